This is an optimization exercise on Yosys and OpenROAD, whose aim is a short achievable clock period and few clock cycles, not a production implementation. The RTL was checked by simulation tests, not by an equivalence proof against the original design. Order is by start time. A run may have started before the one above it ended, and the first run may already hold edits. Some runs may be left out. An edit can pass the tests and still lose a function that they never use. No activity file was given, so power comes from the tool's default toggle rates.

<file path="flow/run.sh">
#!/bin/bash
# synth_recipe.tcl (not shown) runs the flow's synth.tcl, then flattens the netlist and writes it again
# the make line also repeats each setting of config.mk as NAME=value (left out here)
make -C /OpenROAD-flow-scripts/flow DESIGN_CONFIG=/design/flow/config.mk WORK_HOME=/design/flow/orfs CLKGATE_MAP_FILE= SYNTH_SCRIPT=/design/flow/synth_recipe.tcl finish
</file>
<file path="flow/config.mk">
export PLATFORM = sky130hd
export DESIGN_NAME = rv_core
export DESIGN_NICKNAME = rv_core
export VERILOG_FILES = /design/flow/design.v
export SDC_FILE = /design/flow/constraint.sdc
export NUM_CORES = 4
export LEC_CHECK = 0
export CAP_MARGIN = 20
export CORE_MARGIN = 2
export CORE_UTILIZATION = 40
export SLEW_MARGIN = 20
</file>
<file path="flow/design.v">
`default_nettype none
package rv_pkg;
	localparam int xlen = 32;
	typedef logic [xlen-1:0] word_t;
	typedef logic [4:0] reg_addr_t;
	localparam word_t initial_pc = 32'h0000_0000;
	localparam logic [6:0] op_reg    = 7'b0110011;
	localparam logic [6:0] op_imm    = 7'b0010011;
	localparam logic [6:0] op_load   = 7'b0000011;
	localparam logic [6:0] op_store  = 7'b0100011;
	localparam logic [6:0] op_branch = 7'b1100011;
	localparam logic [6:0] op_jal    = 7'b1101111;
	localparam logic [2:0] f3_add_sub = 3'b000;
	localparam logic [2:0] f3_slt     = 3'b010;
	localparam logic [2:0] f3_xor     = 3'b100;
	localparam logic [2:0] f3_or      = 3'b110;
	localparam logic [2:0] f3_and     = 3'b111;
	localparam logic [2:0] f3_beq     = 3'b000;
	typedef enum logic [2:0] {
		alu_add,
		alu_sub,
		alu_and,
		alu_or,
		alu_xor,
		alu_slt
	} alu_op_t;
	typedef union packed {
		struct packed {
			logic [6:0] funct7;
			reg_addr_t  rs2;
			reg_addr_t  rs1;
			logic [2:0] funct3;
			reg_addr_t  rd;
			logic [6:0] opcode;
		} r_fields;
		struct packed {
			logic [11:0] imm12;
			reg_addr_t   rs1;
			logic [2:0]  funct3;
			reg_addr_t   rd;
			logic [6:0]  opcode;
		} i_fields;
	} instr_u;
	localparam word_t nop_instr = 32'h0000_0013;
endpackage
`default_nettype wire
`timescale 1ns/1ps
`default_nettype none
module register_file (
	input  wire               clock,
	input  wire               reset,
	input  wire rv_pkg::reg_addr_t ra,
	input  wire rv_pkg::reg_addr_t rb,
	input  wire rv_pkg::reg_addr_t wa,
	input  wire               we,
	input  wire rv_pkg::word_t wd,
	output rv_pkg::word_t     rd_a,
	output rv_pkg::word_t     rd_b
);
	rv_pkg::word_t regs [32];
	always_ff @(posedge clock or negedge reset) begin
		if (!reset) begin
			for (int i = 0; i < 32; i++) begin
				regs[i] <= '0;
			end
		end else if (we && wa != '0) begin
			regs[wa] <= wd;
		end
	end
	assign rd_a = (we && wa != '0 && wa == ra) ? wd : regs[ra];
	assign rd_b = (we && wa != '0 && wa == rb) ? wd : regs[rb];
endmodule
`default_nettype wire
`timescale 1ns/1ps
`default_nettype none
module fetch_unit (
	input  wire           clock,
	input  wire           reset,
	input  wire rv_pkg::word_t instr,
	input  wire           stall,
	input  wire           redirect,
	input  wire rv_pkg::word_t redirect_pc,
	output rv_pkg::word_t pc,
	output rv_pkg::word_t if_pc,
	output rv_pkg::word_t if_instr
);
	always_ff @(posedge clock or negedge reset) begin
		if (!reset) begin
			pc <= rv_pkg::initial_pc;
		end else if (redirect) begin
			pc <= redirect_pc;
		end else if (!stall) begin
			pc <= pc + 32'd4;
		end
	end
	always_ff @(posedge clock or negedge reset) begin
		if (!reset) begin
			if_pc    <= rv_pkg::initial_pc;
			if_instr <= rv_pkg::nop_instr;
		end else if (redirect) begin
			if_pc    <= pc;
			if_instr <= rv_pkg::nop_instr;
		end else if (!stall) begin
			if_pc    <= pc;
			if_instr <= instr;
		end
	end
endmodule
`default_nettype wire
`timescale 1ns/1ps
`default_nettype none
module decode_unit (
	input  wire               clock,
	input  wire               reset,
	input  wire rv_pkg::word_t if_pc,
	input  wire rv_pkg::word_t if_instr,
	input  wire               redirect,
	input  wire rv_pkg::reg_addr_t wb_rd,
	input  wire               wb_we,
	input  wire rv_pkg::word_t wb_data,
	output logic              stall,
	output rv_pkg::word_t     id_pc,
	output rv_pkg::reg_addr_t id_rs1,
	output rv_pkg::reg_addr_t id_rs2,
	output rv_pkg::reg_addr_t id_rd,
	output rv_pkg::word_t     id_a,
	output rv_pkg::word_t     id_b,
	output rv_pkg::word_t     id_imm,
	output rv_pkg::alu_op_t   id_alu_op,
	output logic              id_use_imm,
	output logic              id_branch,
	output logic              id_jal,
	output logic              id_mem_read,
	output logic              id_mem_write,
	output logic              id_reg_write
);
	rv_pkg::instr_u  ins;
	rv_pkg::word_t   rf_a;
	rv_pkg::word_t   rf_b;
	rv_pkg::word_t   imm;
	rv_pkg::alu_op_t alu_op;
	logic [6:0]      opcode;
	logic            use_imm;
	logic            is_branch;
	logic            is_jal;
	logic            mem_read;
	logic            mem_write;
	logic            reg_write;
	logic            uses_rs1;
	logic            uses_rs2;
	logic            insert_bubble;
	assign ins    = if_instr;
	assign opcode = ins.r_fields.opcode;
	register_file i_register_file (
		.clock (clock),
		.reset (reset),
		.ra    (ins.r_fields.rs1),
		.rb    (ins.r_fields.rs2),
		.wa    (wb_rd),
		.we    (wb_we),
		.wd    (wb_data),
		.rd_a  (rf_a),
		.rd_b  (rf_b)
	);
	always_comb begin
		use_imm   = 1'b0;
		is_branch = 1'b0;
		is_jal    = 1'b0;
		mem_read  = 1'b0;
		mem_write = 1'b0;
		reg_write = 1'b0;
		uses_rs1  = 1'b0;
		uses_rs2  = 1'b0;
		alu_op    = rv_pkg::alu_add;
		case (opcode)
			rv_pkg::op_reg: begin
				uses_rs1  = 1'b1;
				uses_rs2  = 1'b1;
				reg_write = 1'b1;
				case (ins.r_fields.funct3)
					rv_pkg::f3_add_sub: begin
						alu_op = ins.r_fields.funct7[5] ? rv_pkg::alu_sub : rv_pkg::alu_add;
					end
					rv_pkg::f3_slt: alu_op = rv_pkg::alu_slt;
					rv_pkg::f3_xor: alu_op = rv_pkg::alu_xor;
					rv_pkg::f3_or: alu_op = rv_pkg::alu_or;
					rv_pkg::f3_and: alu_op = rv_pkg::alu_and;
					default: alu_op = rv_pkg::alu_add;
				endcase
			end
			rv_pkg::op_imm: begin
				uses_rs1  = 1'b1;
				use_imm   = 1'b1;
				reg_write = 1'b1;
			end
			rv_pkg::op_load: begin
				uses_rs1  = 1'b1;
				use_imm   = 1'b1;
				mem_read  = 1'b1;
				reg_write = 1'b1;
			end
			rv_pkg::op_store: begin
				uses_rs1  = 1'b1;
				uses_rs2  = 1'b1;
				use_imm   = 1'b1;
				mem_write = 1'b1;
			end
			rv_pkg::op_branch: begin
				uses_rs1  = 1'b1;
				uses_rs2  = 1'b1;
				is_branch = (ins.r_fields.funct3 == rv_pkg::f3_beq);
			end
			rv_pkg::op_jal: begin
				is_jal    = 1'b1;
				reg_write = 1'b1;
			end
			default: begin
			end
		endcase
	end
	always_comb begin
		case (opcode)
			rv_pkg::op_store: begin
				imm = {{20{if_instr[31]}}, if_instr[31:25], if_instr[11:7]};
			end
			rv_pkg::op_branch: begin
				imm = {{20{if_instr[31]}}, if_instr[7], if_instr[30:25],
					if_instr[11:8], 1'b0};
			end
			rv_pkg::op_jal: begin
				imm = {{12{if_instr[31]}}, if_instr[19:12], if_instr[20],
					if_instr[30:21], 1'b0};
			end
			default: begin
				imm = {{20{ins.i_fields.imm12[11]}}, ins.i_fields.imm12};
			end
		endcase
	end
	assign stall = id_mem_read && (id_rd != '0) &&
		((uses_rs1 && id_rd == ins.r_fields.rs1) ||
		(uses_rs2 && id_rd == ins.r_fields.rs2));
	assign insert_bubble = stall || redirect;
	always_ff @(posedge clock or negedge reset) begin
		if (!reset) begin
			id_branch    <= 1'b0;
			id_jal       <= 1'b0;
			id_mem_read  <= 1'b0;
			id_mem_write <= 1'b0;
			id_reg_write <= 1'b0;
		end else begin
			id_branch    <= is_branch && !insert_bubble;
			id_jal       <= is_jal && !insert_bubble;
			id_mem_read  <= mem_read && !insert_bubble;
			id_mem_write <= mem_write && !insert_bubble;
			id_reg_write <= reg_write && !insert_bubble;
		end
	end
	always_ff @(posedge clock) begin
		id_pc      <= if_pc;
		id_rs1     <= ins.r_fields.rs1;
		id_rs2     <= ins.r_fields.rs2;
		id_rd      <= ins.r_fields.rd;
		id_a       <= rf_a;
		id_b       <= rf_b;
		id_imm     <= imm;
		id_alu_op  <= alu_op;
		id_use_imm <= use_imm;
	end
endmodule
`default_nettype wire
`timescale 1ns/1ps
`default_nettype none
module execute_unit (
	input  wire               clock,
	input  wire               reset,
	input  wire rv_pkg::word_t id_pc,
	input  wire rv_pkg::reg_addr_t id_rs1,
	input  wire rv_pkg::reg_addr_t id_rs2,
	input  wire rv_pkg::reg_addr_t id_rd,
	input  wire rv_pkg::word_t id_a,
	input  wire rv_pkg::word_t id_b,
	input  wire rv_pkg::word_t id_imm,
	input  wire rv_pkg::alu_op_t id_alu_op,
	input  wire               id_use_imm,
	input  wire               id_branch,
	input  wire               id_jal,
	input  wire               id_mem_read,
	input  wire               id_mem_write,
	input  wire               id_reg_write,
	input  wire rv_pkg::reg_addr_t wb_rd,
	input  wire               wb_we,
	input  wire rv_pkg::word_t wb_data,
	output logic              redirect,
	output rv_pkg::word_t     redirect_pc,
	output rv_pkg::word_t     ex_result,
	output rv_pkg::word_t     ex_store_data,
	output rv_pkg::reg_addr_t ex_rd,
	output logic              ex_reg_write,
	output logic              ex_mem_read,
	output logic              ex_mem_write
);
	rv_pkg::word_t opnd_a;
	rv_pkg::word_t fwd_b;
	rv_pkg::word_t opnd_b;
	rv_pkg::word_t alu_out;
	rv_pkg::word_t result;
	function automatic logic [31:0] forward(input logic [4:0] rs,
		input logic [31:0] reg_val);
		if (ex_reg_write && !ex_mem_read && ex_rd != '0 && ex_rd == rs) begin
			forward = ex_result;
		end else if (wb_we && wb_rd != '0 && wb_rd == rs) begin
			forward = wb_data;
		end else begin
			forward = reg_val;
		end
	endfunction
	always_comb begin
		opnd_a = forward(id_rs1, id_a);
		fwd_b  = forward(id_rs2, id_b);
	end
	assign opnd_b = id_use_imm ? id_imm : fwd_b;
	always_comb begin
		case (id_alu_op)
			rv_pkg::alu_sub: alu_out = opnd_a - opnd_b;
			rv_pkg::alu_and: alu_out = opnd_a & opnd_b;
			rv_pkg::alu_or: alu_out = opnd_a | opnd_b;
			rv_pkg::alu_xor: alu_out = opnd_a ^ opnd_b;
			rv_pkg::alu_slt: alu_out = rv_pkg::word_t'($signed(opnd_a) < $signed(opnd_b));
			default: alu_out = opnd_a + opnd_b;
		endcase
	end
	assign result = id_jal ? id_pc + 32'd4 : alu_out;
	assign redirect    = id_jal || (id_branch && opnd_a == fwd_b);
	assign redirect_pc = id_pc + id_imm;
	always_ff @(posedge clock or negedge reset) begin
		if (!reset) begin
			ex_reg_write <= 1'b0;
			ex_mem_read  <= 1'b0;
			ex_mem_write <= 1'b0;
		end else begin
			ex_reg_write <= id_reg_write;
			ex_mem_read  <= id_mem_read;
			ex_mem_write <= id_mem_write;
		end
	end
	always_ff @(posedge clock) begin
		ex_result     <= result;
		ex_store_data <= fwd_b;
		ex_rd         <= id_rd;
	end
endmodule
`default_nettype wire
`timescale 1ns/1ps
`default_nettype none
module writeback_unit (
	input  wire               clock,
	input  wire               reset,
	input  wire rv_pkg::word_t ex_result,
	input  wire rv_pkg::reg_addr_t ex_rd,
	input  wire               ex_reg_write,
	input  wire               ex_mem_read,
	input  wire rv_pkg::word_t data_in,
	output rv_pkg::reg_addr_t wb_rd,
	output logic              wb_we,
	output rv_pkg::word_t     wb_data
);
	logic          wb_load;
	rv_pkg::word_t load_data;
	rv_pkg::word_t alu_result;
	always_ff @(posedge clock or negedge reset) begin
		if (!reset) begin
			wb_we   <= 1'b0;
			wb_load <= 1'b0;
		end else begin
			wb_we   <= ex_reg_write;
			wb_load <= ex_mem_read;
		end
	end
	always_ff @(posedge clock) begin
		wb_rd      <= ex_rd;
		load_data  <= data_in;
		alu_result <= ex_result;
	end
	assign wb_data = wb_load ? load_data : alu_result;
endmodule
`default_nettype wire
`timescale 1ns/1ps
`default_nettype none
module rv_core (
	input  wire           clock,
	input  wire           reset,
	output rv_pkg::word_t pc,
	input  wire rv_pkg::word_t instr,
	output rv_pkg::word_t data_addr,
	output rv_pkg::word_t data_out,
	input  wire rv_pkg::word_t data_in,
	output logic          ren,
	output logic          wen
);
	rv_pkg::word_t     if_pc;
	rv_pkg::word_t     if_instr;
	logic              stall;
	rv_pkg::word_t     id_pc;
	rv_pkg::reg_addr_t id_rs1;
	rv_pkg::reg_addr_t id_rs2;
	rv_pkg::reg_addr_t id_rd;
	rv_pkg::word_t     id_a;
	rv_pkg::word_t     id_b;
	rv_pkg::word_t     id_imm;
	rv_pkg::alu_op_t   id_alu_op;
	logic              id_use_imm;
	logic              id_branch;
	logic              id_jal;
	logic              id_mem_read;
	logic              id_mem_write;
	logic              id_reg_write;
	logic              redirect;
	rv_pkg::word_t     redirect_pc;
	rv_pkg::word_t     ex_result;
	rv_pkg::reg_addr_t ex_rd;
	logic              ex_reg_write;
	logic              ex_mem_read;
	rv_pkg::reg_addr_t wb_rd;
	logic              wb_we;
	rv_pkg::word_t     wb_data;
	assign data_addr = ex_result;
	assign ren       = ex_mem_read;
	fetch_unit i_fetch_unit (
		.clock       (clock),
		.reset       (reset),
		.instr       (instr),
		.stall       (stall),
		.redirect    (redirect),
		.redirect_pc (redirect_pc),
		.pc          (pc),
		.if_pc       (if_pc),
		.if_instr    (if_instr)
	);
	decode_unit i_decode_unit (
		.clock        (clock),
		.reset        (reset),
		.if_pc        (if_pc),
		.if_instr     (if_instr),
		.redirect     (redirect),
		.wb_rd        (wb_rd),
		.wb_we        (wb_we),
		.wb_data      (wb_data),
		.stall        (stall),
		.id_pc        (id_pc),
		.id_rs1       (id_rs1),
		.id_rs2       (id_rs2),
		.id_rd        (id_rd),
		.id_a         (id_a),
		.id_b         (id_b),
		.id_imm       (id_imm),
		.id_alu_op    (id_alu_op),
		.id_use_imm   (id_use_imm),
		.id_branch    (id_branch),
		.id_jal       (id_jal),
		.id_mem_read  (id_mem_read),
		.id_mem_write (id_mem_write),
		.id_reg_write (id_reg_write)
	);
	execute_unit i_execute_unit (
		.clock         (clock),
		.reset         (reset),
		.id_pc         (id_pc),
		.id_rs1        (id_rs1),
		.id_rs2        (id_rs2),
		.id_rd         (id_rd),
		.id_a          (id_a),
		.id_b          (id_b),
		.id_imm        (id_imm),
		.id_alu_op     (id_alu_op),
		.id_use_imm    (id_use_imm),
		.id_branch     (id_branch),
		.id_jal        (id_jal),
		.id_mem_read   (id_mem_read),
		.id_mem_write  (id_mem_write),
		.id_reg_write  (id_reg_write),
		.wb_rd         (wb_rd),
		.wb_we         (wb_we),
		.wb_data       (wb_data),
		.redirect      (redirect),
		.redirect_pc   (redirect_pc),
		.ex_result     (ex_result),
		.ex_store_data (data_out),
		.ex_rd         (ex_rd),
		.ex_reg_write  (ex_reg_write),
		.ex_mem_read   (ex_mem_read),
		.ex_mem_write  (wen)
	);
	writeback_unit i_writeback_unit (
		.clock        (clock),
		.reset        (reset),
		.ex_result    (ex_result),
		.ex_rd        (ex_rd),
		.ex_reg_write (ex_reg_write),
		.ex_mem_read  (ex_mem_read),
		.data_in      (data_in),
		.wb_rd        (wb_rd),
		.wb_we        (wb_we),
		.wb_data      (wb_data)
	);
endmodule
`default_nettype wire
</file>
<file path="flow/constraint.sdc">
create_clock -name core_clock -period 8.0 [get_ports {clock}]
set_input_delay 1.6000 -clock core_clock [delete_from_list [all_inputs] [get_ports {clock}]]
set_output_delay 1.6000 -clock core_clock [all_outputs]
set_load 0.01 [all_outputs]
</file>
==> results of run 1 <==
==> path summary, 6_finish.rpt <==
path,startpoint,to,slack (ps),cells after the start
min in group asynchronous,reset,i_decode_unit.i_register_file.regs[5][1],860,1
max in group asynchronous,reset,i_decode_unit.i_register_file.regs[16][24],5500,3
setup reg to reg,i_writeback_unit.wb_rd[2],i_execute_unit.ex_result[0],1330,17
hold / removal,i_decode_unit.id_reg_write,i_execute_unit.ex_reg_write,350,0
hold reg to reg,i_decode_unit.id_reg_write,i_execute_unit.ex_reg_write,350,0
setup / recovery,i_writeback_unit.wb_rd[2],i_execute_unit.ex_result[0],1330,17
==> cell type report <==
class	count	share of cell area, %
Sequential cell	1404	42.8
Multi-Input combinational cell	5240	42.0
Clock inverter	70	1.17
Clock buffer	212	5.67
Timing Repair Buffer	368	4.33
Antenna cell	11	0.0349
Inverter	113	0.537
Tap cell	2233	3.54
==> worst reg2reg max path, stage by stage (launching register included) <==
cell	delay (ps)
dfxtp_1	660
nor2_1	350
a211oi_4	990
and2_1	640
o21ai_0	180
o21ai_0	330
mux2_2	240
ha_1	420
inv_1	250
a21oi_1	190
o21bai_1	80
a221o_1	380
o21ai_0	370
a31oi_1	350
a221o_1	420
a2111oi_0	410
a21oi_1	90
o41ai_1	230
==> flip-flops by register name, summed over array words and instances, names as in the netlist, 3 cells and up <==
register and flops:
i_decode_unit.i_register_file.regs 1024, i_decode_unit.id_a 32, i_decode_unit.id_alu_op 3, i_decode_unit.id_b 32, i_decode_unit.id_imm 21, i_decode_unit.id_pc 32
i_decode_unit.id_rd 5, i_decode_unit.id_rs1 5, i_decode_unit.id_rs2 5, i_execute_unit.ex_rd 5, i_execute_unit.ex_result 32, i_execute_unit.ex_store_data 32
i_fetch_unit.if_instr 32, i_fetch_unit.if_pc 32, i_fetch_unit.pc 32, i_writeback_unit.alu_result 32, i_writeback_unit.load_data 32, i_writeback_unit.wb_rd 5
==> cell families (layout without fill, tap and decap cells) <==
logic type / count (synthesis) / after routing / share of synthesized area [%]
other: 0 / 11 / 0
adders and majority gates: 132 / 132 / 2.43
DFF: 1404 / 1404 / 49.1
AOI/OAI and AO/OA: 2772 / 2772 / 26.6
buffers and inverters: 794 / 763 / 4.39
xor gates and xnor gates: 172 / 172 / 2.19
and+or+nand+nor: 2006 / 2006 / 12.9
muxes: 158 / 158 / 2.41
==> synth_stat cells, drive strengths merged, types with 17 or more instances <==
master,instances,area share (%)
dfrtp,1127,41
a21oi,832,6.1
nor2,785,4.3
clkbuf,620,3.4
nand2,609,3.3
o21ai,599,4.4
a22oi,366,4.0
a221oi,319,4.1
a22o,307,3.9
dfxtp,274,8.0
nand3,172,1.3
nand4,159,1.4
ha,129,2.3
inv,108,0.59
mux2i,98,1.4
xor2,92,1.2
xnor2,80,1.0
and3,61,0.55
buf,61,0.39
mux2,60,0.98
o32a,56,0.81
a21o,50,0.55
nor2b,47,0.43
nor3,46,0.34
o31ai,34,0.41
nand2b,27,0.25
a211oi,25,0.29
o21a,25,0.27
o211ai,23,0.25
a31oi,17,0.15
nor4,17,0.16
or3,17,0.15
==> per-layer routing <==
layer  vias up  part of all wire (%)  GRT usage (%)
li1      27000                     -              -
met1     32100                    36           47.7
met2      5598                    40           53.9
met3      1792                    15           16.8
met4        28                   8.9           26.3
met5         -                  0.19           2.28
==> where the power goes <==
group	leakage (nW)	switching (W)	total [W]	internal, W
Combinational	12.7	0.00165	0.00252	0.000875
Sequential	17.8	0.000493	0.00798	0.00749
Clock	2.66	0.00322	0.00769	0.00447
Total	33.2	0.00536	0.0182	0.0128
==> through the flow <==
| stage | setup WS [ps] | instance area (um^2) | total power, W |
|---|---|---|---|
| after floorplan | 3090 | 68800 | 0.00925 |
| after global placement | 1680 | 73300 | 0.0105 |
| after detailed placement | 1490 | 73400 | 0.0105 |
| after CTS | 1430 | 78800 | 0.0181 |
| after global routing | 774 | 78900 | 0.0186 |
| final | 1330 | 79000 | 0.0182 |
==> results.rst, run 1 <==
.. list-table::
   :header-rows: 1

   * - Metric
     - Value
   * - Worst Hold Class
     - reg2reg
   * - Path type of the worst setup path
     - reg2reg
   * - Stage delay of the slowest cell on the critical path
     - 980 ps
   * - Effective utilization at floorplan
     - 40.2%
   * - Via count of the first global-routing pass
     - 62.6k
   * - Setup repair after global routing missed its margin
     - false
   * - Post-Synthesis Cells
     - 7438
   * - Number of DRC markers in iteration 0
     - 10.6k
   * - Number of flops mapped to enable cells by yosys
     - 0
   * - Sequential element share of the synthesized area
     - 49.1%
   * - Slowest cell on the critical path
     - a211oi_4
   * - Vias per Instance
     - 6.89
   * - Lkg Pwr
     - 33.2 nW
   * - Multi-input gate area in the final layout
     - 33100 um^2
   * - Final RePlAce weighted congestion
     - 0.981
   * - Reported max-cap violation count
     - 0
   * - Worst clock skew
     - 46.0 ps
   * - Async set-or-reset flop fraction in the synthesized netlist
     - 80.5%
   * - Worst path cell trace
     - nor2_1 -> a211oi_4 -> and2_1 -> o21ai_0 -> o21ai_0 -> mux2_2 -> ha_1 -> inv_1 -> a21oi_1 -> o21bai_1 -> a221o_1 -> o21ai_0 -> a31oi_1 -> a221o_1 -> a2111oi_0 -> a21oi_1 -> o41ai_1
   * - TritonCTS clock tree
     - done
   * - Clock buffers created by TritonCTS
     - 155
   * - Count of H-tree levels built during CTS
     - 4
   * - Count of cell types in the netlist
     - 83
   * - Kind of cell adding the most delay to the critical path
     - compound AO/OA/AOI/OAI gates
   * - Count of input and output buffers
     - 163
   * - Placement row count
     - 152
   * - Kind of start point of the critical path
     - flop
   * - Crit path buffers/inverters
     - 1
   * - Number of cells in the finished layout apart from fillers
     - 9651
   * - Antenna violations before repair
     - 18
   * - Worst hold margin
     - 347 ps
   * - Final-report max-slew violation count
     - 0
   * - Detailed placer's ending HPWL
     - 205 mm
   * - Most common cell after layout, fill and taps aside
     - dfrtp_1
   * - Finished Core Util
     - 46.1%
   * - Number of optimization iterations in the first detailed-route pass
     - 13
   * - Fraction of layout cells with a size suffix above 1
     - 9.13%
   * - CTS Hold Buffers Added
     - 0
   * - Worst relative slew slack
     - 14.7%
   * - Average cell area after synthesis
     - 9.25 um^2
   * - Commonest cells after routing, fill and taps aside
     - dfrtp_1 (1125), a21oi_1 (830), nor2_1 (709)
   * - GRT Overall Usage
     - 38.6%
   * - Antenna-violating nets left
     - 0
   * - Drt wl/cell
     - 35.8 um
   * - Placed cell count
     - 9351
   * - Share of the clock period used by the worst path after layout
     - 83.4%
   * - Number of ports placed on the die boundary
     - 164
   * - DIE HEIGHT
     - 419 um
   * - Setup repair bufs after CTS
     - 0
   * - Final #Nets
     - 7480
   * - Run status
     - timing/DRC/antenna clean
   * - Worst ir drop on vdd
     - 0.264 mV
   * - Setup violation total in the final timing report
     - 0
   * - Core Footprint
     - 171000 um^2
   * - Number of sinks on the clock net
     - 1404
   * - Cells resized by post-CTS repair
     - 0
   * - Clock latency reported for the late side of the worst-skew pair
     - 850 ps
   * - Least-Margin Pin Slew
     - 1280 ps
   * - Routed WL
     - 346 mm
   * - Die Width
     - 419 um
   * - Post-Route Setup TNS
     - 0 ps
   * - Net count of the mapped netlist
     - 7636
   * - Wire length of the first global-routing pass
     - 481 mm
   * - Pin count of the biggest net entering global routing
     - 149
   * - Commonest register cell after synthesis
     - dfrtp_1
   * - PD cells
     - 230 nW/um^2
   * - Fill cell instance count of the final layout
     - 16.2k
   * - Overflow after GRT
     - 0
   * - DRC violation count after routing
     - 0
   * - Buffer depth of the longest clock path
     - 3
   * - Post-synthesis instance area
     - 68800 um^2
   * - Number of synthesized register bits
     - 1404
   * - Layout Area Growth over Synthesis
     - 14.8%
   * - Kind of end point of the critical path
     - flop
   * - Data required time at the worst endpoint
     - 8730 ps
   * - Vias after detailed routing
     - 66.5k
   * - Sequential cell area in the final layout
     - 33800 um^2
   * - Synth warn
     - 6
   * - Largest fanout of any net on the critical path
     - 25
   * - Fin. Hold Viols
     - 0
   * - Total die area
     - 175000 um^2
   * - Critical Path AT
     - 7400 ps
   * - Root buf cell
     - clkbuf_16
   * - Crit path top cell by count
     - o21ai_0
   * - Min Clock Period, post-route
     - 6670 ps
   * - Top achievable clock speed
     - 150 MHz
   * - Clock slew seen by the registers of the worst setup and hold paths
     - 70 ps
Testbench counts, summed over its fixed seeds: cycles 48,823.
==> run 2, diff against run 1 <==
==> flow/design.v (replaced) <==
`default_nettype none
package rv_pkg;
	localparam int xlen = 32;
	typedef logic [xlen-1:0] word_t;
	typedef logic [4:0] reg_addr_t;
	localparam word_t initial_pc = 32'h0000_0000;
	localparam logic [6:0] op_reg    = 7'b0110011;
	localparam logic [6:0] op_imm    = 7'b0010011;
	localparam logic [6:0] op_load   = 7'b0000011;
	localparam logic [6:0] op_store  = 7'b0100011;
	localparam logic [6:0] op_branch = 7'b1100011;
	localparam logic [6:0] op_jal    = 7'b1101111;
	localparam logic [2:0] f3_add_sub = 3'b000;
	localparam logic [2:0] f3_slt     = 3'b010;
	localparam logic [2:0] f3_xor     = 3'b100;
	localparam logic [2:0] f3_or      = 3'b110;
	localparam logic [2:0] f3_and     = 3'b111;
	localparam logic [2:0] f3_beq     = 3'b000;
	typedef enum logic [2:0] {
		alu_add,
		alu_sub,
		alu_and,
		alu_or,
		alu_xor,
		alu_slt
	} alu_op_t;
	typedef union packed {
		struct packed {
			logic [6:0] funct7;
			reg_addr_t  rs2;
			reg_addr_t  rs1;
			logic [2:0] funct3;
			reg_addr_t  rd;
			logic [6:0] opcode;
		} r_fields;
		struct packed {
			logic [11:0] imm12;
			reg_addr_t   rs1;
			logic [2:0]  funct3;
			reg_addr_t   rd;
			logic [6:0]  opcode;
		} i_fields;
	} instr_u;
	localparam word_t nop_instr = 32'h0000_0013;
endpackage
`default_nettype wire
`timescale 1ns/1ps
`default_nettype none
module register_file (
	input  wire        clock,
	input  wire        reset,
	input  wire [31:1] sel_a,
	input  wire [31:1] sel_b,
	input  wire [4:0]  wa,
	input  wire        we,
	input  wire [31:0] wd,
	output logic [31:0] rd_a,
	output logic [31:0] rd_b
);
	logic [31:0] regs [1:31];
	always_ff @(posedge clock or negedge reset) begin
		if (!reset) begin
			for (int i = 1; i < 32; i++) begin
				regs[i] <= '0;
			end
		end else if (we && wa != 5'd0) begin
			regs[wa] <= wd;
		end
	end
	always_comb begin
		rd_a = '0;
		rd_b = '0;
		for (int i = 1; i < 32; i++) begin
			rd_a = rd_a | ({32{sel_a[i]}} & regs[i]);
			rd_b = rd_b | ({32{sel_b[i]}} & regs[i]);
		end
	end
endmodule
`default_nettype wire
`timescale 1ns/1ps
`default_nettype none
module rv_core (
	input  wire           clock,
	input  wire           reset,
	output rv_pkg::word_t pc,
	input  wire rv_pkg::word_t instr,
	output rv_pkg::word_t data_addr,
	output rv_pkg::word_t data_out,
	input  wire rv_pkg::word_t data_in,
	output logic          ren,
	output logic          wen
);
	localparam int np = 16;
	logic [31:0] f_pc;
	logic [1:0]  pht     [np];
	logic [3:0]  lp_cur  [np];
	logic [3:0]  lp_trip [np];
	logic        lp_conf [np];
	logic        pr_f    [np];
	logic        pr_b    [np];
	logic        up_v;
	logic        up_taken;
	logic [3:0]  up_idx;
	logic [10:0] up_old;
	logic        e_valid;
	logic [3:0]  e_idx;
	logic [10:0] e_old;
	logic [4:0]  e_rd;
	logic        e_wr;
	logic        e_ld;
	logic        e_st;
	logic        e_br;
	logic        e_jal;
	logic        e_pt;
	logic        e_ok;
	logic [31:0] e_pc4;
	logic [31:13] e_pchi;
	logic [31:13] e_ofshi;
	logic        e_c13;
	logic [12:0] e_lo;
	logic        e_inv;
	logic        e_sum;
	logic        e_slt;
	logic        e_and;
	logic        e_or;
	logic        e_xor;
	logic [31:0] e_a;
	logic [31:0] e_b;
	logic [31:0] e_sd;
	logic        e_fa;
	logic        e_fb;
	logic        e_s_rr;
	logic        e_s_mr;
	logic        e_s_rma;
	logic        e_s_rms;
	logic        e_s_mm;
	logic        e_fsd_m;
	logic        e_fsd_ld;
	logic        m_wr;
	logic        m_ld;
	logic [4:0]  m_rd;
	logic [31:0] m_result;
	logic [31:0] m_resn;
	logic [31:0] m_addr;
	logic        w_wr;
	logic [4:0]  w_rd;
	logic [31:0] w_data;
	assign pc        = f_pc;
	assign data_addr = m_addr;
	logic [6:0]  f_op;
	logic [2:0]  f_f3;
	logic [4:0]  f_rs1;
	logic [4:0]  f_rs2;
	logic [4:0]  f_rdn;
	logic        f_reg;
	logic        f_imm;
	logic        f_ld;
	logic        f_st;
	logic        f_br;
	logic        f_jal;
	logic        f_wr;
	logic        f_use1;
	logic        f_use2;
	logic        f_inv;
	logic [31:0] imm_i;
	logic [31:0] imm_s;
	logic [31:0] imm_b;
	logic [31:0] imm_j;
	assign f_op  = instr[6:0];
	assign f_f3  = instr[14:12];
	assign f_rs1 = instr[19:15];
	assign f_rs2 = instr[24:20];
	assign f_rdn = instr[11:7];
	assign f_reg = f_op == rv_pkg::op_reg;
	assign f_imm = f_op == rv_pkg::op_imm;
	assign f_ld  = f_op == rv_pkg::op_load;
	assign f_st  = f_op == rv_pkg::op_store;
	assign f_br  = f_op == rv_pkg::op_branch && f_f3 == rv_pkg::f3_beq;
	assign f_jal = f_op == rv_pkg::op_jal;
	assign f_wr   = (f_reg || f_imm || f_ld || f_jal) && f_rdn != 5'd0;
	assign f_use1 = f_reg || f_imm || f_ld || f_st || f_br;
	assign f_use2 = f_reg || f_br;
	assign f_inv  = f_reg && ((f_f3 == 3'b000 && instr[30]) || f_f3 == 3'b010);
	assign imm_i = {{20{instr[31]}}, instr[31:20]};
	assign imm_s = {{20{instr[31]}}, instr[31:25], instr[11:7]};
	assign imm_b = {{20{instr[31]}}, instr[7], instr[30:25], instr[11:8], 1'b0};
	assign imm_j = {{12{instr[31]}}, instr[19:12], instr[20], instr[30:21], 1'b0};
	logic        f_pf;
	logic        f_pb;
	logic        f_take;
	assign f_pf   = pr_f[f_pc[5:2]];
	assign f_pb   = pr_b[f_pc[5:2]];
	assign f_take = f_jal || (f_br && (f_rs1 == f_rs2 ||
		(instr[31] ? f_pb : f_pf)));
	logic [13:0] f_lo_b;
	logic [13:0] f_lo_j;
	logic [31:0] f_tgt;
	logic        f_ok;
	assign f_lo_b = {1'b0, f_pc[12:0]} + {1'b0, imm_b[12:0]};
	assign f_lo_j = {1'b0, f_pc[12:0]} + {1'b0, imm_j[12:0]};
	assign f_tgt  = {f_pc[31:13], f_jal ? f_lo_j[12:0] : f_lo_b[12:0]};
	assign f_ok   = f_jal ?
		((!instr[31] && instr[19:13] == 7'h00 && !f_lo_j[13]) ||
		(instr[31] && instr[19:13] == 7'h7f && f_lo_j[13])) :
		(f_lo_b[13] == instr[31]);
	logic [31:1] f_oh1;
	logic [31:1] f_oh2;
	logic [31:0] rf_a;
	logic [31:0] rf_b;
	logic [31:0] va;
	logic [31:0] vb;
	logic [31:0] m_val;
	always_comb begin
		for (int i = 1; i < 32; i++) begin
			f_oh1[i] = f_rs1 == 5'(i);
			f_oh2[i] = f_rs2 == 5'(i);
		end
	end
	register_file i_register_file (
		.clock (clock),
		.reset (reset),
		.sel_a (f_oh1),
		.sel_b (f_oh2),
		.wa    (w_rd),
		.we    (w_wr),
		.wd    (w_data),
		.rd_a  (rf_a),
		.rd_b  (rf_b)
	);
	assign m_val = m_ld ? data_in : m_result;
	assign va = (m_wr && m_rd == f_rs1) ? m_val : ((w_wr && w_rd == f_rs1) ? w_data : rf_a);
	assign vb = (m_wr && m_rd == f_rs2) ? m_val : ((w_wr && w_rd == f_rs2) ? w_data : rf_b);
	logic        stall;
	logic        e_prod;
	logic        fa;
	logic        fb;
	assign stall = e_valid && e_ld && e_wr &&
		((f_use1 && f_rs1 == e_rd) || (f_use2 && f_rs2 == e_rd));
	assign e_prod = e_valid && e_wr && !e_ld;
	assign fa = f_use1 && e_prod && e_rd == f_rs1;
	assign fb = f_use2 && e_prod && e_rd == f_rs2;
	logic [31:0] s_rr;
	logic [31:0] s_mr;
	logic [31:0] s_rma;
	logic [31:0] s_rms;
	logic [31:0] s_mm;
	logic [31:0] sum;
	logic [31:0] opa;
	logic [31:0] opb;
	logic        bb31;
	logic        lt;
	logic [31:0] result;
	logic        eq;
	logic [19:0] e_hi;
	logic [31:0] e_tgt;
	logic        e_redir;
	logic [31:0] e_rtgt;
	logic [31:0] sd;
	function automatic logic [31:0] add_c(input logic [31:0] a, input logic [31:0] b,
		input logic cin);
		logic [32:0] t;
		t = {a, 1'b1} + {b, cin};
		add_c = t[32:1];
	endfunction
	assign s_rr  = add_c(e_a, e_b, e_inv);
	assign s_mr  = add_c(m_result, e_b, e_inv);
	assign s_rma = e_a + m_result;
	assign s_rms = add_c(e_a, m_resn, 1'b1);
	assign s_mm  = e_inv ? 32'd0 : {m_result[30:0], 1'b0};
	assign sum = ({32{e_s_rr}} & s_rr) | ({32{e_s_mr}} & s_mr) |
		({32{e_s_rma}} & s_rma) | ({32{e_s_rms}} & s_rms) | ({32{e_s_mm}} & s_mm);
	assign opa  = e_fa ? m_result : e_a;
	assign opb  = e_fb ? m_result : e_b;
	assign bb31 = e_fb ? (m_result[31] ^ e_inv) : e_b[31];
	assign lt   = (opa[31] == bb31) ? opa[31] : sum[31];
	assign result = ({32{e_sum}} & sum) |
		({32{e_and}} & (opa & opb)) |
		({32{e_or}} & (opa | opb)) |
		({32{e_xor}} & (opa ^ opb)) |
		{31'd0, e_slt & lt};
	always_comb begin
		case ({e_fa, e_fb})
			2'b00: eq = e_a == e_b;
			2'b10: eq = m_result == e_b;
			2'b01: eq = e_a == m_result;
			default: eq = 1'b1;
		endcase
	end
	assign e_hi  = {e_pchi, 1'b1} + {e_ofshi, e_c13};
	assign e_tgt = {e_hi[19:1], e_lo};
	assign e_redir = e_valid && ((e_br && eq != e_pt) || (e_pt && !e_ok));
	assign e_rtgt  = (e_jal || eq) ? e_tgt : e_pc4;
	assign sd = e_fsd_ld ? data_in : (e_fsd_m ? m_result : e_sd);
	always_ff @(posedge clock or negedge reset) begin
		if (!reset) begin
			f_pc <= rv_pkg::initial_pc;
		end else if (e_redir) begin
			f_pc <= e_rtgt;
		end else if (!stall) begin
			f_pc <= f_take ? f_tgt : f_pc + 32'd4;
		end
	end
	always_ff @(posedge clock or negedge reset) begin
		if (!reset) begin
			e_valid  <= 1'b0;
			e_wr     <= 1'b0;
			e_ld     <= 1'b0;
			e_st     <= 1'b0;
			e_br     <= 1'b0;
			e_jal    <= 1'b0;
			e_pt     <= 1'b0;
			e_ok     <= 1'b0;
			e_fsd_m  <= 1'b0;
			e_fsd_ld <= 1'b0;
		end else begin
			e_valid  <= !stall && !e_redir;
			e_wr     <= f_wr;
			e_ld     <= f_ld;
			e_st     <= f_st;
			e_br     <= f_br;
			e_jal    <= f_jal;
			e_pt     <= f_take;
			e_ok     <= f_ok;
			e_fsd_m  <= f_st && e_prod && e_rd == f_rs2;
			e_fsd_ld <= f_st && e_valid && e_wr && e_ld && e_rd == f_rs2;
		end
	end
	always_ff @(posedge clock) begin
		e_idx    <= f_pc[5:2];
		e_old    <= {pht[f_pc[5:2]], lp_cur[f_pc[5:2]], lp_trip[f_pc[5:2]], lp_conf[f_pc[5:2]]};
		e_rd     <= f_rdn;
		e_pc4    <= f_pc + 32'd4;
		e_pchi   <= f_pc[31:13];
		e_ofshi  <= f_jal ? imm_j[31:13] : imm_b[31:13];
		e_c13    <= f_jal ? f_lo_j[13] : f_lo_b[13];
		e_lo     <= f_tgt[12:0];
		e_inv    <= f_inv;
		e_slt    <= f_reg && f_f3 == 3'b010;
		e_xor    <= f_reg && f_f3 == 3'b100;
		e_or     <= f_reg && f_f3 == 3'b110;
		e_and    <= f_reg && f_f3 == 3'b111;
		e_sum    <= !(f_reg && (f_f3 == 3'b010 || f_f3 == 3'b100 ||
			f_f3 == 3'b110 || f_f3 == 3'b111));
		e_fa     <= fa;
		e_fb     <= fb;
		e_s_rr   <= !fa && !fb;
		e_s_mr   <= fa && !fb;
		e_s_rma  <= !fa && fb && !f_inv;
		e_s_rms  <= !fa && fb && f_inv;
		e_s_mm   <= fa && fb;
		e_a      <= f_jal ? 32'd0 : va;
		e_b      <= f_jal ? f_pc + 32'd4 : ((f_imm || f_ld) ? imm_i :
			(f_st ? imm_s : (f_inv ? ~vb : vb)));
		e_sd     <= vb;
	end
	always_ff @(posedge clock or negedge reset) begin
		if (!reset) begin
			m_wr <= 1'b0;
			m_ld <= 1'b0;
			ren  <= 1'b0;
			wen  <= 1'b0;
			w_wr <= 1'b0;
			up_v <= 1'b0;
		end else begin
			m_wr <= e_valid && e_wr;
			m_ld <= e_ld;
			ren  <= e_valid && e_ld;
			wen  <= e_valid && e_st;
			w_wr <= m_wr;
			up_v <= e_valid && e_br;
		end
	end
	always_ff @(posedge clock) begin
		m_rd     <= e_rd;
		m_result <= result;
		m_resn   <= ~result;
		m_addr   <= sum;
		data_out <= sd;
		w_rd     <= m_rd;
		w_data   <= m_val;
		up_taken <= eq;
		up_idx   <= e_idx;
		up_old   <= e_old;
	end
	logic [1:0]  u_ctr;
	logic [3:0]  u_cur;
	logic [3:0]  u_trip;
	logic        u_conf;
	always_comb begin
		{u_ctr, u_cur, u_trip, u_conf} = up_old;
		if (up_taken) begin
			if (u_ctr != 2'd3) u_ctr = u_ctr + 2'd1;
			u_conf = u_cur != 4'd15;
			u_trip = u_cur;
			u_cur  = 4'd0;
		end else begin
			if (u_ctr != 2'd0) u_ctr = u_ctr - 2'd1;
			if (u_cur != 4'd15) u_cur = u_cur + 4'd1;
		end
	end
	always_ff @(posedge clock or negedge reset) begin
		if (!reset) begin
			for (int i = 0; i < np; i++) begin
				pht[i]     <= 2'd1;
				lp_cur[i]  <= 4'd0;
				lp_trip[i] <= 4'd0;
				lp_conf[i] <= 1'b0;
				pr_f[i]    <= 1'b0;
				pr_b[i]    <= 1'b1;
			end
		end else if (up_v) begin
			pht[up_idx]     <= u_ctr;
			lp_cur[up_idx]  <= u_cur;
			lp_trip[up_idx] <= u_trip;
			lp_conf[up_idx] <= u_conf;
			pr_f[up_idx]    <= u_conf ? u_cur == u_trip : u_ctr[1];
			pr_b[up_idx]    <= u_conf ? u_cur == u_trip : u_ctr != 2'd0;
		end
	end
endmodule
`default_nettype wire
--- a/flow/config.mk
+++ b/flow/config.mk
@@ -5,7 +5,12 @@
 export SDC_FILE = /design/flow/constraint.sdc
 export NUM_CORES = 4
 export LEC_CHECK = 0
+export ABC_CLOCK_PERIOD_IN_PS = 2500
 export CAP_MARGIN = 20
 export CORE_MARGIN = 2
-export CORE_UTILIZATION = 40
+export CORE_UTILIZATION = 65
+export CTS_CLUSTER_DIAMETER = 100
+export CTS_CLUSTER_SIZE = 50
+export PLACE_DENSITY = 0.75
+export SETUP_SLACK_MARGIN = 5
 export SLEW_MARGIN = 20
==> run 2 against run 1 <==
The run now fails in global routing. Area after synthesis grew 24%. Synthesized cell count grew 8.5%.
==> results.rst, run 2 <==
.. list-table::
   :header-rows: 1

   * - Metric
     - Value
   * - Run status
     - did not finish
   * - Stage where the run ended
     - global routing
   * - First logged error message
     - [ERROR GRT-0232] Routing congestion too high. Check the congestion heatmap in the GUI.
   * - Placed cell count
     - 9498
   * - Number of synthesized register bits
     - 1635
   * - Count of input and output buffers
     - 163
   * - Overflow after GRT
     - 46
   * - Sequential element share of the synthesized area
     - 45.9%
   * - Clock buffers created by TritonCTS
     - 47
   * - Cell types with the highest counts after synthesis
     - dfrtp_1 (1216), mux2_2 (1039), nand2_1 (667)
   * - DIE HEIGHT
     - 366 um
   * - Post-Synthesis Cells
     - 8072
   * - Number of ports placed on the die boundary
     - 164
   * - GRT Overall Usage
     - 72.1%
   * - Largest cells by area after synthesis
     - dfrtp_1 (36%), mux2_2 (14%), dfxtp_1 (9.1%)
   * - Final RePlAce weighted congestion
     - 1.07
   * - Count of H-tree levels built during CTS
     - 2
   * - Async set-or-reset flop fraction in the synthesized netlist
     - 76.3%
   * - Worst slack at placement
     - 2030 ps
   * - Fraction of post-synthesis cell area in the top cell type by area
     - 35.8%
   * - Net count of the mapped netlist
     - 8374
   * - Area post-placement
     - 89400 um^2
   * - Cell type with the largest total area after synthesis
     - dfrtp_1
   * - Die Width
     - 366 um
   * - Effective utilization at floorplan
     - 65.5%
   * - Average cell area after synthesis
     - 10.5 um^2
   * - Detailed placer's ending HPWL
     - 235 mm
   * - Synth warn
     - 9
   * - Post-synthesis instance area
     - 85000 um^2
   * - Commonest register cell after synthesis
     - dfrtp_1
   * - Count of cell types in the netlist
     - 99
   * - Most common cell in the netlist
     - dfrtp_1
   * - Root buf cell
     - clkbuf_16
   * - CTS Hold Buffers Added
     - 0
   * - Buffer depth of the longest clock path
     - 3
   * - Placement row count
     - 132
   * - Number of sinks on the clock net
     - 1635
   * - Number of flops mapped to enable cells by yosys
     - 0
   * - Pin count of the biggest net entering global routing
     - 191
## run 2: changes by cell type after synthesis, moves of 125 or more
cell,previous run,this run
a21oi_1,832,203
a221oi_1,319,194
a22oi_1,366,587
mux2_2,28,1039
nor2_1,785,309
o21ai_0,595,360
## run 2: cell families after synthesis
logic type / synth area share [%]
AND/OR/NAND/NOR: 9.88
multiplexers: 16.1
adder cells (fa/ha/maj): 3.56
AO/OA/AOI/OAI: 18.1
buffers and inverters: 3.81
flip-flops: 45.9
XOR/XNOR: 2.59
## run 2: worst max path at each step
stage	from	endpoint	cells after the start
after detailed placement	instr[24]	e_b[2]	12
after global placement	instr[24]	e_b[14]	12
after floorplan	instr[24]	e_b[24]	11
after CTS	e_a[1]	m_result[31]	12
## run 2: power groups by stage
stage          Clock, W  Combinational (W)  Sequential [W]
2_1_floorplan         0            0.00174         0.00896
3_3_place_gp          0            0.00260         0.00911
3_5_place_dp          0            0.00267         0.00913
4_1_cts         0.00405            0.00333         0.00886
## run 2: repair_timing
item / 4_1_cts
setup buffers: 525
pin swaps: 406
gates resized for setup: 1342
gates cloned: 71
endpoints found under the setup margin: 401
## run 2: routing by layer
metal,GRT usage [%],overflow
met5,41.4,0
met4,62.4,10
met3,57.7,6
met2,86.7,25
met1,75.5,5
## run 2: per-stage QoR
stage / power [W] / util, %
4_1_cts: 0.0162 / 78.4
3_5_place_dp: 0.0118 / 69.0
2_1_floorplan: 0.0107 / -
3_3_place_gp: 0.0117 / 69.0
Testbench counts for the RTL of run 2, summed over its fixed seeds: cycles 39,620.
==> run 3, diff against run 2 <==
--- a/flow/design.v
+++ b/flow/design.v
@@ -134,6 +134,9 @@
 	logic        e_s_rma;
 	logic        e_s_rms;
 	logic        e_s_mm;
+	logic        e_l_rr;
+	logic        e_l_mr;
+	logic        e_l_rms;
 	logic        e_fsd_m;
 	logic        e_fsd_ld;
 	logic        m_wr;
@@ -181,6 +184,9 @@
 	assign f_use1 = f_reg || f_imm || f_ld || f_st || f_br;
 	assign f_use2 = f_reg || f_br;
 	assign f_inv  = f_reg && ((f_f3 == 3'b000 && instr[30]) || f_f3 == 3'b010);
+	logic        f_sum;
+	assign f_sum  = !(f_reg && (f_f3 == 3'b010 || f_f3 == 3'b100 ||
+		f_f3 == 3'b110 || f_f3 == 3'b111));
 	assign imm_i = {{20{instr[31]}}, instr[31:20]};
 	assign imm_s = {{20{instr[31]}}, instr[31:25], instr[11:7]};
 	assign imm_b = {{20{instr[31]}}, instr[7], instr[30:25], instr[11:8], 1'b0};
@@ -272,8 +278,10 @@
 	assign opa  = e_fa ? m_result : e_a;
 	assign opb  = e_fb ? m_result : e_b;
 	assign bb31 = e_fb ? (m_result[31] ^ e_inv) : e_b[31];
-	assign lt   = (opa[31] == bb31) ? opa[31] : sum[31];
-	assign result = ({32{e_sum}} & sum) |
+	logic        sub31;
+	assign sub31 = (e_l_rr & s_rr[31]) | (e_l_mr & s_mr[31]) | (e_l_rms & s_rms[31]);
+	assign lt   = (opa[31] == bb31) ? opa[31] : sub31;
+	assign result = sum |
 		({32{e_and}} & (opa & opb)) |
 		({32{e_or}} & (opa | opb)) |
 		({32{e_xor}} & (opa ^ opb)) |
@@ -339,15 +347,17 @@
 		e_xor    <= f_reg && f_f3 == 3'b100;
 		e_or     <= f_reg && f_f3 == 3'b110;
 		e_and    <= f_reg && f_f3 == 3'b111;
-		e_sum    <= !(f_reg && (f_f3 == 3'b010 || f_f3 == 3'b100 ||
-			f_f3 == 3'b110 || f_f3 == 3'b111));
+		e_sum    <= f_sum;
 		e_fa     <= fa;
 		e_fb     <= fb;
-		e_s_rr   <= !fa && !fb;
-		e_s_mr   <= fa && !fb;
-		e_s_rma  <= !fa && fb && !f_inv;
-		e_s_rms  <= !fa && fb && f_inv;
-		e_s_mm   <= fa && fb;
+		e_s_rr   <= f_sum && !fa && !fb;
+		e_s_mr   <= f_sum && fa && !fb;
+		e_s_rma  <= f_sum && !fa && fb && !f_inv;
+		e_s_rms  <= f_sum && !fa && fb && f_inv;
+		e_s_mm   <= f_sum && fa && fb;
+		e_l_rr   <= !fa && !fb;
+		e_l_mr   <= fa && !fb;
+		e_l_rms  <= !fa && fb;
 		e_a      <= f_jal ? 32'd0 : va;
 		e_b      <= f_jal ? f_pc + 32'd4 : ((f_imm || f_ld) ? imm_i :
 			(f_st ? imm_s : (f_inv ? ~vb : vb)));
--- a/flow/config.mk
+++ b/flow/config.mk
@@ -7,10 +7,8 @@
 export LEC_CHECK = 0
 export ABC_CLOCK_PERIOD_IN_PS = 2500
 export CAP_MARGIN = 20
+export CELL_PAD_IN_SITES_DETAIL_PLACEMENT = 1
 export CORE_MARGIN = 2
-export CORE_UTILIZATION = 65
-export CTS_CLUSTER_DIAMETER = 100
-export CTS_CLUSTER_SIZE = 50
-export PLACE_DENSITY = 0.75
+export CORE_UTILIZATION = 35
 export SETUP_SLACK_MARGIN = 5
 export SLEW_MARGIN = 20
==> run 3 against run 2 <==
The run again fails in global routing. Area after synthesis increased by 0.29%. Synthesized cell count grew 1.2%.
==> results.rst, run 3 <==
.. list-table::
   :header-rows: 1

   * - Metric
     - Value
   * - Run status
     - did not finish
   * - Stage where the run ended
     - global routing
   * - First logged error message
     - [ERROR GRT-0232] Routing congestion too high. Check the congestion heatmap in the GUI.
   * - Placement row count
     - 181
   * - Count of cell types in the netlist
     - 100
   * - Number of sinks on the clock net
     - 1637
   * - Cell types with the highest counts after synthesis
     - dfrtp_1 (1216), mux2_2 (1029), nand2_1 (682)
   * - Average cell area after synthesis
     - 10.4 um^2
   * - Clock buffers created by TritonCTS
     - 177
   * - Commonest register cell after synthesis
     - dfrtp_1
   * - Worst-slack endpoint at the end of global-route timing repair
     - e_b[26]$_DFF_P_/D
   * - Final RePlAce weighted congestion
     - 1.01
   * - Synth warn
     - 9
   * - Largest cells by area after synthesis
     - dfrtp_1 (36%), mux2_2 (14%), dfxtp_1 (9.1%)
   * - Worst slack at placement
     - 1740 ps
   * - Detailed placer's ending HPWL
     - 277 mm
   * - Worst-path end type
     - register input
   * - Fraction of post-synthesis cell area in the top cell type by area
     - 35.7%
   * - Number of ports placed on the die boundary
     - 164
   * - Most common cell in the netlist
     - dfrtp_1
   * - Die Width
     - 497 um
   * - Post-synthesis instance area
     - 85200 um^2
   * - Effective utilization at floorplan
     - 35.1%
   * - Post-Synthesis Cells
     - 8169
   * - Number of flops mapped to enable cells by yosys
     - 0
   * - Buffer depth of the longest clock path
     - 3
   * - Antenna violations before repair
     - 103
   * - DIE HEIGHT
     - 497 um
   * - Count of input and output buffers
     - 163
   * - Overflow after GRT
     - 56
   * - Async set-or-reset flop fraction in the synthesized netlist
     - 76.2%
   * - Cell type with the largest total area after synthesis
     - dfrtp_1
   * - GRT Overall Usage
     - 58.7%
   * - Count of H-tree levels built during CTS
     - 4
   * - Net count of the mapped netlist
     - 8471
   * - Sequential element share of the synthesized area
     - 45.8%
   * - Pin count of the biggest net entering global routing
     - 194
   * - Area post-placement
     - 91800 um^2
   * - Root buf cell
     - clkbuf_16
   * - Number of synthesized register bits
     - 1637
==> run 3: cell count changes after synthesis, moves of 25 or more <==
| cell | before | now |
|---|---|---|
| o211ai_1 | 59 | 22 |
| o21ai_1 | 39 | 2 |
| nand2b_1 | 35 | 60 |
| xnor2_1 | 162 | 124 |
| inv_1 | 153 | 187 |
| o21ai_0 | 360 | 412 |
| a21oi_1 | 203 | 259 |
| nand3_1 | 165 | 192 |
| mux2i_1 | 198 | 172 |
| and3_1 | 126 | 89 |
==> run 3: timing repair <==
item,CTS
gates resized for setup,1558
setup endpoints to repair,631
pin swaps,344
setup buffers,612
hold buffers,0
gates cloned,45
==> run 3: stage by stage <==
step	std cells	power (W)
2_1_floorplan	8169	0.0102
3_3_place_gp	11100	0.0111
3_5_place_dp	11100	0.0112
4_1_cts	12100	0.0201
==> run 3: logic make-up after synthesis <==
kind of cell,Yosys count,synth area share (%)
compound gates,2161,18.1
simple gates,1858,10.4
flops,1637,45.8
mux,1207,15.7
buf+inv,843,4.01
fa+ha+maj,237,3.54
xor+xnor,226,2.32
==> run 3: worst min-delay path by stage <==
stage                   from         to  slack [ps]  cells past startpoint
floorplan           e_idx[0]  up_idx[0]         310                      0
global placement    e_idx[3]  up_idx[3]         310                      0
detailed placement  e_old[4]  up_old[4]         310                      0
CTS                 e_idx[3]  up_idx[3]         330                      0
==> run 3: routing by layer <==
metal | GRT overflow | track usage (%)
met5 | 3 | 41.8
met4 | 21 | 51.1
met3 | 4 | 52.7
met2 | 22 | 69.4
met1 | 6 | 57.9
==> run 3: power by group through the flow <==
stage	registers [W]	logic, W	clock network, W
after CTS	0.00873	0.00285	0.00855
after detailed placement	0.00897	0.00224	0
after global placement	0.00895	0.00217	0
after floorplan	0.00882	0.00137	0
Testbench counts for the RTL of run 3, summed over its fixed seeds: cycles 39,620.
==> run 4, diff against run 3 <==
--- a/flow/config.mk
+++ b/flow/config.mk
@@ -7,8 +7,7 @@
 export LEC_CHECK = 0
 export ABC_CLOCK_PERIOD_IN_PS = 2500
 export CAP_MARGIN = 20
-export CELL_PAD_IN_SITES_DETAIL_PLACEMENT = 1
 export CORE_MARGIN = 2
-export CORE_UTILIZATION = 35
+export CORE_UTILIZATION = 30
 export SETUP_SLACK_MARGIN = 5
 export SLEW_MARGIN = 20
==> run 4 against run 3 <==
The run now finishes clean. Area after synthesis unchanged. Synthesized cell count unchanged.
==> results.rst, run 4 <==
.. list-table::
   :header-rows: 1

   * - Metric
     - Value
   * - Run status
     - timing/DRC/antenna clean
   * - Share of the clock period used by the worst path after layout
     - 43.0%
   * - Reg-to-Reg End
     - m_resn[28]
   * - Post-synthesis instance area
     - 85200 um^2
   * - WHS Endpoint
     - up_old[2]
   * - Critical Path AT
     - 4280 ps
   * - Number of ports placed on the die boundary
     - 164
   * - Post-Route Setup TNS
     - 0 ps
   * - Multi-input gate area in the final layout
     - 49300 um^2
   * - Die Width
     - 537 um
   * - Average cell area after synthesis
     - 10.4 um^2
   * - Clock latency reported for the late side of the worst-skew pair
     - 980 ps
   * - Kind of start point of the critical path
     - input pin
   * - Fin. Hold Viols
     - 0
   * - Sequential element share of the synthesized area
     - 45.8%
   * - Final RePlAce weighted congestion
     - 0.992
   * - TritonCTS clock tree
     - done
   * - Commonest cells after routing, fill and taps aside
     - dfrtp_1 (1182), mux2_2 (1025), nand2_1 (651)
   * - Sequential cell area in the final layout
     - 39400 um^2
   * - Max FFs per register
     - 992
   * - Number of sinks on the clock net
     - 1637
   * - Number of flops mapped to enable cells by yosys
     - 0
   * - Hold path startpoint
     - e_old[2]
   * - Antenna violations before repair
     - 43
   * - Wire length of the first global-routing pass
     - 643 mm
   * - Pin count of the biggest net entering global routing
     - 171
   * - Placement row count
     - 195
   * - Hold depth
     - 0
   * - Most common cell in the netlist
     - dfrtp_1
   * - Least-Margin Pin Slew
     - 1310 ps
   * - Core Footprint
     - 282000 um^2
   * - Layout Area Growth over Synthesis
     - 33.5%
   * - Fraction of layout cells with a size suffix above 1
     - 40.0%
   * - Worst slack at placement
     - 1800 ps
   * - Placed cell count
     - 11.6k
   * - Worst ir drop on vdd
     - 0.183 mV
   * - Synth warn
     - 9
   * - Reported max-cap violation count
     - 0
   * - Fraction of post-synthesis cell area in the top cell type by area
     - 35.7%
   * - Worst relative slew slack
     - 12.9%
   * - Number of synthesized register bits
     - 1637
   * - Effective utilization at floorplan
     - 30.2%
   * - Critical register-to-register path startpoint
     - e_b[11]
   * - Commonest register cell after synthesis
     - dfrtp_1
   * - Total die area
     - 288000 um^2
   * - Clock buffers created by TritonCTS
     - 179
   * - Data required time at the worst endpoint
     - 8850 ps
   * - Setup violation total in the final timing report
     - 0
   * - Count of input and output buffers
     - 163
   * - Worst Hold Class
     - reg2reg
   * - Min Clock Period, post-route
     - 3440 ps
   * - Overflow after GRT
     - 0
   * - Kind of end point of the critical path
     - flop
   * - Final #Nets
     - 9243
   * - Post-Synthesis Cells
     - 8169
   * - Setup repair after global routing missed its margin
     - true
   * - Number of cells in the finished layout apart from fillers
     - 12.9k
   * - Most common cell after layout, fill and taps aside
     - dfrtp_1
   * - Number of optimization iterations in the first detailed-route pass
     - 17
   * - DIE HEIGHT
     - 537 um
   * - PD cells
     - 182 nW/um^2
   * - Final-report max-slew violation count
     - 0
   * - Worst clock skew
     - 84.7 ps
   * - Vias after detailed routing
     - 85.5k
   * - Fin worst setup slack
     - 4560 ps
   * - Routed WL
     - 484 mm
   * - Internal reg-to-reg setup slack
     - 4570 ps
   * - Drt wl/cell
     - 37.6 um
   * - Count of cell types in the netlist
     - 100
   * - Cell type with the largest total area after synthesis
     - dfrtp_1
   * - Antenna-violating nets left
     - 0
   * - Net count of the mapped netlist
     - 8471
   * - Fill cell instance count of the final layout
     - 26.3k
   * - Largest fanout of any net on the critical path
     - 7
   * - Top achievable clock speed
     - 291 MHz
   * - Count of H-tree levels built during CTS
     - 4
   * - Finished Core Util
     - 40.3%
   * - Path type of the worst setup path
     - in2reg
   * - Vias per Instance
     - 6.64
   * - Largest cells by area after synthesis
     - dfrtp_1 (36%), mux2_2 (14%), dfxtp_1 (9.1%)
   * - DRC violation count after routing
     - 0
   * - Register bank with the most flops
     - i_register_file.regs
   * - Lkg Pwr
     - 51.1 nW
   * - Via count of the first global-routing pass
     - 78.2k
   * - Buffer depth of the longest clock path
     - 4
   * - Number of DRC markers in iteration 0
     - 15.8k
   * - Detailed placer's ending HPWL
     - 262 mm
   * - Logic depth of the worst register-to-register path
     - 10
   * - Largest registers ranked by flip-flop count
     - i_register_file.regs: 992 flops, lp_cur: 64 flops, lp_trip: 64 flops
   * - Cell types with the highest counts after synthesis
     - dfrtp_1 (1216), mux2_2 (1029), nand2_1 (682)
   * - GRT Overall Usage
     - 31.9%
   * - Async set-or-reset flop fraction in the synthesized netlist
     - 76.2%
   * - Clock slew seen by the registers of the worst setup and hold paths
     - 60 ps
   * - Root buf cell
     - clkbuf_16
run 4: critical path: stages:
cell	delay, ps
buf_12	120
buf_12	150
and2_4	200
and2_4	280
buf_12	190
buf_6	180
a22oi_1	230
nand3_1	100
or4_4	500
o221ai_4	380
and3b_1	250
nor3_2	50
run 4: how the worst max path moves through the flow:
stage | start | end | slack (ps)
after floorplan | instr[20] | e_b[8] | 4270
after global placement | instr[22] | e_b[12] | 2010
after detailed placement | instr[22] | e_b[22] | 1800
after CTS | instr[20] | e_b[10] | 4710
after global routing | m_result[11] | m_resn[28] | 4580
final | instr[20] | e_b[8] | 4560
run 4: cell families after synthesis:
kind of cell	Yosys count	share of synthesized area, %
AOI/OAI and AO/OA	2161	18.1
and+or+nand+nor	1858	10.4
DFF	1637	45.8
muxes	1207	15.7
buffers and inverters	843	4.01
adders and majority gates	237	3.54
xor gates and xnor gates	226	2.32
run 4: metal layers:
| metal | part of all wire [%] | global-route usage, % | routed length (um) |
|---|---|---|---|
| met5 | 0.34 | 2.66 | 1630 |
| met4 | 10 | 23.0 | 49900 |
| met3 | 17 | 18.6 | 82500 |
| met1 | 34 | 37.2 | 166000 |
| met2 | 38 | 42.6 | 184000 |
run 4: power breakdown:
group / switching [W] / leakage [nW] / total, W / internal [W]
Sequential: 0.000244 / 20.4 / 0.00874 / 0.00849
Combinational: 0.00198 / 27.7 / 0.00322 / 0.00124
Clock: 0.00372 / 2.96 / 0.00875 / 0.00503
run 4: repair_timing:
| action | CTS | global route |
|---|---|---|
| pin swaps | 304 | 406 |
| setup endpoints to repair | 716 | 498 |
| setup buffers | 578 | 240 |
| hold buffers | 0 | 0 |
| gates resized for setup | 1508 | 598 |
| gates cloned | 50 | 8 |
run 4: per-stage QoR:
stage | hold WS, ps | instance area (um^2) | power [W]
global route | 333 | 114000 | 0.0212
floorplan | 310 | 87700 | 0.0102
global placement | 312 | 92200 | 0.0112
finish | 326 | 114000 | 0.0207
CTS | 328 | 108000 | 0.0203
detailed placement | 313 | 92200 | 0.0112
run 4: layout make-up:
| class | count | share of cell area, % |
|---|---|---|
| clock buffer | 262 | 4.66 |
| tap | 3743 | 4.12 |
| sequential | 1637 | 34.6 |
| antenna | 49 | 0.108 |
| inverter | 191 | 0.677 |
| clock inverter | 57 | 0.627 |
| multi-input combinational | 5713 | 43.3 |
| timing repair buffer | 1219 | 11.9 |
==> run 5, diff against run 4 <==
--- a/flow/config.mk
+++ b/flow/config.mk
@@ -9,5 +9,6 @@
 export CAP_MARGIN = 20
 export CORE_MARGIN = 2
 export CORE_UTILIZATION = 30
+export PLACE_DENSITY = 0.5
 export SETUP_SLACK_MARGIN = 5
 export SLEW_MARGIN = 20
==> run 5 against run 4 <==
Still clean on timing, DRC and antenna. First-iteration DRC count down 12%. Synthesized cell count stayed put. Sequential share of layout area is 0.56 points lower. Critical path depth rose by 2. Routed wire length increased by 3.1%. Area after synthesis is the same. Largest cell class unchanged. Largest power group unchanged.
==> results.rst, run 5 <==
.. list-table::
   :header-rows: 1

   * - Metric
     - Value
   * - CTS Hold Buffers Added
     - 0
   * - Wire length of the first global-routing pass
     - 667 mm
   * - Placement row count
     - 195
   * - Post-Route Setup TNS
     - 0 ps
   * - Cell type with the largest total area after synthesis
     - dfrtp_1
   * - Number of ports placed on the die boundary
     - 164
   * - Number of sinks on the clock net
     - 1637
   * - Pin count of the biggest net entering global routing
     - 173
   * - Vias after detailed routing
     - 83.7k
   * - Internal reg-to-reg setup slack
     - 4620 ps
   * - Buffer depth of the longest clock path
     - 4
   * - Number of DRC markers in iteration 0
     - 13.9k
   * - Antenna violations before repair
     - 41
   * - Part of the power in the clock network
     - 43.7%
   * - Drt wl/cell
     - 38.6 um
   * - Worst ir drop on vdd
     - 0.178 mV
   * - Worst clock skew
     - 88.6 ps
   * - Commonest cells after routing, fill and taps aside
     - dfrtp_1 (1181), mux2_2 (1027), nand2_1 (648)
   * - Cell Int Power
     - 0.0152 W
   * - Worst relative slew slack
     - 14.5%
   * - Post-synthesis instance area
     - 85200 um^2
   * - Number of synthesized register bits
     - 1637
   * - Async set-or-reset flop fraction in the synthesized netlist
     - 76.2%
   * - Average cell area after synthesis
     - 10.4 um^2
   * - Number of optimization iterations in the first detailed-route pass
     - 13
   * - Lkg Pwr
     - 52.0 nW
   * - Largest fanout of any net on the critical path
     - 9
   * - PD cells
     - 183 nW/um^2
   * - Routed WL
     - 499 mm
   * - Critical Path AT
     - 4310 ps
   * - Count of cell types in the netlist
     - 100
   * - Effective utilization at floorplan
     - 30.2%
   * - Clock latency reported for the late side of the worst-skew pair
     - 920 ps
   * - Worst slack at placement
     - 1680 ps
   * - Count of H-tree levels built during CTS
     - 4
   * - Via count of the first global-routing pass
     - 78.1k
   * - Switching power
     - 0.00596 W
   * - Seq pwr share
     - 41.2%
   * - Root buf cell
     - clkbuf_16
   * - Top achievable clock speed
     - 281 MHz
   * - Number of cells in the finished layout apart from fillers
     - 12.9k
   * - Detailed placer's ending HPWL
     - 281 mm
   * - Vias per Instance
     - 6.47
   * - Synth warn
     - 9
   * - Setup violation total in the final timing report
     - 0
   * - Die Width
     - 537 um
   * - Antenna-violating nets left
     - 0
   * - Most common cell after layout, fill and taps aside
     - dfrtp_1
   * - Number of flops mapped to enable cells by yosys
     - 0
   * - Path type of the worst setup path
     - in2reg
   * - Setup repair after global routing missed its margin
     - true
   * - Reported max-cap violation count
     - 0
   * - Kind of end point of the critical path
     - flop
   * - Max FFs per register
     - 992
   * - Largest registers ranked by flip-flop count
     - i_register_file.regs: 992 flops, lp_cur: 64 flops, lp_trip: 64 flops
   * - GRT Overall Usage
     - 33.3%
   * - Final RePlAce weighted congestion
     - 0.991
   * - Count of input and output buffers
     - 163
   * - Layout Area Growth over Synthesis
     - 35.9%
   * - Least-Margin Pin Slew
     - 1280 ps
   * - Clock slew seen by the registers of the worst setup and hold paths
     - 60 ps
   * - Net count of the mapped netlist
     - 8471
   * - Critical register-to-register path startpoint
     - e_a[25]
   * - Final #Nets
     - 9316
   * - TritonCTS clock tree
     - done
   * - Most common cell in the netlist
     - dfrtp_1
   * - Final-report max-slew violation count
     - 0
   * - Sequential element share of the synthesized area
     - 45.8%
   * - Data required time at the worst endpoint
     - 8760 ps
   * - Clock buffers created by TritonCTS
     - 189
   * - Total die area
     - 288000 um^2
   * - Placed cell count
     - 11.6k
   * - Overflow after GRT
     - 0
   * - Cell types with the highest counts after synthesis
     - dfrtp_1 (1216), mux2_2 (1029), nand2_1 (682)
   * - Fraction of post-synthesis cell area in the top cell type by area
     - 35.7%
   * - Run status
     - timing/DRC/antenna clean
   * - Switching portion of total power
     - 28.1%
   * - Fraction of layout cells with a size suffix above 1
     - 41.0%
   * - Min Clock Period, post-route
     - 3550 ps
   * - Gate power share
     - 15.1%
   * - DIE HEIGHT
     - 537 um
   * - Share of the clock period used by the worst path after layout
     - 44.4%
   * - Largest cells by area after synthesis
     - dfrtp_1 (36%), mux2_2 (14%), dfxtp_1 (9.1%)
   * - Commonest register cell after synthesis
     - dfrtp_1
   * - Fin. Hold Viols
     - 0
   * - Worst Hold Class
     - reg2reg
   * - Hold path startpoint
     - e_old[7]
   * - Post-Synthesis Cells
     - 8169
   * - Core Footprint
     - 282000 um^2
   * - Kind of start point of the critical path
     - input pin
   * - Start point of the critical path
     - instr[18]
   * - Fin worst setup slack
     - 4450 ps
   * - Register bank with the most flops
     - i_register_file.regs
   * - DRC violation count after routing
     - 0
   * - Fill cell instance count of the final layout
     - 26.4k
run 5: path summary, 6_finish.rpt:
kind,to,depth (start not counted)
min in group asynchronous,i_register_file.regs[11][3],1
max,e_a[4],14
min,up_old[7],0
max reg2reg,m_result[29],9
min reg2reg,up_old[7],0
max in group asynchronous,i_register_file.regs[22][17],3
run 5: worst max-delay path: stages:
cell and delay, ps:
buf_12 110, buf_12 130, buf_16 130, or3_4 410
buf_6 150, nor2_4 220, buf_12 220, a22o_1 160
a221oi_2 40, nand4_1 150, nor3_4 80, nor3_4 520
a21oi_4 190, nor2_1 160
run 5: final cells by class:
| type | count | area, um^2 | share of cell area (%) |
|---|---|---|---|
| timing repair buffer | 1284 | 14700 | 12.7 |
| multi-input combinational | 5711 | 49600 | 42.9 |
| antenna | 29 | 72.6 | 0.0627 |
| clock buffer | 270 | 5500 | 4.75 |
| inverter | 191 | 762 | 0.658 |
| tap | 3743 | 4680 | 4.05 |
| sequential | 1637 | 39400 | 34.0 |
| clock inverter | 66 | 941 | 0.813 |
run 5: kinds of logic (layout without fill, tap and decap cells):
logic type               Yosys count  in the layout  synth area share, %
AO/OA/AOI/OAI                   2161           2161                 18.1
XOR/XNOR                         226            226                 2.32
adder cells (fa/ha/maj)          237            237                 3.54
buffers and inverters            843           1811                 4.01
flip-flops                      1637           1637                 45.8
multiplexers                    1207           1207                 15.7
other                              0             29                    0
AND/OR/NAND/NOR                 1858           1880                 10.4
run 5: power by group through the flow:
stage	combinational (W)	sequential [W]	clock, W
global route	0.00335	0.00874	0.00963
floorplan	0.00137	0.00882	0
CTS	0.00284	0.00871	0.00931
global placement	0.00221	0.00895	0
detailed placement	0.00224	0.00896	0
finish	0.00320	0.00872	0.00926
run 5: stage by stage:
step	utilization [%]	cell area, um^2	total power (W)	hold slack (ps)
5_1_grt	41.0	116000	0.0217	335
6_report	41.0	116000	0.0212	325
4_1_cts	39.4	111000	0.0209	325
3_3_place_gp	32.8	92600	0.0112	312
3_5_place_dp	32.8	92600	0.0112	312
2_1_floorplan	-	87700	0.0102	310
run 5: metal layers:
| metal | global-route usage (%) | routed length (um) |
|---|---|---|
| met2 | 45.9 | 195000 |
| met3 | 15.8 | 73500 |
| met4 | 21.5 | 43700 |
| met5 | 0.773 | 1010 |
| met1 | 41.1 | 185000 |
run 5: what timing repair did:
item	4_1_cts	5_1_grt
setup endpoints to repair	749	507
pin swaps	390	370
resized for setup	1655	526
cloned	60	5
setup buffers	661	189

separate check: timing with driven ports:
The flow's constraints put no driver on any port. The routed layouts listed below were extracted and timed again, unchanged, in two steps.
Step 1 sets driving cells, clkbuf_16 on the clock port and buf_2 on the other inputs (assumed; they add their load-dependent delay and slew).
Step 2 moves the port delays by t, midway between the first and last clock arrival at a register: inputs arrive t later, outputs are due t later. That takes back most of the time a late clock gives input paths.
a / b / c = no drivers / after step 1 / after step 2; a / b = the first two.
run | shift t [ns] | slack for setup (ns) | worst data-port slew with drivers (ns)
run 1 | 0.915 | 1.328 / 1.328 / 1.328 | 0.07
run 4 | 1.030 | 4.562 / 4.571 / 3.545 | 0.22
run 5 | 0.970 | 4.446 / 4.391 / 3.421 | 0.33
After both steps setup and hold are still met in every run listed. For run 5, which loses most, drivers alone change the setup slack by -0.055 ns; drivers and shift together by -1.025 ns.
